Context: an optimization exercise on an open-source flow, tuned for small area, a short achievable clock period and few clock cycles per item. The choices shown serve that exercise and are no tape-out recipe. The RTL was checked by simulation tests, not by an equivalence proof against the original design. The runs stand in the order in which they began. Some may have run side by side, so a run need not build on the results above it, and the first need not be the original design. Some runs may be left out. An edit can pass the tests and still lose a function that they never use. Power and IR drop assume default switching activity.

$ cat flow/design.v
`default_nettype none
package bcfd_pkg;
  localparam int unsigned CELL_SLOTS = 192;
  localparam int unsigned CELL_AW    = (CELL_SLOTS > 1) ? $clog2(CELL_SLOTS) : 1;
  localparam logic [28:0] ID_MAIN   = 29'h0C50FF50;
  localparam logic [28:0] ID_VOLT   = 29'h0C50FF51;
  localparam logic [28:0] ID_TEMP   = 29'h0C50FF52;
  localparam logic [28:0] ID_SWITCH = 29'h0C50FF33;
  localparam logic [28:0] ID_ALARM  = 29'h0C50FF34;
  localparam logic [28:0] ID_FAULT  = 29'h0C50FF35;
  localparam logic [28:0] ID_CELLV  = 29'h0C50FF55;
  localparam logic [28:0] ID_BAL    = 29'h0C50FF3C;
  localparam logic [7:0]  MUX_LOW   = 8'h43;
  localparam logic [7:0]  MUX_HIGH  = 8'h83;
  localparam logic [15:0] MAIN_BIT  = 16'h0002;
  localparam logic [3:0]  LEN_FULL  = 4'd8;
  localparam logic [3:0]  LEN_WORDS = 4'd4;
  localparam logic [13:0] PCT_MAX   = 14'd10000;
  localparam logic [1:0]  MODE_STANDBY = 2'd0;
  localparam logic [1:0]  MODE_ACTIVE  = 2'd1;
  localparam logic [1:0]  MODE_FAULT   = 2'd2;
  typedef logic [7:0][7:0] byte_vec_t;
  typedef struct packed {
    logic        volt_we;
    logic        bal_we;
    logic [7:0]  idx;
    logic [15:0] volt;
    logic        bal;
  } cell_wr_t;
  typedef struct packed {
    logic       en;
    logic [7:0] idx;
  } cell_rd_t;
  typedef struct packed {
    logic [15:0] pack_voltage;
    logic [13:0] soc;
    logic [13:0] soh;
    logic [15:0] min_cell;
    logic [15:0] max_cell;
    logic [19:0] min_temp;
    logic [19:0] max_temp;
    logic [1:0]  bms_state;
    logic [2:0]  flags;
  } status_t;
  function automatic logic [15:0] word_at(input logic [63:0] b, input logic [2:0] pos);
    logic [2:0] hi;
    hi = pos + 3'd1;
    word_at = {b[{hi, 3'b000} +: 8], b[{pos, 3'b000} +: 8]};
  endfunction
endpackage
`default_nettype wire
`default_nettype none
module bms_can_frame_decoder_top (
  input  wire         clk_i,
  input  wire         rst_ni,
  input  wire         in_valid_i,
  output logic        in_stall_o,
  input  wire         cmd_i,
  input  wire  [28:0] frame_id_i,
  input  wire  [3:0]  frame_len_i,
  input  wire  [7:0]  byte0_i,
  input  wire  [7:0]  byte1_i,
  input  wire  [7:0]  byte2_i,
  input  wire  [7:0]  byte3_i,
  input  wire  [7:0]  byte4_i,
  input  wire  [7:0]  byte5_i,
  input  wire  [7:0]  byte6_i,
  input  wire  [7:0]  byte7_i,
  input  wire  [7:0]  query_cell_i,
  output logic        out_valid_o,
  input  wire         out_stall_i,
  output logic [15:0] pack_voltage_dv_o,
  output logic [13:0] soc_pptt_o,
  output logic [13:0] health_pptt_o,
  output logic [15:0] min_cell_mv_o,
  output logic [15:0] max_cell_mv_o,
  output logic [19:0] min_temp_dc_o,
  output logic [19:0] max_temp_dc_o,
  output logic [7:0]  cell_count_o,
  output logic [1:0]  bms_state_o,
  output logic [3:0]  status_flags_o,
  output logic [15:0] cell_voltage_mv_o,
  output logic        cell_balancing_o
);
  localparam int unsigned NC = bcfd_pkg::CELL_SLOTS;    
  typedef struct packed {
    logic        cmd;
    logic        idhi;      
    logic [7:0]  idlo;      
    logic [3:0]  len;
    logic        m43;       
    logic        m83;       
    logic [7:0]  b1;        
    logic [47:0] w;         
  } ibeat_t;
  typedef struct packed {
    logic        rd;        
    logic [15:0] hi;        
    logic [15:0] lo;        
    logic [2:0]  nz;        
    logic        bal;       
    logic [2:0]  rot3;      
    logic [5:0]  rot6;      
    logic [5:0]  bbit;      
    logic [47:0] w;         
    logic        ld_pack;
    logic        ld_socsoh;
    logic        ld_lcell;
    logic        ld_hcell;
    logic        ld_ltemp;
    logic        ld_htemp;
    logic        ld_sw;
    logic        alive;
    logic        alarm;
    logic        fault;
    logic [3:0]  ld_slot;   
    logic [3:0][2:0] sel_slot;   
    logic        cand_v;    
    logic [7:0]  cand;      
  } dbeat_t;
  logic        in_stall_q;
  logic [2:0]  cnt_q;
  logic        vI, vK, vD;
  logic        out_valid_q;
  logic        clr_q;
  ibeat_t      bI, bK, src, in_beat;
  dbeat_t      bD, dec;
  logic        accept, take, rdyF, rdyD, fire, k_en;
  logic [2:0]  cnt_n;
  assign accept = in_valid_i && !in_stall_q;
  assign take   = out_valid_q && !out_stall_i;
  assign rdyF   = !out_valid_q || !out_stall_i;
  assign fire   = vD && rdyF;
  assign rdyD   = !vD || rdyF;
  assign k_en   = (rdyD == vK);
  assign cnt_n  = cnt_q + {2'd0, accept} - {2'd0, take};
  assign in_stall_o  = in_stall_q;
  assign out_valid_o = out_valid_q;
  always_comb begin
    in_beat.cmd  = cmd_i;
    in_beat.idhi = frame_id_i[28:8] == bcfd_pkg::ID_MAIN[28:8];
    in_beat.idlo = frame_id_i[7:0];
    in_beat.len  = frame_len_i;
    in_beat.m43  = byte0_i == bcfd_pkg::MUX_LOW;
    in_beat.m83  = byte0_i == bcfd_pkg::MUX_HIGH;
    in_beat.b1   = cmd_i ? query_cell_i : byte1_i;
    in_beat.w    = {byte7_i, byte6_i, byte5_i, byte4_i, byte3_i, byte2_i};
  end
  always_ff @(posedge clk_i or negedge rst_ni) begin
    if (!rst_ni) begin
      in_stall_q  <= 1'b0;
      cnt_q       <= '0;
      vI          <= 1'b0;
      vK          <= 1'b0;
      vD          <= 1'b0;
      out_valid_q <= 1'b0;
      clr_q       <= 1'b1;
    end else begin
      clr_q      <= 1'b0;
      cnt_q      <= cnt_n;
      in_stall_q <= cnt_n >= 3'd4;
      if (!in_stall_q) begin
        vI <= accept;
      end else if (rdyD || !vK) begin
        vI <= 1'b0;
      end
      if (k_en) begin
        vK <= vI;
      end
      if (rdyD) begin
        vD <= vK || vI;
      end
      out_valid_q <= fire || (out_valid_q && out_stall_i);
    end
  end
  always_ff @(posedge clk_i) begin
    if (!in_stall_q) begin
      bI <= in_beat;
    end
    if (k_en) begin
      bK <= bI;
    end
    if (rdyD) begin
      bD <= dec;
    end
  end
  assign src = vK ? bK : bI;
  always_comb begin
    logic frame, full, ge4, ge6;
    logic id50, id51, id52, id33, id34, id35, id55, id3c;
    logic cellv;
    logic [2:0] wnz;
    logic [2:0] inrng;
    logic [7:0] b1p [3];
    logic [1:0] m3;
    logic [2:0] m6;
    frame = !src.cmd;
    full  = src.len[3];
    ge4   = src.len[3] || src.len[2];
    ge6   = src.len[3] || (src.len[2] && src.len[1]);
    id50  = src.idhi && src.idlo == bcfd_pkg::ID_MAIN[7:0];
    id51  = src.idhi && src.idlo == bcfd_pkg::ID_VOLT[7:0];
    id52  = src.idhi && src.idlo == bcfd_pkg::ID_TEMP[7:0];
    id33  = src.idhi && src.idlo == bcfd_pkg::ID_SWITCH[7:0];
    id34  = src.idhi && src.idlo == bcfd_pkg::ID_ALARM[7:0];
    id35  = src.idhi && src.idlo == bcfd_pkg::ID_FAULT[7:0];
    id55  = src.idhi && src.idlo == bcfd_pkg::ID_CELLV[7:0];
    id3c  = src.idhi && src.idlo == bcfd_pkg::ID_BAL[7:0];
    cellv = frame && full && id55;
    dec.rd = src.cmd;
    for (int k = 0; k < 16; k++) begin
      dec.hi[k] = src.b1[7:4] == 4'(k);
      dec.lo[k] = src.b1[3:0] == 4'(k);
    end
    for (int i = 0; i < 3; i++) begin
      wnz[i]   = src.w[16*i +: 16] != 16'd0;
      b1p[i]   = src.b1 + 8'(i);
      inrng[i] = b1p[i] < 8'(NC);
      dec.nz[i] = cellv && wnz[i];
    end
    dec.bal = frame && full && id3c;
    m3 = (src.b1 >= 8'd254) ? 2'(src.b1 - 8'd253) : 2'(src.b1 % 8'd3);
    m6 = (src.b1 >= 8'd250) ? 3'(src.b1 - 8'd250) : 3'(src.b1 % 8'd6);
    for (int k = 0; k < 3; k++) dec.rot3[k] = m3 == 2'(k);
    for (int k = 0; k < 6; k++) dec.rot6[k] = m6 == 3'(k);
    for (int i = 0; i < 6; i++) begin
      dec.bbit[i] = src.w[8*i +: 8] != 8'd0;
    end
    dec.w = src.w;
    dec.ld_pack   = frame && full && id50 && src.m43;
    dec.ld_socsoh = frame && full && id50 && src.m83;
    dec.ld_lcell  = frame && full && id51 && src.m43;
    dec.ld_hcell  = frame && full && id51 && src.m83;
    dec.ld_ltemp  = frame && full && id52 && src.m43;
    dec.ld_htemp  = frame && full && id52 && src.m83;
    dec.ld_sw     = frame && full && id33;
    dec.alive     = frame && full && id50;
    dec.alarm     = frame && ge4 && id34;
    dec.fault     = frame && ge4 && id35;
    for (int k = 0; k < 4; k++) begin
      dec.sel_slot[k][0] = src.b1 == 8'(k);
      dec.sel_slot[k][1] = src.b1 == 8'(k - 1);
      dec.sel_slot[k][2] = src.b1 == 8'(k - 2);
      dec.ld_slot[k] = dec.sel_slot[k][0] || (dec.sel_slot[k][1] && ge6)
                       || (dec.sel_slot[k][2] && full);
    end
    dec.cand_v = 1'b0;
    dec.cand   = 8'd0;
    for (int i = 0; i < 3; i++) begin
      if (cellv && wnz[i] && inrng[i]) begin
        dec.cand_v = 1'b1;
        dec.cand   = b1p[i] + 8'd1;
      end
    end
  end
  logic [255:0] dsel;
  logic [2:0][15:0] bank_w;
  logic [5:0]       bank_b;
  logic [15:0] volt_q [NC];
  logic        bal_q  [NC];
  logic [NC-1:0] volt_we, bal_we;
  always_comb begin
    for (int k = 0; k < 256; k++) begin
      dsel[k] = bD.hi[k / 16] && bD.lo[k % 16];
    end
    for (int k = 0; k < 3; k++) begin
      bank_w[k] = 16'd0;
      for (int i = 0; i < 3; i++) begin
        if (bD.rot3[(k + 3 - i) % 3]) bank_w[k] = bD.w[16*i +: 16];
      end
      if (clr_q) bank_w[k] = 16'd0;
    end
    for (int k = 0; k < 6; k++) begin
      bank_b[k] = 1'b0;
      for (int i = 0; i < 6; i++) begin
        if (bD.rot6[(k + 6 - i) % 6]) bank_b[k] = bD.bbit[i];
      end
      if (clr_q) bank_b[k] = 1'b0;
    end
    for (int j = 0; j < NC; j++) begin
      volt_we[j] = clr_q || (vD && ((dsel[j] && bD.nz[0])
                                 || (dsel[(j + 255) % 256] && bD.nz[1])
                                 || (dsel[(j + 254) % 256] && bD.nz[2])));
      bal_we[j]  = clr_q || (vD && bD.bal && (dsel[j] || dsel[(j + 255) % 256]
                                 || dsel[(j + 254) % 256] || dsel[(j + 253) % 256]
                                 || dsel[(j + 252) % 256] || dsel[(j + 251) % 256]));
    end
  end
  for (genvar j = 0; j < NC; j++) begin : g_cell
    always_ff @(posedge clk_i) begin
      if (volt_we[j]) volt_q[j] <= bank_w[j % 3];
      if (bal_we[j])  bal_q[j]  <= bank_b[j % 6];
    end
  end
  logic [15:0] rd_volt;
  logic        rd_bal;
  logic [11:0][15:0] gv;
  logic [11:0]       gb;
  always_comb begin
    for (int g = 0; g < 12; g++) begin
      gv[g] = 16'd0;
      gb[g] = 1'b0;
      for (int l = 0; l < 16; l++) begin
        gv[g] = gv[g] | ({16{bD.lo[l]}} & volt_q[16*g + l]);
        gb[g] = gb[g] | (bD.lo[l] & bal_q[16*g + l]);
      end
    end
    rd_volt = 16'd0;
    rd_bal  = 1'b0;
    for (int g = 0; g < 12; g++) begin
      rd_volt = rd_volt | ({16{bD.rd && bD.hi[g]}} & gv[g]);
      rd_bal  = rd_bal | (bD.rd && bD.hi[g] && gb[g]);
    end
  end
  logic [3:0][15:0] alarm_q, fault_q;
  logic             contactor_q;
  logic [15:0] dw2, dw4;
  logic [19:0] soc_x10, soh_x10, tmp_ext, tmp_x10;
  logic [13:0] soc_new, soh_new;
  assign soc_x10 = {4'd0, dw2} * 20'd10;
  assign soh_x10 = {4'd0, dw4} * 20'd10;
  assign soc_new = (dw2 > 16'd1000) ? bcfd_pkg::PCT_MAX : soc_x10[13:0];
  assign soh_new = (dw4 > 16'd1000) ? bcfd_pkg::PCT_MAX : soh_x10[13:0];
  assign tmp_ext = {{4{dw4[15]}}, dw4};
  assign tmp_x10 = (tmp_ext << 3) + (tmp_ext << 1);
  logic [3:0][15:0] slot_word;
  logic [3:0][15:0] alarm_n, fault_n;
  logic             contactor_n, any_alarm_n, any_fault_n;
  logic [7:0]       hcc_n;
  always_comb begin
    dw2 = bD.w[15:0];
    dw4 = bD.w[31:16];
    for (int k = 0; k < 4; k++) begin
      slot_word[k] = ({16{bD.sel_slot[k][0]}} & bD.w[15:0])
                   | ({16{bD.sel_slot[k][1]}} & bD.w[31:16])
                   | ({16{bD.sel_slot[k][2]}} & bD.w[47:32]);
      alarm_n[k] = (bD.alarm && bD.ld_slot[k]) ? slot_word[k] : alarm_q[k];
      fault_n[k] = (bD.fault && bD.ld_slot[k]) ? slot_word[k] : fault_q[k];
    end
    contactor_n = bD.ld_sw ? dw2[1] : contactor_q;
    any_alarm_n = |alarm_n;
    any_fault_n = |fault_n;
    hcc_n = (bD.cand_v && bD.cand > cell_count_o) ? bD.cand : cell_count_o;
  end
  always_ff @(posedge clk_i or negedge rst_ni) begin
    if (!rst_ni) begin
      alarm_q           <= '0;
      fault_q           <= '0;
      contactor_q       <= 1'b0;
      pack_voltage_dv_o <= '0;
      soc_pptt_o        <= '0;
      health_pptt_o     <= '0;
      min_cell_mv_o     <= '0;
      max_cell_mv_o     <= '0;
      min_temp_dc_o     <= '0;
      max_temp_dc_o     <= '0;
      cell_count_o      <= '0;
      bms_state_o       <= '0;
      status_flags_o    <= '0;
      cell_voltage_mv_o <= '0;
      cell_balancing_o  <= 1'b0;
    end else if (fire) begin
      alarm_q     <= alarm_n;
      fault_q     <= fault_n;
      contactor_q <= contactor_n;
      if (bD.ld_pack)   pack_voltage_dv_o <= dw2;
      if (bD.ld_socsoh) soc_pptt_o        <= soc_new;
      if (bD.ld_socsoh) health_pptt_o     <= soh_new;
      if (bD.ld_lcell)  min_cell_mv_o     <= dw4;
      if (bD.ld_hcell)  max_cell_mv_o     <= dw4;
      if (bD.ld_ltemp)  min_temp_dc_o     <= tmp_x10;
      if (bD.ld_htemp)  max_temp_dc_o     <= tmp_x10;
      cell_count_o      <= hcc_n;
      bms_state_o       <= any_fault_n ? bcfd_pkg::MODE_FAULT
                         : (contactor_n ? bcfd_pkg::MODE_ACTIVE : bcfd_pkg::MODE_STANDBY);
      status_flags_o    <= {bD.alive, any_fault_n, any_alarm_n, contactor_n && !any_fault_n};
      cell_voltage_mv_o <= rd_volt;
      cell_balancing_o  <= rd_bal;
    end
  end
endmodule
`default_nettype wire
$ cat flow/run.sh
#!/bin/bash
# synth_recipe.tcl (not shown) runs the flow's synth.tcl, then flattens the netlist and writes it again
# the make line also repeats each setting of config.mk as NAME=value (left out here)
make -C /OpenROAD-flow-scripts/flow DESIGN_CONFIG=/design/flow/config.mk WORK_HOME=/design/flow/orfs CLKGATE_MAP_FILE= SYNTH_SCRIPT=/design/flow/synth_recipe.tcl finish
$ cat flow/config.mk
export PLATFORM = sky130hd
export DESIGN_NAME = bms_can_frame_decoder_top
export DESIGN_NICKNAME = bms_can_frame_decoder_top
export VERILOG_FILES = /design/flow/design.v
export SDC_FILE = /design/flow/constraint.sdc
export NUM_CORES = 4
export LEC_CHECK = 0
export CAP_MARGIN = 20
export CORE_MARGIN = 2
export CORE_UTILIZATION = 40
export SLEW_MARGIN = 20
$ cat flow/constraint.sdc
create_clock -name core_clock -period 7.0 [get_ports {clk_i}]
set_input_delay 1.4000 -clock core_clock [delete_from_list [all_inputs] [get_ports {clk_i}]]
set_output_delay 1.4000 -clock core_clock [all_outputs]
set_load 0.01 [all_outputs]
==> results.json, run 1 <==
{
  "crit_chain": "mux2i_2 > nand2_1 > a2bb2oi_1 > o221ai_2 > o221ai_2 > ha_1 > a21o_1 > a221oi_2 > inv_2 > ha_1 > o21bai_1 > a2111oi_4 > nand2_1 > a311o_1",
  "fin_crit_sh_pct": 75.33,
  "grt_pass1_vias": 93898,
  "critPathLaunch": "vK",
  "area_growth_pct": 16.23,
  "dp_hpwl_um": 304100,
  "relSlewSlack_pct": 10.74,
  "regToRegEndpoint": "bD[97]",
  "finalClockSkew_ps": 70.46,
  "final_common_cell": "edfxtp_1",
  "ys_types": 90,
  "synth_mux_area_share_pct": 1.249,
  "async_flop_share_pct": 7.297,
  "critical_path.top_delay_family": "compound AO/OA/AOI/OAI gates",
  "worst-path-buf-inv": 1,
  "cts_root_buf": "clkbuf_16",
  "reg2reg_depth": 14,
  "insertion_delay_ps": 1000,
  "finalNetCount": 9634,
  "cp.required_ps": 7710,
  "cts.sinks": 3810,
  "row_count": 222,
  "r2r-start": "vK",
  "start_util_pct": 40.21,
  "maxCapViolCount": 0,
  "netlist.area_leader.share_pct": 72.05,
  "syn_avg_cell_area_um2": 16.30,
  "fin_hold_ws_ps": 448.9,
  "io_pins": 259,
  "cpPeakStageDelay_ps": 990,
  "overflow": 0,
  "wl_um": 539600,
  "worst_ep_arrival_time_ps": 5980,
  "crit_cells": 14,
  "critPathSlowestCell": "dfrtp_4",
  "ff2ff_setup_slack_ps": 1730,
  "die_y_um": 610.7,
  "post-place-ws_ps": 1793,
  "htree_num_levels": 5,
  "cts_buffers": 387,
  "synth-xor-area-share_pct": 0.3077,
  "met2_length_um": 239200,
  "drive_above_1_share_pct": 14.67,
  "ys_warn_count": 4,
  "maxSlewViolCount": 0,
  "routed_via_density": 6.605,
  "synth_adder_area_share_pct": 0.7683,
  "routedWlPerCell_um": 36.96,
  "critPathCaptureType": "register",
  "period_minus_slack_ps": 5273,
  "powerDensity_nw_per_um2": 512.5,
  "dr_wl_met3_um": 76150,
  "dieWidth_um": 610.7,
  "fill_cells": 30923,
  "peakVddDrop_v": 0.0003777,
  "cts.repair.resized": 0,
  "io_buffers": 253,
  "clk_transition_reported_paths_ps": 60,
  "postSynthCellCount": 9032,
  "dieArea_um2": 372900,
  "drtAntennaViolNets": 0,
  "dr.pass1.iters": 11,
  "hp-class": "in2async",
  "synth_compound_area_share_pct": 14.56,
  "setup_slack_ps": 1727,
  "rsz0062_at_grt": "no",
  "cp_max_fo": 70,
  "yosysTopAreaCell": "edfxtp_1",
  "grt_max_degree": 193,
  "finalHoldViolCount": 0,
  "syn-cell-area_um2": 147200,
  "cp-endpoint": "bD[97]",
  "wl_met1_um": 194100,
  "ys_seq_area_share_pct": 76.77,
  "cts.path.max_buffers": 4,
  "core_um2": 366100,
  "synth_comb_area_leader": "compound AO/OA/AOI/OAI gates",
  "synthFlopType": "edfxtp_1",
  "synth.area.top_cells": "edfxtp_1, a22oi_1, dfrtp_1",
  "cts_hold_buffers": 0,
  "most-common-layout-cells": "edfxtp_1, a22oi_1, buf_4, clkbuf_16, o21ai_0",
  "setup_viol": 0,
  "worstMarginPinSlew_ps": 1339,
  "highest_layer": "met5",
  "status": "finished clean",
  "worstSetupStartpointType": "register",
  "tns_ps": 0,
  "cts_setup_buffers": 0,
  "ys_ff_latch": 3810,
  "antenna_found_initial": 42,
  "p_leak_nw": 60.03,
  "cts_tree": "built",
  "synth_edf_count": 3532,
  "crit_type": "reg2reg",
  "drtIter0Drc": 17963,
  "grt_first_pass_wirelength_um": 739300,
  "grt_usage_pct": 28.08,
  "fmax_mhz": 189.6,
  "post-route-drc-count": 0,
  "num_vias": 96421,
  "place_congestion": 0.9205,
  "synth-simple-area-share_pct": 4.362
}
-- layout make-up --
| type | count | area [µm²] | share of cell area [%] |
|---|---|---|---|
| diodes | 14 | 35.03 | 0.02048 |
| multi-input cells | 4472 | 32530 | 19.01 |
| clock buffers | 488 | 10300 | 6.020 |
| well taps | 4816 | 6026 | 3.522 |
| clock inverters | 226 | 2296 | 1.342 |
| repair buffers | 715 | 6673 | 3.900 |
| flip-flops and latches | 3810 | 113000 | 66.06 |
| inverters | 57 | 214.0 | 0.1250 |
-- power by group --
group          switching [mW]  internal [mW]
clock network            8.98           11.8
registers                3.48           34.0
logic                    21.3           8.20
-- synth_stat cells, types with 48 or more instances --
cell and number:
a21o_1 92, a21oi_1 123, a221oi_1 335, a222oi_1 78, a22o_1 369, a22oi_1 1071, buf_1 128, clkbuf_1 545
dfrtp_1 277, edfxtp_1 3532, ha_1 68, inv_1 54, mux2_2 128, nand2_1 312, nand3_1 290, nand4_1 204
nor2_1 222, nor3_1 59, nor4_1 48, o21ai_0 397, o21bai_1 306
-- cells by family (layout without fill, tap and decap cells) --
group | Yosys count | in the layout
xor gates and xnor gates | 50 | 50
and+or+nand+nor | 1296 | 1296
other | 1 | 19
adders and majority gates | 83 | 83
buffers and inverters | 754 | 1486
DFF | 3810 | 3810
AOI/OAI and AO/OA | 2873 | 2873
muxes | 165 | 165
-- through the flow --
stage	instances	cell area, µm²	utilization, %	power [mW]
detailed placement	13858	158200	43.22	66.04
global route	14586	171100	46.73	89.95
CTS	14572	170800	46.66	86.54
global placement	13851	158100	43.17	65.26
floorplan	9036	147200	-	50.88
finish	14598	171100	46.74	87.69
-- per-layer routing --
metal  global-route usage, %  up-vias
met5                 0.02583        -
met1                   36.95    49404
met2                   42.95     7819
met4                   13.42       20
met3                   7.927     1323
li1                        -    37855
-- state kept, by name, summed over array words and instances, names as in the netlist, 64 cells and up --
signal and cells:
alarm_q 64, bD 126, bI 71, bK 71, bal_q 192, fault_q 64, volt_q 3072
-- how the worst min path moves through the flow --
stage | to | start | slack, ps
final | min_cell_mv_o[13] | rst_ni | 450
after global placement | bK[69] | bI[69] | 430
after global routing | bK[69] | bI[69] | 470
after CTS | bK[66] | bI[66] | 450
after detailed placement | bK[44] | bI[44] | 440
after floorplan | status_flags_o[3] | bD[27] | 410
Testbench counts, summed over its fixed seeds: cycles 12,024, items 12,000.
==> run 2, diff against run 1 <==
==> flow/design.v (replaced) <==
`default_nettype none
package bcfd_pkg;
  localparam int unsigned CELL_SLOTS = 192;
  localparam int unsigned CELL_AW    = (CELL_SLOTS > 1) ? $clog2(CELL_SLOTS) : 1;
  localparam logic [28:0] ID_MAIN   = 29'h0C50FF50;
  localparam logic [28:0] ID_VOLT   = 29'h0C50FF51;
  localparam logic [28:0] ID_TEMP   = 29'h0C50FF52;
  localparam logic [28:0] ID_SWITCH = 29'h0C50FF33;
  localparam logic [28:0] ID_ALARM  = 29'h0C50FF34;
  localparam logic [28:0] ID_FAULT  = 29'h0C50FF35;
  localparam logic [28:0] ID_CELLV  = 29'h0C50FF55;
  localparam logic [28:0] ID_BAL    = 29'h0C50FF3C;
  localparam logic [7:0]  MUX_LOW   = 8'h43;
  localparam logic [7:0]  MUX_HIGH  = 8'h83;
  localparam logic [15:0] MAIN_BIT  = 16'h0002;
  localparam logic [3:0]  LEN_FULL  = 4'd8;
  localparam logic [3:0]  LEN_WORDS = 4'd4;
  localparam logic [13:0] PCT_MAX   = 14'd10000;
  localparam logic [1:0]  MODE_STANDBY = 2'd0;
  localparam logic [1:0]  MODE_ACTIVE  = 2'd1;
  localparam logic [1:0]  MODE_FAULT   = 2'd2;
  typedef logic [7:0][7:0] byte_vec_t;
  typedef struct packed {
    logic        volt_we;
    logic        bal_we;
    logic [7:0]  idx;
    logic [15:0] volt;
    logic        bal;
  } cell_wr_t;
  typedef struct packed {
    logic       en;
    logic [7:0] idx;
  } cell_rd_t;
  typedef struct packed {
    logic [15:0] pack_voltage;
    logic [13:0] soc;
    logic [13:0] soh;
    logic [15:0] min_cell;
    logic [15:0] max_cell;
    logic [19:0] min_temp;
    logic [19:0] max_temp;
    logic [1:0]  bms_state;
    logic [2:0]  flags;
  } status_t;
  function automatic logic [15:0] word_at(input logic [63:0] b, input logic [2:0] pos);
    logic [2:0] hi;
    hi = pos + 3'd1;
    word_at = {b[{hi, 3'b000} +: 8], b[{pos, 3'b000} +: 8]};
  endfunction
endpackage
`default_nettype wire
`default_nettype none
module bms_can_frame_decoder_top (
  input  wire         clk_i,
  input  wire         rst_ni,
  input  wire         in_valid_i,
  output logic        in_stall_o,
  input  wire         cmd_i,
  input  wire  [28:0] frame_id_i,
  input  wire  [3:0]  frame_len_i,
  input  wire  [7:0]  byte0_i,
  input  wire  [7:0]  byte1_i,
  input  wire  [7:0]  byte2_i,
  input  wire  [7:0]  byte3_i,
  input  wire  [7:0]  byte4_i,
  input  wire  [7:0]  byte5_i,
  input  wire  [7:0]  byte6_i,
  input  wire  [7:0]  byte7_i,
  input  wire  [7:0]  query_cell_i,
  output logic        out_valid_o,
  input  wire         out_stall_i,
  output logic [15:0] pack_voltage_dv_o,
  output logic [13:0] soc_pptt_o,
  output logic [13:0] health_pptt_o,
  output logic [15:0] min_cell_mv_o,
  output logic [15:0] max_cell_mv_o,
  output logic [19:0] min_temp_dc_o,
  output logic [19:0] max_temp_dc_o,
  output logic [7:0]  cell_count_o,
  output logic [1:0]  bms_state_o,
  output logic [3:0]  status_flags_o,
  output logic [15:0] cell_voltage_mv_o,
  output logic        cell_balancing_o
);
  localparam int unsigned NC = bcfd_pkg::CELL_SLOTS;    
  typedef struct packed {
    logic        rd;        
    logic [15:0] hi;        
    logic [15:0] lo;        
    logic [2:0]  nz;        
    logic        bal;       
    logic [5:0]  bbank;     
    logic [47:0] w;         
    logic [2:0]  wnz;       
    logic        ld_pack;
    logic        ld_socsoh;
    logic        ld_lcell;
    logic        ld_hcell;
    logic        ld_ltemp;
    logic        ld_htemp;
    logic        ld_sw;
    logic        alive;     
    logic        alarm;     
    logic        fault;     
    logic        len6;      
    logic        len8;      
    logic        cand_v;    
    logic [7:0]  cand;      
  } beat_t;
  logic        in_stall_q;
  logic [1:0]  cnt_q;
  logic        vI, vK;
  logic        out_valid_q;
  logic        clr_q;
  beat_t       bI, bK, dec;
  logic        accept, take, rdyF, fire, rdyI;
  logic [1:0]  cnt_n;
  assign accept = in_valid_i && !in_stall_q;
  assign take   = out_valid_q && !out_stall_i;
  assign rdyF   = !out_valid_q || !out_stall_i;
  assign fire   = vI && rdyF;
  assign rdyI   = !vI || rdyF;
  assign cnt_n  = cnt_q + {1'b0, accept} - {1'b0, take};
  assign in_stall_o  = in_stall_q;
  assign out_valid_o = out_valid_q;
  logic [2:0][15:0] wr;
  assign wr = {byte7_i, byte6_i, byte5_i, byte4_i, byte3_i, byte2_i};
  always_comb begin
    logic frame, len4, idhi;
    logic id50, id51, id52, id33, id34, id35, id55, id3c;
    logic cellv, m43, m83;
    logic [7:0] b1;
    logic [5:0] bb;
    logic [2:0] inrng;
    logic [1:0] m3;
    logic [2:0] m6;
    frame = !cmd_i;
    len4  = frame_len_i[3] || frame_len_i[2];
    idhi  = frame_id_i[28:8] == bcfd_pkg::ID_MAIN[28:8];
    id50  = idhi && frame_id_i[7:0] == bcfd_pkg::ID_MAIN[7:0];
    id51  = idhi && frame_id_i[7:0] == bcfd_pkg::ID_VOLT[7:0];
    id52  = idhi && frame_id_i[7:0] == bcfd_pkg::ID_TEMP[7:0];
    id33  = idhi && frame_id_i[7:0] == bcfd_pkg::ID_SWITCH[7:0];
    id34  = idhi && frame_id_i[7:0] == bcfd_pkg::ID_ALARM[7:0];
    id35  = idhi && frame_id_i[7:0] == bcfd_pkg::ID_FAULT[7:0];
    id55  = idhi && frame_id_i[7:0] == bcfd_pkg::ID_CELLV[7:0];
    id3c  = idhi && frame_id_i[7:0] == bcfd_pkg::ID_BAL[7:0];
    m43   = byte0_i == bcfd_pkg::MUX_LOW;
    m83   = byte0_i == bcfd_pkg::MUX_HIGH;
    dec.len8 = frame_len_i[3];
    dec.len6 = frame_len_i[3] || (frame_len_i[2] && frame_len_i[1]);
    cellv    = frame && dec.len8 && id55;
    b1 = cmd_i ? query_cell_i : byte1_i;
    bb = {byte7_i != 8'd0, byte6_i != 8'd0, byte5_i != 8'd0,
          byte4_i != 8'd0, byte3_i != 8'd0, byte2_i != 8'd0};
    dec.rd = cmd_i;
    for (int k = 0; k < 16; k++) begin
      dec.hi[k] = b1[7:4] == 4'(k);
      dec.lo[k] = b1[3:0] == 4'(k);
    end
    for (int i = 0; i < 3; i++) begin
      dec.wnz[i] = wr[i] != 16'd0;
      dec.nz[i]  = cellv && dec.wnz[i];
      inrng[i]   = 8'(b1 + 8'(i)) < 8'(NC);
    end
    dec.bal = frame && dec.len8 && id3c;
    m3 = (b1 >= 8'd254) ? 2'(b1 - 8'd253) : 2'(b1 % 8'd3);
    m6 = (b1 >= 8'd250) ? 3'(b1 - 8'd250) : 3'(b1 % 8'd6);
    dec.w = wr;
    if (cellv) begin
      for (int k = 0; k < 3; k++) begin
        for (int i = 0; i < 3; i++) begin
          if (m3 == 2'((k + 3 - i) % 3)) dec.w[16*k +: 16] = wr[i];
        end
      end
    end
    dec.bbank = '0;
    for (int k = 0; k < 6; k++) begin
      for (int i = 0; i < 6; i++) begin
        if (m6 == 3'((k + 6 - i) % 6)) dec.bbank[k] = bb[i];
      end
    end
    dec.ld_pack   = frame && dec.len8 && id50 && m43;
    dec.ld_socsoh = frame && dec.len8 && id50 && m83;
    dec.ld_lcell  = frame && dec.len8 && id51 && m43;
    dec.ld_hcell  = frame && dec.len8 && id51 && m83;
    dec.ld_ltemp  = frame && dec.len8 && id52 && m43;
    dec.ld_htemp  = frame && dec.len8 && id52 && m83;
    dec.ld_sw     = frame && dec.len8 && id33;
    dec.alive     = frame && dec.len8 && id50;
    dec.alarm     = frame && len4 && id34;
    dec.fault     = frame && len4 && id35;
    dec.cand_v = 1'b0;
    dec.cand   = 8'd0;
    for (int i = 0; i < 3; i++) begin
      if (dec.nz[i] && inrng[i]) begin
        dec.cand_v = 1'b1;
        dec.cand   = b1 + 8'(i + 1);
      end
    end
  end
  always_ff @(posedge clk_i or negedge rst_ni) begin
    if (!rst_ni) begin
      in_stall_q  <= 1'b0;
      cnt_q       <= '0;
      vI          <= 1'b0;
      vK          <= 1'b0;
      out_valid_q <= 1'b0;
      clr_q       <= 1'b1;
    end else begin
      clr_q       <= 1'b0;
      cnt_q       <= cnt_n;
      in_stall_q  <= cnt_n == 2'd3;
      vI          <= rdyI ? (vK || accept) : 1'b1;
      vK          <= rdyI ? (vK && accept) : (vK || accept);
      out_valid_q <= fire || (out_valid_q && out_stall_i);
    end
  end
  always_ff @(posedge clk_i) begin
    if (!in_stall_q) begin
      bK <= dec;
    end
    if (rdyI) begin
      bI <= vK ? bK : dec;
    end
  end
  logic [255:0]     dsel;
  logic [2:0][15:0] bank_w;
  logic [5:0]       bank_b;
  logic [15:0]      volt_q [NC];
  logic             bal_q  [NC];
  logic [NC-1:0]    volt_we, bal_we;
  always_comb begin
    for (int k = 0; k < 256; k++) begin
      dsel[k] = bI.hi[k / 16] && bI.lo[k % 16];
    end
    bank_w = clr_q ? '0 : bI.w;
    bank_b = clr_q ? '0 : bI.bbank;
    for (int j = 0; j < NC; j++) begin
      volt_we[j] = clr_q || (vI && ((dsel[j] && bI.nz[0])
                                 || (dsel[(j + 255) % 256] && bI.nz[1])
                                 || (dsel[(j + 254) % 256] && bI.nz[2])));
      bal_we[j]  = clr_q || (vI && bI.bal && (dsel[j] || dsel[(j + 255) % 256]
                                 || dsel[(j + 254) % 256] || dsel[(j + 253) % 256]
                                 || dsel[(j + 252) % 256] || dsel[(j + 251) % 256]));
    end
  end
  for (genvar j = 0; j < NC; j++) begin : g_cell
    always_ff @(posedge clk_i) begin
      if (volt_we[j]) volt_q[j] <= bank_w[j % 3];
      if (bal_we[j])  bal_q[j]  <= bank_b[j % 6];
    end
  end
  logic [15:0]       rd_volt;
  logic              rd_bal;
  logic [11:0][15:0] gv;
  logic [11:0]       gb;
  always_comb begin
    for (int g = 0; g < 12; g++) begin
      gv[g] = 16'd0;
      gb[g] = 1'b0;
      for (int l = 0; l < 16; l++) begin
        gv[g] = gv[g] | ({16{bI.lo[l]}} & volt_q[16*g + l]);
        gb[g] = gb[g] | (bI.lo[l] & bal_q[16*g + l]);
      end
    end
    rd_volt = 16'd0;
    rd_bal  = 1'b0;
    for (int g = 0; g < 12; g++) begin
      rd_volt = rd_volt | ({16{bI.hi[g]}} & gv[g]);
      rd_bal  = rd_bal | (bI.hi[g] & gb[g]);
    end
    rd_volt = bI.rd ? rd_volt : 16'd0;
    rd_bal  = bI.rd && rd_bal;
  end
  logic [3:0]  alarm_nz_q, fault_nz_q;
  logic        contactor_q;
  logic [15:0] dw2, dw4;
  logic [19:0] soc_x10, soh_x10, tmp_ext, tmp_x10;
  logic [13:0] soc_new, soh_new;
  logic [3:0]  slot_ld, slot_nz, alarm_nz_n, fault_nz_n;
  logic        contactor_n, any_alarm_n, any_fault_n;
  logic [7:0]  hcc_n;
  assign dw2     = bI.w[15:0];
  assign dw4     = bI.w[31:16];
  assign soc_x10 = {4'd0, dw2} * 20'd10;
  assign soh_x10 = {4'd0, dw4} * 20'd10;
  assign soc_new = (dw2 > 16'd1000) ? bcfd_pkg::PCT_MAX : soc_x10[13:0];
  assign soh_new = (dw4 > 16'd1000) ? bcfd_pkg::PCT_MAX : soh_x10[13:0];
  assign tmp_ext = {{4{dw4[15]}}, dw4};
  assign tmp_x10 = (tmp_ext << 3) + (tmp_ext << 1);
  always_comb begin
    for (int k = 0; k < 4; k++) begin
      logic s0, s1, s2;
      s0 = bI.hi[(k + 256) / 16 % 16] && bI.lo[(k + 256) % 16];
      s1 = bI.hi[(k + 255) / 16 % 16] && bI.lo[(k + 255) % 16];
      s2 = bI.hi[(k + 254) / 16 % 16] && bI.lo[(k + 254) % 16];
      slot_ld[k] = s0 || (s1 && bI.len6) || (s2 && bI.len8);
      slot_nz[k] = (s0 && bI.wnz[0]) || (s1 && bI.wnz[1]) || (s2 && bI.wnz[2]);
      alarm_nz_n[k] = (bI.alarm && slot_ld[k]) ? slot_nz[k] : alarm_nz_q[k];
      fault_nz_n[k] = (bI.fault && slot_ld[k]) ? slot_nz[k] : fault_nz_q[k];
    end
    contactor_n = bI.ld_sw ? dw2[1] : contactor_q;
    any_alarm_n = |alarm_nz_n;
    any_fault_n = |fault_nz_n;
    hcc_n = (bI.cand_v && bI.cand > cell_count_o) ? bI.cand : cell_count_o;
  end
  always_ff @(posedge clk_i) begin
    if (clr_q) begin
      alarm_nz_q        <= '0;
      fault_nz_q        <= '0;
      contactor_q       <= 1'b0;
      pack_voltage_dv_o <= '0;
      soc_pptt_o        <= '0;
      health_pptt_o     <= '0;
      min_cell_mv_o     <= '0;
      max_cell_mv_o     <= '0;
      min_temp_dc_o     <= '0;
      max_temp_dc_o     <= '0;
      cell_count_o      <= '0;
      bms_state_o       <= '0;
      status_flags_o    <= '0;
      cell_voltage_mv_o <= '0;
      cell_balancing_o  <= 1'b0;
    end else if (fire) begin
      alarm_nz_q  <= alarm_nz_n;
      fault_nz_q  <= fault_nz_n;
      contactor_q <= contactor_n;
      if (bI.ld_pack)   pack_voltage_dv_o <= dw2;
      if (bI.ld_socsoh) soc_pptt_o        <= soc_new;
      if (bI.ld_socsoh) health_pptt_o     <= soh_new;
      if (bI.ld_lcell)  min_cell_mv_o     <= dw4;
      if (bI.ld_hcell)  max_cell_mv_o     <= dw4;
      if (bI.ld_ltemp)  min_temp_dc_o     <= tmp_x10;
      if (bI.ld_htemp)  max_temp_dc_o     <= tmp_x10;
      cell_count_o      <= hcc_n;
      bms_state_o       <= any_fault_n ? bcfd_pkg::MODE_FAULT
                         : (contactor_n ? bcfd_pkg::MODE_ACTIVE : bcfd_pkg::MODE_STANDBY);
      status_flags_o    <= {bI.alive, any_fault_n, any_alarm_n, contactor_n && !any_fault_n};
      cell_voltage_mv_o <= rd_volt;
      cell_balancing_o  <= rd_bal;
    end
  end
endmodule
`default_nettype wire
==> results.json, run 2 <==
{
  "cts_tree": "built",
  "place_congestion": 0.9145,
  "r2r-start": "bI[85]",
  "largest_register_ffs": 3072,
  "worstMarginPinSlew_ps": 1379,
  "wl_um": 526000,
  "peakVddDrop_v": 0.0002745,
  "hp-class": "reg2reg",
  "dpl_cell_area_um2": 151300,
  "cts_hold_buffers": 0,
  "grt_pass1_vias": 89750,
  "setup_viol": 0,
  "drive_above_1_share_pct": 13.93,
  "area_growth_pct": 16.18,
  "fmax_mhz": 165.0,
  "maxSlewViolCount": 0,
  "post-route-drc-count": 0,
  "start_util_pct": 40.20,
  "grt_first_pass_wirelength_um": 718900,
  "period_minus_slack_ps": 6059,
  "num_vias": 92876,
  "ys_seq_area_share_pct": 76.77,
  "seqCellArea_um2": 107900,
  "regToRegEndpoint": "cell_voltage_mv_o[11]",
  "core_um2": 349700,
  "regMostFlops": "volt_q",
  "grt_usage_pct": 28.66,
  "powerDensity_nw_per_um2": 451.1,
  "dieWidth_um": 596.8,
  "overflow": 0,
  "crit_type": "in2reg",
  "setup_slack_ps": 940.9,
  "netlist.area_leader.share_pct": 74.51,
  "final_common_cell": "edfxtp_1",
  "post-route-util_pct": 46.70,
  "finalHoldViolCount": 0,
  "cp-endpoint": "bI[66]",
  "yosysMostFrequentCell": "edfxtp_1",
  "yosysTopAreaCell": "edfxtp_1",
  "cts.repair.resized": 0,
  "synth_edf_count": 3488,
  "routedWlPerCell_um": 37.84,
  "io_pins": 259,
  "ys_types": 81,
  "cts_setup_buffers": 0,
  "insertion_delay_ps": 970,
  "synth.area.top_cells": "edfxtp_1, a22oi_1, a22o_1",
  "critPathSlowestCell": "clkdlybuf4s50_1",
  "p_leak_nw": 56.39,
  "drtAntennaViolNets": 0,
  "io_buffers": 253,
  "synthFlopType": "edfxtp_1",
  "ys_warn_count": 3,
  "row_count": 217,
  "relSlewSlack_pct": 8.081,
  "crit_chain": "clkdlybuf4s50_1 > buf_12 > mux2i_2 > inv_1 > buf_4 > o21ai_0 > a22oi_1 > or4_4 > nor2_2 > xnor2_1 > ha_1 > o41ai_2 > nand2_1 > ha_1 > a311o_1 > a221oi_2 > nand2_2 > mux2i_1 > mux2_2 > buf_12 > nor3_1 > a221oi_1",
  "critPathCaptureType": "register",
  "antenna_found_initial": 42,
  "syn_avg_cell_area_um2": 16.39,
  "maxCapViolCount": 0,
  "cp.required_ps": 7640,
  "worstSetupStartpointType": "primary input",
  "status": "finished clean",
  "cp_max_fo": 62,
  "finalClockSkew_ps": 54.53,
  "finalNetCount": 9174,
  "ys_ff_latch": 3645,
  "post-place-ws_ps": 39.81,
  "multi_input_area_um2": 30890,
  "rsz0062_at_grt": "no",
  "worst_ep_arrival_time_ps": 6700,
  "cts.path.max_buffers": 4,
  "synthTopCellsByCount": "edfxtp_1, a22oi_1, a22o_1",
  "postSynthCellCount": 8575,
  "fin_crit_sh_pct": 86.56,
  "die_y_um": 596.8,
  "drtIter0Drc": 15819,
  "routed_via_density": 6.681,
  "reg2reg_depth": 10,
  "dr.pass1.iters": 7,
  "ff2ff_setup_slack_ps": 2270,
  "cts.sinks": 3645,
  "syn-cell-area_um2": 140600,
  "cts_buffers": 364,
  "postLayoutCellArea_um2": 163300,
  "finalPower_mw": 73.68,
  "dieArea_um2": 356200,
  "clk_transition_reported_paths_ps": 60,
  "fin_hold_ws_ps": 459.2,
  "async_flop_share_pct": 0.1920,
  "dp_hpwl_um": 291000,
  "cts_root_buf": "clkbuf_16",
  "htree_num_levels": 5,
  "most-common-layout-cells": "edfxtp_1, a22oi_1, a22o_1, a221oi_1, buf_4",
  "critPathLaunch": "cmd_i",
  "fill_cells": 29721,
  "cpPeakStageDelay_ps": 560,
  "grt_max_degree": 170,
  "reg_top3": "volt_q x3072, bal_q x192"
}
## run 2: cell count changes in the layout (fill, tap and decap cells not counted), moves of 150 or more
| cell | previous run | this run |
|---|---|---|
| a22oi_1 | 1071 | 679 |
| dfrtp_1 | 275 | 4 |
| a221oi_1 | 335 | 558 |
| o21ai_0 | 372 | 141 |
| a22o_1 | 369 | 566 |
| dfxtp_1 | 0 | 150 |
## run 2: metrics by stage
stage	instances	TNS (ps)
6_report	13902	0
5_1_grt	13890	0
4_1_cts	13879	0
3_5_place_dp	13210	0
3_3_place_gp	13203	-1055
2_1_floorplan	8579	0
## run 2: worst max-delay path: cells and delay by family
kind | cells | cell delay (ps)
AO/OA/AOI/OAI | 6 | 1300
buffers and inverters | 5 | 1260
AND/OR/NAND/NOR | 5 | 1140
multiplexers | 3 | 960
adder cells (fa/ha/maj) | 2 | 480
XOR/XNOR | 1 | 110
## run 2: worst min-delay path by stage
stage                              start                   end  depth (start not counted)
floorplan                  fault_nz_q[0]         fault_nz_q[0]                          2
global placement        min_temp_dc_o[6]      min_temp_dc_o[6]                          2
detailed placement     min_temp_dc_o[17]     min_temp_dc_o[17]                          2
CTS                    max_cell_mv_o[13]     max_cell_mv_o[13]                          2
global route           min_cell_mv_o[14]     min_cell_mv_o[14]                          2
finish              cell_voltage_mv_o[6]  cell_voltage_mv_o[6]                          2
## run 2: layer usage
| metal | part of all wire (%) | GRT usage (%) | vias to the layer above |
|---|---|---|---|
| met5 | 0.055 | 0.3651 | - |
| met4 | 5.7 | 14.30 | 16 |
| met3 | 14 | 8.203 | 1264 |
| met2 | 45 | 44.04 | 7902 |
| met1 | 36 | 37.19 | 47454 |
| li1 | - | - | 36240 |
## run 2: logic make-up (layout without fill, tap and decap cells)
| logic type | after synthesis | count (layout) | synth area share (%) |
|---|---|---|---|
| flops | 3645 | 3645 | 76.77 |
| compound gates | 2773 | 2773 | 15.21 |
| simple gates | 1187 | 1187 | 4.167 |
| buf+inv | 746 | 1456 | 2.042 |
| mux | 102 | 102 | 0.7833 |
| fa+ha+maj | 78 | 78 | 0.7583 |
| xor+xnor | 43 | 43 | 0.2679 |
| other cells | 1 | 19 | 0.002668 |
## run 2: cell type report
class                   count  area share (%)
well taps                4599           3.523
repair buffers            716           4.101
clock buffers             446           5.861
clock inverters           223           1.331
diodes                     14         0.02145
inverters                  71          0.1647
flip-flops and latches   3645           66.09
multi-input cells        4188           18.91
## run 2: power by group
group / leakage [nW] / switching (mW) / internal, mW / total, mW
Clock: 5.72 / 8.55 / 11.0 / 19.5
Combinational: 13.8 / 16.6 / 5.81 / 22.4
Sequential: 36.9 / 1.92 / 29.8 / 31.7
Total: 56.4 / 27.1 / 46.6 / 73.7
Testbench counts for the RTL of run 2, summed over its fixed seeds: cycles 12,016, items 12,000.
==> run 3, diff against run 2 <==
--- a/flow/design.v
+++ b/flow/design.v
@@ -89,7 +89,9 @@
     logic [15:0] lo;        
     logic [2:0]  nz;        
     logic        bal;       
-    logic [5:0]  bbank;     
+    logic [5:0]  bbit;      
+    logic [2:0]  rot3;      
+    logic [5:0]  rot6;      
     logic [47:0] w;         
     logic [2:0]  wnz;       
     logic        ld_pack;
@@ -161,25 +163,25 @@
     for (int i = 0; i < 3; i++) begin
       dec.wnz[i] = wr[i] != 16'd0;
       dec.nz[i]  = cellv && dec.wnz[i];
-      inrng[i]   = 8'(b1 + 8'(i)) < 8'(NC);
+      inrng[i]   = 8'(byte1_i + 8'(i)) < 8'(NC);
     end
     dec.bal = frame && dec.len8 && id3c;
-    m3 = (b1 >= 8'd254) ? 2'(b1 - 8'd253) : 2'(b1 % 8'd3);
-    m6 = (b1 >= 8'd250) ? 3'(b1 - 8'd250) : 3'(b1 % 8'd6);
-    dec.w = wr;
-    if (cellv) begin
-      for (int k = 0; k < 3; k++) begin
-        for (int i = 0; i < 3; i++) begin
-          if (m3 == 2'((k + 3 - i) % 3)) dec.w[16*k +: 16] = wr[i];
-        end
-      end
-    end
-    dec.bbank = '0;
-    for (int k = 0; k < 6; k++) begin
-      for (int i = 0; i < 6; i++) begin
-        if (m6 == 3'((k + 6 - i) % 6)) dec.bbank[k] = bb[i];
-      end
-    end
+    m3 = 2'((2'(byte1_i[7:4] % 4'd3) + 2'(byte1_i[3:0] % 4'd3)) % 3'd3);
+    case ({m3, byte1_i[0]})
+      3'b000:  m6 = 3'd0;
+      3'b011:  m6 = 3'd1;
+      3'b100:  m6 = 3'd2;
+      3'b001:  m6 = 3'd3;
+      3'b010:  m6 = 3'd4;
+      default: m6 = 3'd5;
+    endcase
+    if (byte1_i == 8'd254) m3 = 2'd1;
+    if (byte1_i == 8'd255) m3 = 2'd2;
+    if (byte1_i >= 8'd250) m6 = 3'(byte1_i[2:0] - 3'd2);
+    for (int k = 0; k < 3; k++) dec.rot3[k] = m3 == 2'(k);
+    for (int k = 0; k < 6; k++) dec.rot6[k] = m6 == 3'(k);
+    dec.w    = wr;
+    dec.bbit = bb;
     dec.ld_pack   = frame && dec.len8 && id50 && m43;
     dec.ld_socsoh = frame && dec.len8 && id50 && m83;
     dec.ld_lcell  = frame && dec.len8 && id51 && m43;
@@ -195,7 +197,7 @@
     for (int i = 0; i < 3; i++) begin
       if (dec.nz[i] && inrng[i]) begin
         dec.cand_v = 1'b1;
-        dec.cand   = b1 + 8'(i + 1);
+        dec.cand   = byte1_i + 8'(i + 1);
       end
     end
   end
@@ -234,8 +236,20 @@
     for (int k = 0; k < 256; k++) begin
       dsel[k] = bI.hi[k / 16] && bI.lo[k % 16];
     end
-    bank_w = clr_q ? '0 : bI.w;
-    bank_b = clr_q ? '0 : bI.bbank;
+    for (int k = 0; k < 3; k++) begin
+      bank_w[k] = 16'd0;
+      for (int i = 0; i < 3; i++) begin
+        if (bI.rot3[(k + 3 - i) % 3]) bank_w[k] = bI.w[16*i +: 16];
+      end
+      if (clr_q) bank_w[k] = 16'd0;
+    end
+    for (int k = 0; k < 6; k++) begin
+      bank_b[k] = 1'b0;
+      for (int i = 0; i < 6; i++) begin
+        if (bI.rot6[(k + 6 - i) % 6]) bank_b[k] = bI.bbit[i];
+      end
+      if (clr_q) bank_b[k] = 1'b0;
+    end
     for (int j = 0; j < NC; j++) begin
       volt_we[j] = clr_q || (vI && ((dsel[j] && bI.nz[0])
                                  || (dsel[(j + 255) % 256] && bI.nz[1])
--- a/flow/config.mk
+++ b/flow/config.mk
@@ -5,7 +5,9 @@
 export SDC_FILE = /design/flow/constraint.sdc
 export NUM_CORES = 4
 export LEC_CHECK = 0
+export ABC_CLOCK_PERIOD_IN_PS = 3000
 export CAP_MARGIN = 20
 export CORE_MARGIN = 2
 export CORE_UTILIZATION = 40
+export SETUP_SLACK_MARGIN = 3.8
 export SLEW_MARGIN = 20
==> results.json, run 3 <==
{
  "finalClockSkew_ps": 99.98,
  "grt_first_pass_wirelength_um": 734600,
  "worstSetupStartpointType": "primary input",
  "drive_above_1_share_pct": 19.13,
  "regMostFlops": "volt_q",
  "synthFlopType": "edfxtp_1",
  "dr.pass1.iters": 9,
  "final_common_cell": "edfxtp_1",
  "worst_ep_arrival_time_ps": 5110,
  "wl_um": 551300,
  "setup_viol": 0,
  "grt_usage_pct": 29.60,
  "ys_types": 84,
  "worstMarginPinSlew_ps": 1274,
  "grt_max_degree": 169,
  "cts.path.max_buffers": 4,
  "drtAntennaViolNets": 0,
  "dieArea_um2": 356600,
  "routedWlPerCell_um": 38.75,
  "cp.required_ps": 7680,
  "ff2ff_setup_slack_ps": 3460,
  "period_minus_slack_ps": 4423,
  "syn_avg_cell_area_um2": 16.30,
  "insertion_delay_ps": 990,
  "p_leak_nw": 58.90,
  "largest_register_ffs": 3072,
  "io_buffers": 253,
  "yosysMostFrequentCell": "edfxtp_1",
  "maxSlewViolCount": 0,
  "async_flop_share_pct": 0.1911,
  "tns_ps": 0,
  "maxCapViolCount": 0,
  "peakVddDrop_v": 0.0003045,
  "hp-class": "reg2reg",
  "place_congestion": 0.9069,
  "die_y_um": 597.2,
  "syn-cell-area_um2": 140700,
  "routed_via_density": 6.689,
  "overflow": 0,
  "status": "finished clean",
  "cts_tree": "built",
  "postSynthCellCount": 8633,
  "powerDensity_nw_per_um2": 492.3,
  "cp_max_fo": 6,
  "ys_ff_latch": 3663,
  "core_um2": 349700,
  "synthTopCellsByCount": "edfxtp_1, a22oi_1, clkbuf_1",
  "dieWidth_um": 597.2,
  "area_growth_pct": 19.59,
  "cts.sinks": 3663,
  "most-common-layout-cells": "edfxtp_1, a22oi_1, buf_4, clkbuf_16, a22o_1",
  "synth.area.top_cells": "edfxtp_1, a22oi_1, a22o_1",
  "relSlewSlack_pct": 15.06,
  "finalHoldViolCount": 0,
  "num_vias": 95174,
  "fin_hold_ws_ps": 456.0,
  "fmax_mhz": 226.1,
  "row_count": 217,
  "crit_type": "in2reg",
  "htree_num_levels": 5,
  "io_pins": 259,
  "yosysTopAreaCell": "edfxtp_1",
  "ys_warn_count": 3,
  "cts_hold_buffers": 0,
  "ys_seq_area_share_pct": 77.06,
  "cpPeakStageDelay_ps": 580,
  "netlist.area_leader.share_pct": 74.80,
  "cts_buffers": 369,
  "start_util_pct": 40.25,
  "reg_top3": "volt_q x3072, bal_q x192",
  "critPathSlowestCell": "fa_2",
  "critPathCaptureType": "register",
  "post-route-drc-count": 0,
  "rsz0062_at_grt": "yes",
  "clk_transition_reported_paths_ps": 60,
  "dp_hpwl_um": 297000,
  "cts_root_buf": "clkbuf_16",
  "grt_pass1_vias": 89951,
  "synth_edf_count": 3506,
  "antenna_found_initial": 54,
  "drtIter0Drc": 18932,
  "fin_crit_sh_pct": 63.19,
  "finalNetCount": 9482
}
run 3: cell types whose count changed after synthesis, moves of 39 or more:
cell	before	now
o21ai_0	144	227
a221oi_1	558	343
o22ai_1	83	2
nor2b_1	54	15
nor2_1	198	238
a22oi_1	679	1070
a22o_1	566	368
nand3_1	162	270
run 3: stage by stage:
stage               util (%)  total power, mW  instances  worst slack [ps]  area (µm²)
floorplan                  -            45.49       8637              2107      141100
global route           48.11            84.26      14201              2408      168200
detailed placement     43.35            58.50      13282              1047      151600
finish                 48.13            82.86      14228              2577      168300
CTS                    47.50            80.07      14110              2705      166100
global placement       43.32            57.89      13277             867.5      151500
run 3: routing by layer:
layer  global-route usage [%]  wire [µm]  vias up
met5                        0        191        -
met4                    14.13      30840       12
met3                    10.45      91590     1358
met2                    43.43     236100     8709
met1                    39.16     192600    48261
li1                         -          -    36834
run 3: power breakdown:
group / total (mW) / switching [mW] / leakage (nW) / internal, mW
clock: 19.5 / 8.55 / 5.77 / 11.0
sequential: 34.5 / 2.21 / 37.3 / 32.3
combinational: 28.8 / 21.2 / 15.8 / 7.63
total: 82.9 / 31.9 / 58.9 / 50.9
run 3: cell type report:
type | instances | area, µm²
diodes | 28 | 70.07
clock buffers | 465 | 9759
clock inverters | 217 | 2022
fillers | 29151 | 181400
inverters | 52 | 226.5
multi-input cells | 4287 | 32660
flip-flops and latches | 3663 | 108500
well taps | 4599 | 5754
repair buffers | 917 | 9335
run 3: worst paths after layout:
path,depth (start not counted),end,from
setup / recovery,25,bI[75],byte1_i[2]
hold / removal,2,max_temp_dc_o[10],max_temp_dc_o[10]
setup reg to reg,9,cell_voltage_mv_o[9],bI[102]
hold reg to reg,2,max_temp_dc_o[10],max_temp_dc_o[10]
max in group asynchronous,1,clr_q,rst_ni
min in group asynchronous,1,vK,rst_ni
run 3: repair_timing:
item                        CTS  global route
setup endpoints to repair  4020          1016
setup buffers               113            71
pin swaps                   116           122
cloned                       33            17
gates resized for setup     589           258
run 3: critical path: cells and delay by family:
family / cells / cell delay (ps)
adders and majority gates: 6 / 1390
buffers and inverters: 7 / 520
and+or+nand+nor: 6 / 670
muxes: 1 / 260
xor gates and xnor gates: 3 / 460
AOI/OAI and AO/OA: 2 / 400
run 3: cell families (layout without fill, tap and decap cells):
| logic type | count (synthesis) | after routing | synth area share [%] |
|---|---|---|---|
| simple gates | 1270 | 1294 | 4.455 |
| fa+ha+maj | 82 | 82 | 0.7983 |
| xor+xnor | 35 | 35 | 0.2178 |
| compound gates | 2768 | 2768 | 14.71 |
| mux | 103 | 103 | 0.8027 |
| buf+inv | 711 | 1651 | 1.956 |
| other cells | 1 | 33 | 0.002664 |
| flops | 3663 | 3663 | 77.06 |
Testbench counts for the RTL of run 3, summed over its fixed seeds: cycles 12,016, items 12,000.
==> run 4, diff against run 3 <==
--- a/flow/design.v
+++ b/flow/design.v
@@ -87,6 +87,8 @@
     logic        rd;        
     logic [15:0] hi;        
     logic [15:0] lo;        
+    logic [11:0] rhi;       
+    logic [3:0][15:0] rlo;  
     logic [2:0]  nz;        
     logic        bal;       
     logic [5:0]  bbit;      
@@ -110,19 +112,41 @@
     logic [7:0]  cand;      
   } beat_t;
   logic        in_stall_q;
-  logic [1:0]  cnt_q;
+  logic [2:0]  cnt_q;
   logic        vI, vK;
   logic        out_valid_q;
   logic        clr_q;
   beat_t       bI, bK, dec;
-  logic        accept, take, rdyF, fire, rdyI;
-  logic [1:0]  cnt_n;
+  typedef struct packed {
+    logic [3:0][15:0] rv;      
+    logic [3:0]  rb;           
+    logic [15:0] dw2;
+    logic [15:0] dw4;
+    logic        ld_pack;
+    logic        ld_socsoh;
+    logic        ld_lcell;
+    logic        ld_hcell;
+    logic        ld_ltemp;
+    logic        ld_htemp;
+    logic        ld_sw;
+    logic        alive;
+    logic [3:0]  alarm_ld;     
+    logic [3:0]  fault_ld;     
+    logic [3:0]  slot_nz;      
+    logic        cand_v;
+    logic [7:0]  cand;
+  } jbeat_t;
+  jbeat_t      bJ, jn;
+  logic        vJ;
+  logic        accept, take, rdyF, fire, rdyJ, rdyI;
+  logic [2:0]  cnt_n;
   assign accept = in_valid_i && !in_stall_q;
   assign take   = out_valid_q && !out_stall_i;
   assign rdyF   = !out_valid_q || !out_stall_i;
-  assign fire   = vI && rdyF;
-  assign rdyI   = !vI || rdyF;
-  assign cnt_n  = cnt_q + {1'b0, accept} - {1'b0, take};
+  assign fire   = vJ && rdyF;
+  assign rdyJ   = !vJ || rdyF;
+  assign rdyI   = !vI || rdyJ;
+  assign cnt_n  = cnt_q + {2'b0, accept} - {2'b0, take};
   assign in_stall_o  = in_stall_q;
   assign out_valid_o = out_valid_q;
   logic [2:0][15:0] wr;
@@ -134,7 +158,7 @@
     logic [7:0] b1;
     logic [5:0] bb;
     logic [2:0] inrng;
-    logic [1:0] m3;
+    logic [1:0] m3, h3, l3;
     logic [2:0] m6;
     frame = !cmd_i;
     len4  = frame_len_i[3] || frame_len_i[2];
@@ -156,6 +180,15 @@
     bb = {byte7_i != 8'd0, byte6_i != 8'd0, byte5_i != 8'd0,
           byte4_i != 8'd0, byte3_i != 8'd0, byte2_i != 8'd0};
     dec.rd = cmd_i;
+    for (int g = 0; g < 12; g++) begin
+      dec.rhi[g] = cmd_i && query_cell_i[7:4] == 4'(g);
+    end
+    for (int c = 0; c < 4; c++) begin
+      for (int l = 0; l < 16; l++) begin
+        dec.rlo[c][l] = cmd_i && query_cell_i[3:0] == 4'(l)
+                        && query_cell_i[7:4] >= 4'(3 * c) && query_cell_i[7:4] < 4'(3 * c + 3);
+      end
+    end
     for (int k = 0; k < 16; k++) begin
       dec.hi[k] = b1[7:4] == 4'(k);
       dec.lo[k] = b1[3:0] == 4'(k);
@@ -166,7 +199,21 @@
       inrng[i]   = 8'(byte1_i + 8'(i)) < 8'(NC);
     end
     dec.bal = frame && dec.len8 && id3c;
-    m3 = 2'((2'(byte1_i[7:4] % 4'd3) + 2'(byte1_i[3:0] % 4'd3)) % 3'd3);
+    case (byte1_i[7:4])
+      4'd0, 4'd3, 4'd6, 4'd9, 4'd12, 4'd15: h3 = 2'd0;
+      4'd1, 4'd4, 4'd7, 4'd10, 4'd13:       h3 = 2'd1;
+      default:                              h3 = 2'd2;
+    endcase
+    case (byte1_i[3:0])
+      4'd0, 4'd3, 4'd6, 4'd9, 4'd12, 4'd15: l3 = 2'd0;
+      4'd1, 4'd4, 4'd7, 4'd10, 4'd13:       l3 = 2'd1;
+      default:                              l3 = 2'd2;
+    endcase
+    case ({h3, l3})
+      4'b0000, 4'b0110, 4'b1001: m3 = 2'd0;
+      4'b0001, 4'b0100, 4'b1010: m3 = 2'd1;
+      default:                   m3 = 2'd2;
+    endcase
     case ({m3, byte1_i[0]})
       3'b000:  m6 = 3'd0;
       3'b011:  m6 = 3'd1;
@@ -207,14 +254,16 @@
       cnt_q       <= '0;
       vI          <= 1'b0;
       vK          <= 1'b0;
+      vJ          <= 1'b0;
       out_valid_q <= 1'b0;
       clr_q       <= 1'b1;
     end else begin
       clr_q       <= 1'b0;
       cnt_q       <= cnt_n;
-      in_stall_q  <= cnt_n == 2'd3;
+      in_stall_q  <= cnt_n == 3'd4;
       vI          <= rdyI ? (vK || accept) : 1'b1;
       vK          <= rdyI ? (vK && accept) : (vK || accept);
+      if (rdyJ) vJ <= vI;
       out_valid_q <= fire || (out_valid_q && out_stall_i);
     end
   end
@@ -225,6 +274,9 @@
     if (rdyI) begin
       bI <= vK ? bK : dec;
     end
+    if (rdyJ) begin
+      bJ <= jn;
+    end
   end
   logic [255:0]     dsel;
   logic [2:0][15:0] bank_w;
@@ -265,8 +317,6 @@
       if (bal_we[j])  bal_q[j]  <= bank_b[j % 6];
     end
   end
-  logic [15:0]       rd_volt;
-  logic              rd_bal;
   logic [11:0][15:0] gv;
   logic [11:0]       gb;
   always_comb begin
@@ -274,50 +324,72 @@
       gv[g] = 16'd0;
       gb[g] = 1'b0;
       for (int l = 0; l < 16; l++) begin
-        gv[g] = gv[g] | ({16{bI.lo[l]}} & volt_q[16*g + l]);
-        gb[g] = gb[g] | (bI.lo[l] & bal_q[16*g + l]);
+        gv[g] = gv[g] | ({16{bI.rlo[g / 3][l]}} & volt_q[16*g + l]);
+        gb[g] = gb[g] | (bI.rlo[g / 3][l] & bal_q[16*g + l]);
       end
     end
-    rd_volt = 16'd0;
-    rd_bal  = 1'b0;
-    for (int g = 0; g < 12; g++) begin
-      rd_volt = rd_volt | ({16{bI.hi[g]}} & gv[g]);
-      rd_bal  = rd_bal | (bI.hi[g] & gb[g]);
+    for (int c = 0; c < 4; c++) begin
+      jn.rv[c] = 16'd0;
+      jn.rb[c] = 1'b0;
+      for (int g = 3 * c; g < 3 * c + 3; g++) begin
+        jn.rv[c] = jn.rv[c] | ({16{bI.rhi[g]}} & gv[g]);
+        jn.rb[c] = jn.rb[c] | (bI.rhi[g] & gb[g]);
+      end
+    end
+  end
+  always_comb begin
+    jn.dw2       = bI.w[15:0];
+    jn.dw4       = bI.w[31:16];
+    jn.ld_pack   = bI.ld_pack;
+    jn.ld_socsoh = bI.ld_socsoh;
+    jn.ld_lcell  = bI.ld_lcell;
+    jn.ld_hcell  = bI.ld_hcell;
+    jn.ld_ltemp  = bI.ld_ltemp;
+    jn.ld_htemp  = bI.ld_htemp;
+    jn.ld_sw     = bI.ld_sw;
+    jn.alive     = bI.alive;
+    jn.cand_v    = bI.cand_v;
+    jn.cand      = bI.cand;
+    for (int k = 0; k < 4; k++) begin
+      logic s0, s1, s2, ld;
+      s0 = bI.hi[(k + 256) / 16 % 16] && bI.lo[(k + 256) % 16];
+      s1 = bI.hi[(k + 255) / 16 % 16] && bI.lo[(k + 255) % 16];
+      s2 = bI.hi[(k + 254) / 16 % 16] && bI.lo[(k + 254) % 16];
+      ld = s0 || (s1 && bI.len6) || (s2 && bI.len8);
+      jn.alarm_ld[k] = bI.alarm && ld;
+      jn.fault_ld[k] = bI.fault && ld;
+      jn.slot_nz[k]  = (s0 && bI.wnz[0]) || (s1 && bI.wnz[1]) || (s2 && bI.wnz[2]);
     end
-    rd_volt = bI.rd ? rd_volt : 16'd0;
-    rd_bal  = bI.rd && rd_bal;
   end
   logic [3:0]  alarm_nz_q, fault_nz_q;
   logic        contactor_q;
   logic [15:0] dw2, dw4;
   logic [19:0] soc_x10, soh_x10, tmp_ext, tmp_x10;
   logic [13:0] soc_new, soh_new;
-  logic [3:0]  slot_ld, slot_nz, alarm_nz_n, fault_nz_n;
+  logic [3:0]  alarm_nz_n, fault_nz_n;
   logic        contactor_n, any_alarm_n, any_fault_n;
   logic [7:0]  hcc_n;
-  assign dw2     = bI.w[15:0];
-  assign dw4     = bI.w[31:16];
+  logic [15:0] rd_volt;
+  logic        rd_bal;
+  assign dw2     = bJ.dw2;
+  assign dw4     = bJ.dw4;
   assign soc_x10 = {4'd0, dw2} * 20'd10;
   assign soh_x10 = {4'd0, dw4} * 20'd10;
   assign soc_new = (dw2 > 16'd1000) ? bcfd_pkg::PCT_MAX : soc_x10[13:0];
   assign soh_new = (dw4 > 16'd1000) ? bcfd_pkg::PCT_MAX : soh_x10[13:0];
   assign tmp_ext = {{4{dw4[15]}}, dw4};
   assign tmp_x10 = (tmp_ext << 3) + (tmp_ext << 1);
+  assign rd_volt = bJ.rv[0] | bJ.rv[1] | bJ.rv[2] | bJ.rv[3];
+  assign rd_bal  = |bJ.rb;
   always_comb begin
     for (int k = 0; k < 4; k++) begin
-      logic s0, s1, s2;
-      s0 = bI.hi[(k + 256) / 16 % 16] && bI.lo[(k + 256) % 16];
-      s1 = bI.hi[(k + 255) / 16 % 16] && bI.lo[(k + 255) % 16];
-      s2 = bI.hi[(k + 254) / 16 % 16] && bI.lo[(k + 254) % 16];
-      slot_ld[k] = s0 || (s1 && bI.len6) || (s2 && bI.len8);
-      slot_nz[k] = (s0 && bI.wnz[0]) || (s1 && bI.wnz[1]) || (s2 && bI.wnz[2]);
-      alarm_nz_n[k] = (bI.alarm && slot_ld[k]) ? slot_nz[k] : alarm_nz_q[k];
-      fault_nz_n[k] = (bI.fault && slot_ld[k]) ? slot_nz[k] : fault_nz_q[k];
+      alarm_nz_n[k] = bJ.alarm_ld[k] ? bJ.slot_nz[k] : alarm_nz_q[k];
+      fault_nz_n[k] = bJ.fault_ld[k] ? bJ.slot_nz[k] : fault_nz_q[k];
     end
-    contactor_n = bI.ld_sw ? dw2[1] : contactor_q;
+    contactor_n = bJ.ld_sw ? dw2[1] : contactor_q;
     any_alarm_n = |alarm_nz_n;
     any_fault_n = |fault_nz_n;
-    hcc_n = (bI.cand_v && bI.cand > cell_count_o) ? bI.cand : cell_count_o;
+    hcc_n = (bJ.cand_v && bJ.cand > cell_count_o) ? bJ.cand : cell_count_o;
   end
   always_ff @(posedge clk_i) begin
     if (clr_q) begin
@@ -340,17 +412,17 @@
       alarm_nz_q  <= alarm_nz_n;
       fault_nz_q  <= fault_nz_n;
       contactor_q <= contactor_n;
-      if (bI.ld_pack)   pack_voltage_dv_o <= dw2;
-      if (bI.ld_socsoh) soc_pptt_o        <= soc_new;
-      if (bI.ld_socsoh) health_pptt_o     <= soh_new;
-      if (bI.ld_lcell)  min_cell_mv_o     <= dw4;
-      if (bI.ld_hcell)  max_cell_mv_o     <= dw4;
-      if (bI.ld_ltemp)  min_temp_dc_o     <= tmp_x10;
-      if (bI.ld_htemp)  max_temp_dc_o     <= tmp_x10;
+      if (bJ.ld_pack)   pack_voltage_dv_o <= dw2;
+      if (bJ.ld_socsoh) soc_pptt_o        <= soc_new;
+      if (bJ.ld_socsoh) health_pptt_o     <= soh_new;
+      if (bJ.ld_lcell)  min_cell_mv_o     <= dw4;
+      if (bJ.ld_hcell)  max_cell_mv_o     <= dw4;
+      if (bJ.ld_ltemp)  min_temp_dc_o     <= tmp_x10;
+      if (bJ.ld_htemp)  max_temp_dc_o     <= tmp_x10;
       cell_count_o      <= hcc_n;
       bms_state_o       <= any_fault_n ? bcfd_pkg::MODE_FAULT
                          : (contactor_n ? bcfd_pkg::MODE_ACTIVE : bcfd_pkg::MODE_STANDBY);
-      status_flags_o    <= {bI.alive, any_fault_n, any_alarm_n, contactor_n && !any_fault_n};
+      status_flags_o    <= {bJ.alive, any_fault_n, any_alarm_n, contactor_n && !any_fault_n};
       cell_voltage_mv_o <= rd_volt;
       cell_balancing_o  <= rd_bal;
     end
--- a/flow/config.mk
+++ b/flow/config.mk
@@ -9,5 +9,5 @@
 export CAP_MARGIN = 20
 export CORE_MARGIN = 2
 export CORE_UTILIZATION = 40
-export SETUP_SLACK_MARGIN = 3.8
+export SETUP_SLACK_MARGIN = 4.0
 export SLEW_MARGIN = 20
==> results.json, run 4 <==
{
  "status": "finished clean",
  "largest_register_ffs": 3072,
  "highest_layer": "met5",
  "regMostFlops": "volt_q",
  "maxSlewViolCount": 0,
  "synthFlopType": "edfxtp_1",
  "num_vias": 99634,
  "rsz0062_at_grt": "yes",
  "synth_edf_count": 3785,
  "async_flop_share_pct": 0.2282,
  "ff2ff_setup_slack_ps": 3550,
  "syn-cell-area_um2": 150500,
  "ys_warn_count": 3,
  "io_buffers": 253,
  "period_minus_slack_ps": 3448,
  "internal_power_mw": 54.82,
  "drive_above_1_share_pct": 19.88,
  "p_leak_nw": 63.36,
  "ys_seq_area_share_pct": 77.65,
  "hold_end": "bJ[7]",
  "worstHoldStart": "bI[7]",
  "syn_avg_cell_area_um2": 16.73,
  "reg2reg_depth": 6,
  "worstSetupStartpointType": "register",
  "switching_share_pct": 36.97,
  "start_util_pct": 40.15,
  "overflow": 0,
  "drtAntennaViolNets": 0,
  "setup_viol": 0,
  "yosysMostFrequentCell": "edfxtp_1",
  "maxCapViolCount": 0,
  "io_pins": 259,
  "cts_buffers": 390,
  "cts.path.max_buffers": 4,
  "cp.required_ps": 7610,
  "core_um2": 375000,
  "p_sw_mw": 32.15,
  "crit_type": "reg2reg",
  "ys_types": 77,
  "critPathLaunch": "bI[126]",
  "post-route-drc-count": 0,
  "dieArea_um2": 381300,
  "dr.pass1.iters": 9,
  "pwr-share-comb_pct": 32.3,
  "finalNonFillerCells": 15039,
  "antenna_found_initial": 56,
  "htree_num_levels": 5,
  "place_congestion": 0.9023,
  "power_frac_clock_pct": 24.0,
  "grt_first_pass_wirelength_um": 775500,
  "met2_length_um": 260900,
  "cts_tree": "built",
  "final_common_cell": "edfxtp_1",
  "synthTopCellsByCount": "edfxtp_1, a22o_1, a221oi_1",
  "ys_ff_latch": 3944,
  "fin_crit_sh_pct": 49.26,
  "postLayoutCellArea_um2": 180400,
  "row_count": 225,
  "reg_top3": "volt_q x3072, bI x196, bK x196",
  "relSlewSlack_pct": 13.88,
  "r2r-start": "bI[126]",
  "hp-class": "reg2reg",
  "wl_um": 577200,
  "powerDensity_nw_per_um2": 482.2,
  "placed_cells": 13964,
  "routedWlPerCell_um": 38.38,
  "grt_max_degree": 219,
  "drtIter0Drc": 18687,
  "cts.sinks": 3944,
  "seqPwrFrac_pct": 43.6,
  "regToRegEndpoint": "bJ[106]",
  "insertion_delay_ps": 1010,
  "fmax_mhz": 290.0,
  "grt_usage_pct": 29.18,
  "grt_pass1_vias": 94310,
  "hold-path-cell-count": 0,
  "netlist.area_leader.share_pct": 75.50,
  "critPathCaptureType": "register",
  "synth.area.top_cells": "edfxtp_1, a22o_1, a221oi_1",
  "peakVddDrop_v": 0.0003544,
  "most-common-layout-cells": "edfxtp_1, a22o_1, a221oi_1, buf_4, nand2_1",
  "finalNetCount": 9885,
  "yosysTopAreaCell": "edfxtp_1",
  "cp_max_fo": 28,
  "cts_root_buf": "clkbuf_16",
  "finalPower_mw": 86.97,
  "finalClockSkew_ps": 86.62,
  "routed_via_density": 6.625,
  "dp_hpwl_um": 306000,
  "dieWidth_um": 617.5,
  "dr_wl_met3_um": 77460,
  "worst_ep_arrival_time_ps": 4060,
  "clk_transition_reported_paths_ps": 60,
  "finalHoldViolCount": 0,
  "area_growth_pct": 19.82,
  "postSynthCellCount": 8997,
  "die_y_um": 617.5,
  "worstMarginPinSlew_ps": 1292,
  "wl_met1_um": 196900,
  "dpl_cell_area_um2": 161500
}
-- run 4: metrics by stage --
step	worst slack, ps	util [%]	setup TNS [ps]	hold WS (ps)
after floorplan	-2215	-	-436860	400.3
after global placement	2214	43.04	0	401.3
after detailed placement	2188	43.07	0	406.2
after CTS	3718	47.58	0	417.5
after global routing	3683	48.09	0	418.3
final	3552	48.10	0	416.3
-- run 4: logic make-up (layout without fill, tap and decap cells) --
logic type,Yosys count,after routing,share of synthesized area [%]
DFF,3944,3944,77.65
adders and majority gates,78,78,0.7131
AOI/OAI and AO/OA,2759,2759,14.65
muxes,102,102,0.7447
and+or+nand+nor,1238,1262,3.884
buffers and inverters,834,1822,2.119
other,1,37,0.002491
xor gates and xnor gates,41,41,0.2385
-- run 4: timing repair --
item,CTS,global route
gates cloned,62,6
pin swaps,94,76
endpoints found under the setup margin,3634,1520
hold buffers,0,0
setup buffers,168,96
resized for setup,797,214
endpoints found under the hold margin,0,0
-- run 4: final cells by class --
cell class                      instances  area, µm²
Timing Repair inverter                  1      5.005
Inverter                              105      432.9
Timing Repair Buffer                 1008      10900
Clock inverter                        232       2355
Clock buffer                          476      10200
Multi-Input combinational cell       4247      33200
Antenna cell                           32      80.08
Fill cell                           31119     194600
Tap cell                             4994       6248
Sequential cell                      3944     116900
-- run 4: worst max path at each step --
| stage | to | slack [ps] | cells past startpoint |
|---|---|---|---|
| finish | bJ[106] | 3550 | 6 |
| floorplan | bI[0] | -2210 | 1 |
| global placement | bI[8] | 2210 | 9 |
| global route | bJ[106] | 3680 | 7 |
| CTS | bJ[124] | 3720 | 7 |
| detailed placement | bI[8] | 2190 | 9 |
-- run 4: per-layer routing --
layer  GRT usage, %  vias to the layer above
met5              0                        -
met4          18.10                       26
met3          8.426                     1724
met2          45.23                     8288
met1          36.11                    50937
li1               -                    38659
-- run 4: power by group through the flow --
stage / sequential [mW] / clock [mW] / combinational (mW)
after global placement: 38.0 / 0 / 22.9
after global routing: 38.4 / 21.8 / 28.3
after detailed placement: 38.3 / 0 / 23.2
after CTS: 37.8 / 20.9 / 26.2
final: 37.9 / 20.9 / 28.1
after floorplan: 37.2 / 0 / 11.5
-- run 4: critical path, stage by stage (launching register included) --
cell and delay [ps]:
edfxtp_1 410, buf_8 240, buf_8 260, a221oi_1 330
nand4_1 320, a222oi_1 1080, inv_1 340
Testbench counts for the RTL of run 4, summed over its fixed seeds: cycles 12,024, items 12,000.
==> run 5, diff against run 4 <==
--- a/flow/design.v
+++ b/flow/design.v
@@ -92,8 +92,6 @@
     logic [2:0]  nz;        
     logic        bal;       
     logic [5:0]  bbit;      
-    logic [2:0]  rot3;      
-    logic [5:0]  rot6;      
     logic [47:0] w;         
     logic [2:0]  wnz;       
     logic        ld_pack;
@@ -225,10 +223,20 @@
     if (byte1_i == 8'd254) m3 = 2'd1;
     if (byte1_i == 8'd255) m3 = 2'd2;
     if (byte1_i >= 8'd250) m6 = 3'(byte1_i[2:0] - 3'd2);
-    for (int k = 0; k < 3; k++) dec.rot3[k] = m3 == 2'(k);
-    for (int k = 0; k < 6; k++) dec.rot6[k] = m6 == 3'(k);
-    dec.w    = wr;
-    dec.bbit = bb;
+    dec.w = wr;
+    if (cellv) begin
+      for (int k = 0; k < 3; k++) begin
+        for (int i = 0; i < 3; i++) begin
+          if (m3 == 2'((k + 3 - i) % 3)) dec.w[16*k +: 16] = wr[i];
+        end
+      end
+    end
+    dec.bbit = '0;
+    for (int k = 0; k < 6; k++) begin
+      for (int i = 0; i < 6; i++) begin
+        if (m6 == 3'((k + 6 - i) % 6)) dec.bbit[k] = bb[i];
+      end
+    end
     dec.ld_pack   = frame && dec.len8 && id50 && m43;
     dec.ld_socsoh = frame && dec.len8 && id50 && m83;
     dec.ld_lcell  = frame && dec.len8 && id51 && m43;
@@ -288,20 +296,8 @@
     for (int k = 0; k < 256; k++) begin
       dsel[k] = bI.hi[k / 16] && bI.lo[k % 16];
     end
-    for (int k = 0; k < 3; k++) begin
-      bank_w[k] = 16'd0;
-      for (int i = 0; i < 3; i++) begin
-        if (bI.rot3[(k + 3 - i) % 3]) bank_w[k] = bI.w[16*i +: 16];
-      end
-      if (clr_q) bank_w[k] = 16'd0;
-    end
-    for (int k = 0; k < 6; k++) begin
-      bank_b[k] = 1'b0;
-      for (int i = 0; i < 6; i++) begin
-        if (bI.rot6[(k + 6 - i) % 6]) bank_b[k] = bI.bbit[i];
-      end
-      if (clr_q) bank_b[k] = 1'b0;
-    end
+    bank_w = clr_q ? '0 : bI.w;
+    bank_b = clr_q ? '0 : bI.bbit;
     for (int j = 0; j < NC; j++) begin
       volt_we[j] = clr_q || (vI && ((dsel[j] && bI.nz[0])
                                  || (dsel[(j + 255) % 256] && bI.nz[1])
--- a/flow/config.mk
+++ b/flow/config.mk
@@ -9,5 +9,7 @@
 export CAP_MARGIN = 20
 export CORE_MARGIN = 2
 export CORE_UTILIZATION = 40
+export CTS_CLUSTER_DIAMETER = 60
+export CTS_CLUSTER_SIZE = 24
 export SETUP_SLACK_MARGIN = 4.0
 export SLEW_MARGIN = 20
==> results.json, run 5 <==
{
  "post-route-drc-count": 0,
  "syn_avg_cell_area_um2": 16.60,
  "drtIter0Drc": 19244,
  "overflow": 0,
  "reg2reg_depth": 7,
  "antenna_found_initial": 78,
  "grt_pass1_vias": 94316,
  "die_y_um": 616.8,
  "synthTopCellsByCount": "edfxtp_1, a22o_1, a221oi_1",
  "critical_path.top_delay_family": "compound AO/OA/AOI/OAI gates",
  "grt_max_degree": 222,
  "postLayoutCellArea_um2": 177900,
  "worst_ep_arrival_time_ps": 4110,
  "cpPeakStageDelay_ps": 490,
  "setup_slack_ps": 3588,
  "area_growth_pct": 18.43,
  "cts_tree": "built",
  "crit_type": "in2reg",
  "dieArea_um2": 380400,
  "dp_hpwl_um": 327100,
  "synth_adder_area_share_pct": 0.7147,
  "ys_seq_area_share_pct": 77.46,
  "cts_root_buf": "clkbuf_16",
  "fin_hold_ws_ps": 400.2,
  "most-common-layout-cells": "edfxtp_1, a22o_1, a221oi_1, buf_4, nand2_1",
  "syn-cell-area_um2": 150200,
  "synth_compound_area_share_pct": 14.80,
  "synth_comb_area_leader": "compound AO/OA/AOI/OAI gates",
  "ys_ff_latch": 3926,
  "crit_cells": 15,
  "place_congestion": 0.9131,
  "cts_buffers": 229,
  "cp.required_ps": 7700,
  "fin_crit_sh_pct": 48.75,
  "synth-xor-area-share_pct": 0.2332,
  "dr.pass1.iters": 10,
  "cp_max_fo": 12,
  "cts.sinks": 3926,
  "num_vias": 100143,
  "yosysTopAreaCell": "edfxtp_1",
  "postSynthCellCount": 9049,
  "dpl_cell_area_um2": 161700,
  "dieWidth_um": 616.8,
  "yosysMostFrequentCell": "edfxtp_1",
  "final_common_cell": "edfxtp_1",
  "routed_via_density": 6.735,
  "finalNetCount": 9861,
  "row_count": 225,
  "rsz0062_at_grt": "yes",
  "grt_first_pass_wirelength_um": 791600,
  "start_util_pct": 40.08,
  "netlist.area_leader.share_pct": 75.31,
  "ff2ff_setup_slack_ps": 3750,
  "synth-simple-area-share_pct": 4.039,
  "critPathLaunch": "byte1_i[0]",
  "insertion_delay_ps": 1010,
  "finalPower_mw": 76.64,
  "synthFlopType": "edfxtp_1",
  "maxCapViolCount": 0,
  "cts.path.max_buffers": 4,
  "setup_viol": 0,
  "worst-path-buf-inv": 5,
  "post-place-ws_ps": 1298,
  "peakVddDrop_v": 0.0003511,
  "htree_num_levels": 4,
  "crit_chain": "buf_12 > inv_16 > ha_4 > nand2_2 > o21a_1 > a2111o_1 > o31ai_4 > buf_4 > o22ai_4 > buf_12 > buf_16 > nor2_2 > a31oi_2 > o22a_1 > mux2_4",
  "async_flop_share_pct": 0.2292,
  "ys_types": 83,
  "fill_cells": 31094,
  "hold-path-cell-count": 0,
  "regToRegEndpoint": "bJ[128]",
  "cp-endpoint": "bI[34]",
  "critPathCaptureType": "register",
  "ys_warn_count": 3,
  "wl_um": 595700,
  "finalHoldViolCount": 0,
  "cpMostUsedCell": "buf_12",
  "reg_top3": "volt_q x3072, bal_q x192",
  "r2r-start": "bI[134]",
  "finalClockSkew_ps": 89.27,
  "period_minus_slack_ps": 3412,
  "fmax_mhz": 293.1,
  "hp-class": "reg2reg",
  "worstMarginPinSlew_ps": 1249,
  "p_leak_nw": 62.36,
  "grt_usage_pct": 29.92,
  "cts_hold_buffers": 0,
  "drive_above_1_share_pct": 20.98,
  "relSlewSlack_pct": 16.74,
  "drtAntennaViolNets": 0,
  "worstSetupStartpointType": "primary input",
  "clk_transition_reported_paths_ps": 90,
  "synth.area.top_cells": "edfxtp_1, a22o_1, a221oi_1",
  "synth_edf_count": 3767,
  "core_um2": 374700,
  "synth_mux_area_share_pct": 0.4890,
  "status": "finished clean",
  "critPathSlowestCell": "a2111o_1",
  "largest_register_ffs": 3072,
  "io_buffers": 253,
  "regMostFlops": "volt_q",
  "maxSlewViolCount": 0,
  "io_pins": 259,
  "routedWlPerCell_um": 40.06,
  "powerDensity_nw_per_um2": 430.9
}
[run 5: changes by cell type in the layout (fill, tap and decap cells not counted), sizes merged, moves of 25 or more]
cell | previous run | this run
a22o | 748 | 717
buf | 758 | 851
a21oi | 225 | 167
a31oi | 15 | 48
clkbuf | 488 | 280
mux2 | 77 | 40
inv | 105 | 213
clkinv | 178 | 57
a221oi | 726 | 700
o21ai | 72 | 97
clkdlybuf4s50 | 86 | 41
nor2b | 20 | 82
nor2 | 347 | 291
[run 5: repair_timing]
item | 4_1_cts | 5_1_grt
setup buffers | 215 | 87
endpoints found under the setup margin | 3027 | 507
cloned | 67 | 15
pin swaps | 165 | 140
resized for setup | 1083 | 348
[run 5: kinds of logic after synthesis]
| kind of cell | Yosys count |
|---|---|
| multiplexers | 68 |
| other | 1 |
| buffers and inverters | 886 |
| XOR/XNOR | 40 |
| adder cells (fa/ha/maj) | 78 |
| flip-flops | 3926 |
| AO/OA/AOI/OAI | 2779 |
| AND/OR/NAND/NOR | 1271 |
[run 5: stage by stage]
step,util [%],setup TNS [ps],cells
after global placement,43.06,0,14025
after CTS,46.76,0,14734
after floorplan,-,-352740,9053
after global routing,47.46,0,14855
final,47.47,0,14870
after detailed placement,43.17,0,14047
[run 5: final cells by class]
class | count | area, µm² | area share [%]
Antenna cell | 29 | 72.57 | 0.04080
Clock buffer | 256 | 5904 | 3.319
Clock inverter | 149 | 1942 | 1.092
Inverter | 159 | 645.6 | 0.3629
Multi-Input combinational cell | 4258 | 34410 | 19.34
Sequential cell | 3926 | 116400 | 65.46
Tap cell | 4994 | 6248 | 3.513
Timing Repair Buffer | 1099 | 12230 | 6.873
[run 5: metal layers]
layer / wire length [µm] / GRT usage, %
met5: 246 / 0
met4: 40450 / 15.89
met3: 85100 / 8.701
met2: 263200 / 45.82
met1: 206800 / 38.53
[run 5: worst min-delay path by stage]
stage	start	endpoint	slack, ps
finish	bI[20]	bJ[28]	400
global route	bI[15]	bJ[23]	420
CTS	bI[20]	bJ[28]	410
detailed placement	bI[16]	bJ[24]	410
global placement	bI[14]	bJ[22]	410
floorplan	bI[0]	bJ[0]	400
[run 5: report_power, final]
| part | internal [mW] | total [mW] | switching (mW) |
|---|---|---|---|
| combinational | 7.81 | 26.1 | 18.3 |
| sequential | 32.6 | 35.1 | 2.53 |
| clock | 7.14 | 15.5 | 8.32 |
| total | 47.5 | 76.6 | 29.1 |
Testbench counts for the RTL of run 5, summed over its fixed seeds: cycles 12,024, items 12,000.
==> run 6, diff against run 5 <==
--- a/flow/design.v
+++ b/flow/design.v
@@ -85,6 +85,7 @@
   localparam int unsigned NC = bcfd_pkg::CELL_SLOTS;    
   typedef struct packed {
     logic        rd;        
+    logic [7:0]  b1;        
     logic [15:0] hi;        
     logic [15:0] lo;        
     logic [11:0] rhi;       
@@ -178,6 +179,7 @@
     bb = {byte7_i != 8'd0, byte6_i != 8'd0, byte5_i != 8'd0,
           byte4_i != 8'd0, byte3_i != 8'd0, byte2_i != 8'd0};
     dec.rd = cmd_i;
+    dec.b1 = b1;
     for (int g = 0; g < 12; g++) begin
       dec.rhi[g] = cmd_i && query_cell_i[7:4] == 4'(g);
     end
@@ -275,12 +277,29 @@
       out_valid_q <= fire || (out_valid_q && out_stall_i);
     end
   end
+  beat_t kdec;
+  always_comb begin
+    kdec = bK;
+    for (int k = 0; k < 16; k++) begin
+      kdec.hi[k] = bK.b1[7:4] == 4'(k);
+      kdec.lo[k] = bK.b1[3:0] == 4'(k);
+    end
+    for (int g = 0; g < 12; g++) begin
+      kdec.rhi[g] = bK.rd && bK.b1[7:4] == 4'(g);
+    end
+    for (int c = 0; c < 4; c++) begin
+      for (int l = 0; l < 16; l++) begin
+        kdec.rlo[c][l] = bK.rd && bK.b1[3:0] == 4'(l)
+                         && bK.b1[7:4] >= 4'(3 * c) && bK.b1[7:4] < 4'(3 * c + 3);
+      end
+    end
+  end
   always_ff @(posedge clk_i) begin
     if (!in_stall_q) begin
       bK <= dec;
     end
     if (rdyI) begin
-      bI <= vK ? bK : dec;
+      bI <= vK ? kdec : dec;
     end
     if (rdyJ) begin
       bJ <= jn;
==> results.json, run 6 <==
{
  "switching_share_pct": 36.91,
  "die_y_um": 608.4,
  "finalHoldViolCount": 0,
  "critPathLaunch": "byte1_i[0]",
  "rsz0062_at_grt": "yes",
  "grt_usage_pct": 29.23,
  "largest_register_ffs": 3072,
  "dr.pass1.iters": 9,
  "dieWidth_um": 608.4,
  "reg_top3": "volt_q x3072, bal_q x192, bI x187",
  "seqPwrFrac_pct": 46.8,
  "drtIter0Drc": 17588,
  "grt_pass1_vias": 90556,
  "internal_power_mw": 45.11,
  "hold-path-cell-count": 0,
  "ys_ff_latch": 3830,
  "fin_hold_ws_ps": 410.4,
  "htree_num_levels": 4,
  "routedWlPerCell_um": 39.79,
  "async_flop_share_pct": 0.2350,
  "status": "finished clean",
  "overflow": 0,
  "powerDensity_nw_per_um2": 414.9,
  "pwr-share-comb_pct": 30.7,
  "worstMarginPinSlew_ps": 1268,
  "regMostFlops": "volt_q",
  "hp-class": "reg2reg",
  "worst_ep_arrival_time_ps": 3990,
  "antenna_found_initial": 48,
  "dpl_cell_area_um2": 157100,
  "synth.area.top_cells": "edfxtp_1, a22o_1, a221oi_1",
  "ys_warn_count": 3,
  "ys_seq_area_share_pct": 77.64,
  "syn_avg_cell_area_um2": 16.91,
  "critPathSlowestCell": "o31a_4",
  "syn-cell-area_um2": 146100,
  "postLayoutCellArea_um2": 172300,
  "postSynthCellCount": 8641,
  "crit_chain": "buf_8 > buf_12 > inv_16 > ha_4 > nor2b_4 > nor3_4 > buf_4 > or2_4 > nor3_4 > buf_12 > o31a_4 > a21o_4 > o221ai_2 > nand2_2 > mux2_2",
  "r2r-start": "bI[122]",
  "fin_crit_sh_pct": 46.88,
  "regToRegEndpoint": "bJ[107]",
  "fmax_mhz": 304.8,
  "routed_via_density": 6.787,
  "cts_tree": "built",
  "drive_above_1_share_pct": 20.74,
  "drtAntennaViolNets": 0,
  "core_um2": 363100,
  "period_minus_slack_ps": 3281,
  "dieArea_um2": 370200,
  "cts_hold_buffers": 0,
  "maxSlewViolCount": 0,
  "area_growth_pct": 17.91,
  "num_vias": 96527,
  "wl_um": 565900,
  "ys_types": 84,
  "cts.path.max_buffers": 4,
  "peakVddDrop_v": 0.0004143,
  "p_leak_nw": 59.69,
  "grt_max_degree": 168,
  "reg2reg_depth": 7,
  "worstSetupStartpointType": "primary input",
  "netlist.area_leader.share_pct": 75.43,
  "synthFlopType": "edfxtp_1",
  "cts_buffers": 245,
  "post-route-drc-count": 0,
  "io_buffers": 253,
  "maxCapViolCount": 0,
  "yosysTopAreaCell": "edfxtp_1",
  "cp-endpoint": "bI[69]",
  "io_pins": 259,
  "cts_root_buf": "clkbuf_16",
  "cp.required_ps": 7700,
  "place_congestion": 0.9427,
  "setup_viol": 0,
  "start_util_pct": 40.25,
  "insertion_delay_ps": 1000,
  "synthTopCellsByCount": "edfxtp_1, a22o_1, a221oi_1",
  "crit_type": "in2reg",
  "clk_transition_reported_paths_ps": 90,
  "cp_max_fo": 8,
  "finalNetCount": 9396,
  "row_count": 221,
  "most-common-layout-cells": "edfxtp_1, a22o_1, a221oi_1, buf_4, nand2_1",
  "cts.sinks": 3830,
  "p_sw_mw": 26.38,
  "cpPeakStageDelay_ps": 410,
  "finalClockSkew_ps": 83.39,
  "final_common_cell": "edfxtp_1",
  "grt_first_pass_wirelength_um": 755800,
  "yosysMostFrequentCell": "edfxtp_1",
  "power_frac_clock_pct": 22.4,
  "synth_edf_count": 3671,
  "ff2ff_setup_slack_ps": 3830,
  "critPathCaptureType": "register",
  "dp_hpwl_um": 307600,
  "relSlewSlack_pct": 15.45
}
==> run 6: cell count changes after synthesis, moves of 24 or more <==
cell / previous run / this run
edfxtp_1: 3767 / 3671
o31ai_1: 133 / 16
a31oi_1: 48 / 12
o21bai_1: 265 / 334
mux2_2: 40 / 64
o22ai_1: 18 / 122
nand2_1: 443 / 411
clkbuf_1: 605 / 581
a21o_1: 124 / 42
inv_1: 159 / 115
nor2_1: 289 / 130
==> run 6: metal layers <==
| layer | vias up | share of wire (%) | GRT usage [%] |
|---|---|---|---|
| met5 | - | 0.014 | 0 |
| li1 | 37092 | - | - |
| met4 | 12 | 6.8 | 16.29 |
| met1 | 49735 | 36 | 38.32 |
| met3 | 1549 | 13 | 7.087 |
| met2 | 8139 | 44 | 44.71 |
==> run 6: power groups by stage <==
stage	Combinational (mW)	Sequential (mW)	Clock [mW]
after floorplan	9.24	32.9	0
after global placement	18.4	33.7	0
after detailed placement	18.7	33.9	0
after CTS	20.6	33.3	16.1
after global routing	22.2	33.8	16.8
final	22.0	33.5	16.0
==> run 6: final cells by class <==
type,instances,area (µm²)
Antenna cell,19,47.55
Clock buffer,265,6206
Clock inverter,183,2333
Fill cell,30056,190800
Inverter,117,465.4
Multi-Input combinational cell,4038,33210
Sequential cell,3830,113500
Tap cell,4794,5998
Timing Repair Buffer,975,10560
Timing Repair inverter,1,5.005
==> run 6: stage by stage <==
stage	utilization, %	worst slack, ps	instances	power (mW)	TNS, ps
final	47.46	3719	14222	71.49	0
after global routing	47.45	3669	14209	72.77	0
after CTS	46.94	3746	14136	70.02	0
after detailed placement	43.27	1442	13457	52.55	0
after global placement	43.25	1408	13453	52.07	0
after floorplan	-	-1873	8645	42.16	-352740
==> run 6: what timing repair did <==
item	4_1_cts	5_1_grt
gates cloned	46	11
setup buffers	185	48
hold endpoints to repair	0	0
pin swaps	118	120
endpoints found under the setup margin	2775	295
resized for setup	997	257
==> run 6: worst min-delay path by stage <==
stage | startpoint | to | slack, ps
after floorplan | bI[0] | bJ[0] | 400
after global placement | bI[16] | bJ[24] | 400
after detailed placement | bI[15] | bJ[23] | 400
after CTS | bI[15] | bJ[23] | 420
after global routing | bI[16] | bJ[24] | 420
final | bI[15] | bJ[23] | 410
==> run 6: kinds of logic (layout without fill, tap and decap cells) <==
kind of cell | after synthesis | count (layout) | share of synthesized area (%)
flip-flops | 3830 | 3830 | 77.64
AO/OA/AOI/OAI | 2736 | 2739 | 14.96
AND/OR/NAND/NOR | 1079 | 1086 | 3.685
buffers and inverters | 787 | 1541 | 2.058
multiplexers | 93 | 93 | 0.6918
adder cells (fa/ha/maj) | 78 | 78 | 0.7346
XOR/XNOR | 37 | 37 | 0.2218
other | 1 | 24 | 0.002566
==> run 6: critical path, delay by kind of cell <==
kind                       cells  cell delay, ps
AOI/OAI and AO/OA              3             870
adders and majority gates      1             210
buffers and inverters          5             580
muxes                          1             280
and+or+nand+nor                5             620
Testbench counts for the RTL of run 6, summed over its fixed seeds: cycles 12,024, items 12,000.

[what the ideal ports hide]
The flow's constraints put no driver on any port. The routed layouts listed below were extracted and timed again, unchanged, in two steps.
Step 1 (the two cells are an assumption about what drives the block):
set clk [get_ports {clk_i}]
set_driving_cell -lib_cell sky130_fd_sc_hd__clkbuf_16 $clk
set_driving_cell -lib_cell sky130_fd_sc_hd__buf_2 [delete_from_list [all_inputs] $clk]
Step 2 adds t to the input delays and takes it off the output delays; t is the mean of the earliest and latest rising clock arrival at the registers after step 1. Input paths then give back, and output paths get back, about the clock's delay inside the block.
a / b / c = no drivers / after step 1 / after step 2; a / b = the first two.
run	t (ns)	setup WS [ns]	worst hold slack (ns)	worst setup path at the end	worst slew at a driven data input, ns
run 1	1.088	1.727 / 1.727 / 1.727	0.449 / 0.375 / 0.449	register to register	0.10
run 2	1.055	0.941 / 1.024 / -0.031	0.459 / 0.459 / 0.459	input to register	0.16
run 3	1.062	2.577 / 2.661 / 1.600	0.456 / 0.456 / 0.456	input to register	0.18
run 4	1.069	3.552 / 3.552 / 2.988	0.416 / 0.416 / 0.416	input to register	0.21
run 5	1.077	3.588 / 3.608 / 2.532	0.400 / 0.400 / 0.400	input to register	0.12
run 6	1.058	3.719 / 3.777 / 2.719	0.410 / 0.410 / 0.410	input to register	0.19
Met with ideal ports but missed after step 2: setup timing in run 2. For run 5, which loses most, drivers alone change the setup slack by +0.020 ns; drivers and shift together by -1.056 ns.
